Source: an optimization exercise on an open RTL-to-GDS flow (aim: small area, a short achievable clock period and few clock cycles per item). Production flows keep margins and buffers that such runs may drop. Function was checked by simulation only, so behaviour that the tests miss may differ from the original. The runs stand in the order in which they began. Some may have run side by side, so a run need not build on the results above it, and the first need not be the original design. Not every run is shown, and edits may drop behaviour that the tests do not exercise. Power is estimated from default activity; no workload was simulated.

--- design/flow/design.v ---
`timescale 1ns/1ps
package dpPkg;
    localparam int dataWidth    = 32;
    localparam int regCount     = 16;
    localparam int regAddrWidth = 4;
    typedef logic [regAddrWidth-1:0] regAddrT;
    typedef logic [dataWidth-1:0]    wordT;
    typedef enum logic [3:0] {
        opAnd = 4'd0,
        opEor = 4'd1,
        opSub = 4'd2,
        opRsb = 4'd3,
        opAdd = 4'd4,
        opAdc = 4'd5,
        opSbc = 4'd6,
        opRsc = 4'd7,
        opTst = 4'd8,
        opTeq = 4'd9,
        opCmp = 4'd10,
        opCmn = 4'd11,
        opOrr = 4'd12,
        opMov = 4'd13,
        opBic = 4'd14,
        opMvn = 4'd15
    } aluOpT;
    typedef struct packed {
        logic n;
        logic z;
        logic c;
        logic v;
    } flagsT;
    typedef struct packed {
        logic [5:0] upper;    
        logic       immFlag;
        aluOpT      op;
        logic       setFlags;
        regAddrT    rn;
        regAddrT    rd;
        logic [3:0] rotate;   
        logic [7:0] imm8;
    } instrT;
    typedef struct packed {
        aluOpT   op;
        logic    setFlags;
        logic    writes;
        regAddrT rd;
        wordT    a;
        wordT    b;
    } operandT;
    typedef struct packed {
        regAddrT rd;
        logic    writes;
        wordT    value;
        flagsT   flags;
    } resultT;
endpackage
`timescale 1ns/1ps
module pipeReg #(
    parameter int width = 1
) (
    input  logic    Clk,
    input  logic    reset,
    input  logic    inValid,
    output logic    inReady,
    input  logic [width-1:0] inData,
    output logic    outValid,
    input  logic    outReady,
    output logic [width-1:0] outData
);
    logic    full;
    logic [width-1:0] data;
    assign inReady  = !full || outReady;  
    assign outValid = full;
    assign outData  = data;
    always_ff @(posedge Clk) begin
        if (reset) begin
            full <= 1'b0;
        end else if (inValid && inReady) begin
            full <= 1'b1;
        end else if (outReady) begin
            full <= 1'b0;
        end
    end
    always_ff @(posedge Clk) begin
        if (inValid && inReady) data <= inData;  
    end
endmodule
`timescale 1ns/1ps
module registerFile (
    input  logic           Clk,
    input  logic           reset,
    input  dpPkg::regAddrT rdAddrA,
    input  logic           bypA,       
    input  dpPkg::regAddrT rdAddrB,
    input  logic           bypB,
    input  dpPkg::wordT    bypData,
    output dpPkg::wordT    rdDataA,
    output dpPkg::wordT    rdDataB,
    input  logic           wrEn,
    input  dpPkg::regAddrT wrAddr,
    input  dpPkg::wordT    wrData
);
    dpPkg::wordT regs [0:dpPkg::regCount-1];
    logic [dpPkg::regCount-1:0] valid;
    logic [dpPkg::regCount-1:0] selA, selB;
    always_comb begin
        for (int i = 0; i < dpPkg::regCount; i++) begin
            selA[i] = (rdAddrA == i) && valid[i] && !bypA;
            selB[i] = (rdAddrB == i) && valid[i] && !bypB;
        end
    end
    always_comb begin
        rdDataA = bypA ? bypData : '0;
        rdDataB = bypB ? bypData : '0;
        for (int i = 0; i < dpPkg::regCount; i++) begin
            rdDataA = rdDataA | (regs[i] & {dpPkg::dataWidth{selA[i]}});
            rdDataB = rdDataB | (regs[i] & {dpPkg::dataWidth{selB[i]}});
        end
    end
    always_ff @(posedge Clk) begin
        if (reset) begin
            valid <= '0;
        end else if (wrEn) begin
            valid[wrAddr] <= 1'b1;
        end
    end
    always_ff @(posedge Clk) begin
        if (wrEn) regs[wrAddr] <= wrData;
    end
endmodule
`timescale 1ns/1ps
module operandFetch (
    input  dpPkg::instrT   instr,
    output dpPkg::regAddrT rdAddrA,
    output dpPkg::regAddrT rdAddrB,
    output logic           bypA,
    output logic           bypB,
    input  dpPkg::wordT    rdDataA,
    input  dpPkg::wordT    rdDataB,
    input  logic           slotValid,
    input  dpPkg::regAddrT slotRd,
    input  logic           execValid,
    input  dpPkg::regAddrT execRd,
    input  dpPkg::wordT    execData,
    output dpPkg::wordT    x,
    output dpPkg::wordT    y,
    output logic [1:0]     cinMode,    
    output logic           arith,
    output logic           selAnd,
    output logic           selXor,
    output logic           selOr,
    output logic           selY,
    output logic           setFlags,
    output logic           writes
);
    dpPkg::aluOpT op;
    logic isCompare;
    logic invA, invB;
    logic hitEA, hitEB;
    dpPkg::wordT bReg;
    assign op        = instr.op;
    assign isCompare = (op[3:2] == 2'b10);
    assign rdAddrA = instr.rn;
    assign rdAddrB = instr.imm8[3:0];
    assign bypA  = slotValid && (slotRd == rdAddrA);
    assign bypB  = slotValid && (slotRd == rdAddrB);
    assign hitEA = execValid && (execRd == rdAddrA);
    assign hitEB = execValid && (execRd == rdAddrB) && !instr.immFlag;
    always_comb begin
        invA = 1'b0;
        invB = 1'b0;
        arith = 1'b1;
        cinMode = 2'b00;
        selAnd = 1'b0;
        selXor = 1'b0;
        selOr  = 1'b0;
        selY   = 1'b0;
        case (op)
            dpPkg::opAnd, dpPkg::opTst: begin arith = 1'b0; selAnd = 1'b1; end
            dpPkg::opEor, dpPkg::opTeq: begin arith = 1'b0; selXor = 1'b1; end
            dpPkg::opSub, dpPkg::opCmp: begin invB = 1'b1; cinMode = 2'b01; end
            dpPkg::opRsb:               begin invA = 1'b1; cinMode = 2'b01; end
            dpPkg::opAdd, dpPkg::opCmn: cinMode = 2'b00;
            dpPkg::opAdc:               cinMode = 2'b10;
            dpPkg::opSbc:               begin invB = 1'b1; cinMode = 2'b10; end
            dpPkg::opRsc:               begin invA = 1'b1; cinMode = 2'b10; end
            dpPkg::opOrr:               begin arith = 1'b0; selOr = 1'b1; end
            dpPkg::opMov:               begin arith = 1'b0; selY = 1'b1; end
            dpPkg::opBic:               begin arith = 1'b0; selAnd = 1'b1; invB = 1'b1; end
            dpPkg::opMvn:               begin arith = 1'b0; selY = 1'b1; invB = 1'b1; end
        endcase
    end
    assign setFlags = instr.setFlags || isCompare;
    assign writes   = !isCompare;
    assign bReg = instr.immFlag ? {{(dpPkg::dataWidth-8){1'b0}}, instr.imm8} : rdDataB;
    assign x = (hitEA ? execData : rdDataA) ^ {dpPkg::dataWidth{invA}};
    assign y = (hitEB ? execData : bReg)    ^ {dpPkg::dataWidth{invB}};
endmodule
`timescale 1ns/1ps
module aluCore (
    input  dpPkg::wordT  x,
    input  dpPkg::wordT  y,
    input  logic         cin,
    input  logic         arith,
    input  logic         selAnd,
    input  logic         selXor,
    input  logic         selOr,
    input  logic         selY,
    output dpPkg::wordT  result,
    output logic         n,
    output logic         z,
    output logic         c,
    output logic         v
);
    logic [dpPkg::dataWidth:0] sum;
    dpPkg::wordT logicRes;
    dpPkg::wordT zeroCarry;
    logic        zArith;
    assign sum = {1'b0, x} + {1'b0, y} + {{dpPkg::dataWidth{1'b0}}, cin};
    assign logicRes = ((x & y) & {dpPkg::dataWidth{selAnd}}) |
                      ((x ^ y) & {dpPkg::dataWidth{selXor}}) |
                      ((x | y) & {dpPkg::dataWidth{selOr}})  |
                      (y & {dpPkg::dataWidth{selY}});
    assign result = arith ? sum[dpPkg::dataWidth-1:0] : logicRes;
    assign zeroCarry = {x[dpPkg::dataWidth-2:0] | y[dpPkg::dataWidth-2:0], cin};
    assign zArith    = ((x ^ y ^ zeroCarry) == '0);
    assign n = result[dpPkg::dataWidth-1];
    assign z = arith ? zArith : (logicRes == '0);
    assign c = sum[dpPkg::dataWidth];
    assign v = (x[dpPkg::dataWidth-1] == y[dpPkg::dataWidth-1]) &&
               (sum[dpPkg::dataWidth-1] != x[dpPkg::dataWidth-1]);
endmodule
`timescale 1ns/1ps
module executeStage (
    input  dpPkg::wordT  x,
    input  dpPkg::wordT  y,
    input  logic [1:0]   cinMode,
    input  logic         arith,
    input  logic         selAnd,
    input  logic         selXor,
    input  logic         selOr,
    input  logic         selY,
    input  logic         setFlags,
    input  dpPkg::flagsT flagsIn,
    output dpPkg::wordT  value,
    output dpPkg::flagsT flagsOut
);
    logic cin;
    logic n, z, c, v;
    assign cin = cinMode[1] ? flagsIn.c : cinMode[0];
    aluCore alu (
        .x, .y, .cin, .arith, .selAnd, .selXor, .selOr, .selY,
        .result(value), .n, .z, .c, .v
    );
    always_comb begin
        flagsOut = flagsIn;
        if (setFlags) begin
            flagsOut.n = n;
            flagsOut.z = z;
            if (arith) begin
                flagsOut.c = c;
                flagsOut.v = v;
            end
        end
    end
endmodule
`timescale 1ns/1ps
module dpCore (
    input  logic   Clk,
    input  logic   reset,
    input  logic   inValid,
    output logic   inReady,
    input  logic [31:0] inInstr,
    output logic   outValid,
    input  logic   outReady,
    output logic [40:0] outResult
);
    dpPkg::instrT instr;
    logic eFull, rFull, wbValid;
    logic accept, eAdv;
    dpPkg::wordT    eX, eY;
    logic [1:0]     eCinMode;
    logic           eArith, eAnd, eXor, eOr, eSelY, eSet, eWrites;
    dpPkg::regAddrT eRd;
    dpPkg::regAddrT rRd;
    logic           rWrites;
    dpPkg::wordT    rVal;
    dpPkg::flagsT   rFlags;
    dpPkg::regAddrT rdAddrA, rdAddrB;
    logic           bypA, bypB;
    dpPkg::wordT    rdDataA, rdDataB;
    dpPkg::wordT    fX, fY;
    logic [1:0]     fCinMode;
    logic           fArith, fAnd, fXor, fOr, fSelY, fSet, fWrites;
    dpPkg::wordT    exValue;
    dpPkg::flagsT   exFlags;
    assign instr    = inInstr;
    assign inReady  = !eFull || !rFull || outReady;
    assign accept   = inValid && inReady;
    assign eAdv     = eFull && (!rFull || outReady);
    assign outValid = rFull;
    assign outResult = {rRd, rWrites, rVal, rFlags};
    operandFetch fetch (
        .instr, .rdAddrA, .rdAddrB, .bypA, .bypB, .rdDataA, .rdDataB,
        .slotValid(wbValid && rWrites), .slotRd(rRd),
        .execValid(eFull && eWrites), .execRd(eRd), .execData(exValue),
        .x(fX), .y(fY), .cinMode(fCinMode), .arith(fArith),
        .selAnd(fAnd), .selXor(fXor), .selOr(fOr), .selY(fSelY),
        .setFlags(fSet), .writes(fWrites)
    );
    registerFile regFile (
        .Clk, .reset, .rdAddrA, .bypA, .rdAddrB, .bypB, .bypData(rVal),
        .rdDataA, .rdDataB,
        .wrEn(wbValid && rWrites), .wrAddr(rRd), .wrData(rVal)
    );
    executeStage execute (
        .x(eX), .y(eY), .cinMode(eCinMode), .arith(eArith),
        .selAnd(eAnd), .selXor(eXor), .selOr(eOr), .selY(eSelY),
        .setFlags(eSet), .flagsIn(rFlags), .value(exValue), .flagsOut(exFlags)
    );
    always_ff @(posedge Clk) begin
        if (reset) begin
            eFull   <= 1'b0;
            rFull   <= 1'b0;
            wbValid <= 1'b0;
        end else begin
            eFull <= accept || (eFull && !eAdv);
            rFull <= eAdv || (rFull && !outReady);
            if (eAdv) wbValid <= 1'b1;
        end
    end
    always_ff @(posedge Clk) begin
        if (accept) begin
            eX       <= fX;
            eY       <= fY;
            eCinMode <= fCinMode;
            eArith   <= fArith;
            eAnd     <= fAnd;
            eXor     <= fXor;
            eOr      <= fOr;
            eSelY    <= fSelY;
            eSet     <= fSet;
            eWrites  <= fWrites;
            eRd      <= instr.rd;
        end
    end
    always_ff @(posedge Clk) begin
        if (eAdv) begin
            rRd     <= eRd;
            rWrites <= eWrites;
            rVal    <= exValue;
        end
    end
    always_ff @(posedge Clk) begin
        if (reset) begin
            rFlags <= '0;
        end else if (eAdv) begin
            rFlags <= exFlags;
        end
    end
endmodule
--- design/flow/run.sh ---
#!/bin/bash
# synth_recipe.tcl (not shown) runs the flow's synth.tcl, then flattens the netlist and writes it again
# the make line also repeats each setting of config.mk as NAME=value (left out here)
make -C /OpenROAD-flow-scripts/flow DESIGN_CONFIG=/design/flow/config.mk WORK_HOME=/design/flow/orfs CLKGATE_MAP_FILE= SYNTH_SCRIPT=/design/flow/synth_recipe.tcl finish
--- design/flow/config.mk ---
export PLATFORM = sky130hd
export DESIGN_NAME = dpCore
export DESIGN_NICKNAME = dpCore
export VERILOG_FILES = /design/flow/design.v
export SDC_FILE = /design/flow/constraint.sdc
export NUM_CORES = 4
export LEC_CHECK = 0
export CAP_MARGIN = 20
export CORE_MARGIN = 2
export CORE_UTILIZATION = 40
export PLACE_DENSITY = 0.6
export SLEW_MARGIN = 20
--- design/flow/constraint.sdc ---
create_clock -name core_clock -period 6.5 [get_ports {Clk}]
set_input_delay 1.3000 -clock core_clock [delete_from_list [all_inputs] [get_ports {Clk}]]
set_output_delay 1.3000 -clock core_clock [all_outputs]
set_load 0.01 [all_outputs]
==> results.txt, run 1 <==
status complete, no violations; Non-Filler Instances 3786; slowest cell delay on critical path 1.00 ns; FILL cells 6917; Top delay family on crit path buffers and inverters; Routed WL per cell 35.6 um; worst-path maximum fanout 17; top cell type's share of synthesized area 0.585; largest net degree at the start of global routing 72; critical path buffer and inverter count 3; sequential fraction of the synthesis area 0.599; Gate Count Post-Synth 2618; Tmin final 5.10 ns; Peak VDD IR 0.175 mV; Clk pin slew, worst setup/hold paths 0.06 ns; crit path DAT 5.48 ns; routability cong. 0.946; post-route cell area 36900 um^2; clock tree buffer depth 3; vias in the first global route 25800; Avg Cell Area, Syn 12.3 um^2; Slowest cell on crit path clkdlybuf4s50_1; Slew Viols, Final 0; simple-gate share of the synthesized area 0.0924; dpl cells 3658; number of buffers added on ports 68; critical path type input pin to flip-flop; final core area utilization 0.466; post-synthesis compound-gate area fraction 0.203; CTS root buf clkbuf_16; synth top area cells edfxtp_1, a22oi_1, a221oi_1; Rows 103; actual slew at the worst max-slew pin 1.26 ns; overflow left after global routing 0; mux share of post-synthesis cell area 0.00261; number of synthesized flops with an enable pin 626; cell taking the most area after synthesis edfxtp_1; drt via density 7.10; share of cells above drive strength 1 0.112; DP Worst Slack 0.997 ns; number of routed nets with antenna violations 0; post-cts resize count 0; synth cell count leaders edfxtp_1, a22oi_1, nand2_1; unrepaired setup endpoints after global routing no; CP Cell Sequence clkdlybuf4s50_1, xor2_1, nor4_4, buf_4, a21oi_4, buf_4, a222oi_1, nand3_1, nor3_1, o2bb2ai_1, xor2_1; Syn Nets 2725; PwrDens 263 nW/um^2; CP Launch Type input pin; #FFs+latches synth 649; final worst path period share 0.785; vias 26900; final setup fails 0; Post-Syn Area 32100 um^2; all-layer global routing usage 0.321; Die Ht 287 um; largest family of logic cells by synthesized area compound AO/OA/AOI/OAI gates; Final Hold Fails 0; Placed Area 34700 um^2; Final #Nets 2786; final setup margin 1.40 ns; Cell variety after synth 85; Max Freq 196 MHz; top-count cell post-synth edfxtp_1; Warnings, synthesis 4; Synth Flop Type edfxtp_1; htree depth 3; drt drc 0; Worst setup EP type flip-flop; XOR/XNOR Fraction of Synth Area 0.0378; setup total negative slack 0 ns; adder-cell area share of the yosys netlist 0.0281; initial antenna violation count 3; WL final 135000 um; core area 79300 um^2; dpl hpwl 83700 um; Slew HR 0.158; async set or reset register ratio after synthesis 0; Max Cap Violations 0; first-pass GRT wire length 189000 um; Post-CTS Setup Inserts 0; CTS tree done; DRT Pass-1 Iters 10; Worst Hold Class flip-flop to flip-flop; initial core utilization 0.406; hold_buf cts 0; area grow syn2layout 14.9%; clk sinks 649; Die W 287 um; Die Area 82600 um^2; Required @ worst endpoint 6.87 ns; Worst-Skew Late Latency 0.64 ns; leakage power total 0.0121 uW; DRT iter0 DRCs 5411; CTS buffer count 69; Ports 79; Clock Skews 0.0345 ns
path summary, 6_finish.rpt:
kind / from / to / slack, ns / cells past startpoint
max: inInstr[0] / eY[20]$_DFFE_PP_ / 1.40 / 11
min: eWrites$_DFFE_PP_ / rWrites$_DFFE_PP_ / 0.47 / 0
max reg2reg: eCinMode[1]$_SDFFCE_PP0P_ / eX[20]$_DFFE_PP_ / 1.89 / 13
min reg2reg: eWrites$_DFFE_PP_ / rWrites$_DFFE_PP_ / 0.47 / 0
per-layer routing:
metal  track usage  routed length (um)
met4         0.167                8250
met1         0.415               48500
met2         0.479               58200
met3         0.104               19900
met5             0                  10
final cells by class:
class | count | area [um^2] | share of cell area
Sequential cell | 649 | 19300 | 0.522
Clock buffer | 84 | 1820 | 0.0494
Timing Repair Buffer | 192 | 1710 | 0.0464
Multi-Input combinational cell | 1674 | 12100 | 0.327
Clock inverter | 37 | 377 | 0.0102
Tap cell | 1050 | 1310 | 0.0356
Inverter | 93 | 349 | 0.00946
Antenna cell | 7 | 17.5 | 0.000475
layout by cell type (no fill, tap or decap), types with 76 or more instances in the layout:
cell        n
edfxtp_1  626
xnor2_1    80
o21ai_0    92
nand4_1    76
buf_4     116
nand3_1    96
a22oi_1   190
nand2_1   156
nor2_1     91
a221oi_1  124
a21oi_1   109
inv_1      92
through the flow:
stage / hold slack (ns) / total power, uW
2_1_floorplan: 0.426 / 5420
3_3_place_gp: 0.451 / 5820
3_5_place_dp: 0.469 / 5830
4_1_cts: 0.473 / 9690
5_1_grt: 0.490 / 9950
6_report: 0.470 / 9710
sequential cells by signal, indices dropped and copies added (netlist names), 4 cells and up:
register	flops
eRd	4
eX	32
eY	32
rFlags	4
rRd	4
rVal	32
regFile.regs	512
regFile.valid	16
cell families (layout without fill, tap and decap cells):
group / Yosys count / after routing
flip-flops: 649 / 649
adder cells (fa/ha/maj): 71 / 71
XOR/XNOR: 138 / 138
AND/OR/NAND/NOR: 591 / 591
buffers and inverters: 295 / 406
AO/OA/AOI/OAI: 866 / 866
other: 0 / 7
multiplexers: 8 / 8
report_power, final:
part | switching, uW | internal [uW]
sequential | 140 | 4710
clock | 1740 | 2190
combinational | 614 | 317
total | 2490 | 7220
Testbench counts, summed over its fixed seeds: cycles 8,016, items 8,000.
==> run 2, diff against run 1 <==
--- a/design/flow/design.v
+++ b/design/flow/design.v
@@ -92,6 +92,3 @@
     input  dpPkg::regAddrT rdAddrA,
-    input  logic           bypA,       
     input  dpPkg::regAddrT rdAddrB,
-    input  logic           bypB,
-    input  dpPkg::wordT    bypData,
     output dpPkg::wordT    rdDataA,
@@ -107,4 +104,4 @@
         for (int i = 0; i < dpPkg::regCount; i++) begin
-            selA[i] = (rdAddrA == i) && valid[i] && !bypA;
-            selB[i] = (rdAddrB == i) && valid[i] && !bypB;
+            selA[i] = (rdAddrA == i) && valid[i];
+            selB[i] = (rdAddrB == i) && valid[i];
         end
@@ -112,4 +109,4 @@
     always_comb begin
-        rdDataA = bypA ? bypData : '0;
-        rdDataB = bypB ? bypData : '0;
+        rdDataA = '0;
+        rdDataB = '0;
         for (int i = 0; i < dpPkg::regCount; i++) begin
@@ -135,11 +132,9 @@
     output dpPkg::regAddrT rdAddrB,
-    output logic           bypA,
-    output logic           bypB,
     input  dpPkg::wordT    rdDataA,
     input  dpPkg::wordT    rdDataB,
-    input  logic           slotValid,
-    input  dpPkg::regAddrT slotRd,
     input  logic           execValid,
     input  dpPkg::regAddrT execRd,
-    input  dpPkg::wordT    execData,
+    input  dpPkg::wordT    execCarry,
+    input  dpPkg::wordT    execIf0,
+    input  dpPkg::wordT    execIf1,
     output dpPkg::wordT    x,
@@ -164,4 +159,2 @@
     assign rdAddrB = instr.imm8[3:0];
-    assign bypA  = slotValid && (slotRd == rdAddrA);
-    assign bypB  = slotValid && (slotRd == rdAddrB);
     assign hitEA = execValid && (execRd == rdAddrA);
@@ -195,4 +188,11 @@
     assign bReg = instr.immFlag ? {{(dpPkg::dataWidth-8){1'b0}}, instr.imm8} : rdDataB;
-    assign x = (hitEA ? execData : rdDataA) ^ {dpPkg::dataWidth{invA}};
-    assign y = (hitEB ? execData : bReg)    ^ {dpPkg::dataWidth{invB}};
+    dpPkg::wordT xIf0, xIf1, yIf0, yIf1;
+    assign xIf0 = (hitEA ? execIf0 : rdDataA) ^ {dpPkg::dataWidth{invA}};
+    assign xIf1 = (hitEA ? execIf1 : rdDataA) ^ {dpPkg::dataWidth{invA}};
+    assign yIf0 = (hitEB ? execIf0 : bReg)    ^ {dpPkg::dataWidth{invB}};
+    assign yIf1 = (hitEB ? execIf1 : bReg)    ^ {dpPkg::dataWidth{invB}};
+    for (genvar i = 0; i < dpPkg::dataWidth; i++) begin : pick
+        assign x[i] = execCarry[i] ? xIf1[i] : xIf0[i];
+        assign y[i] = execCarry[i] ? yIf1[i] : yIf0[i];
+    end
 endmodule
@@ -208,5 +208,6 @@
     input  logic         selY,
-    output dpPkg::wordT  result,
-    output logic         n,
-    output logic         z,
+    output dpPkg::wordT  carry,      
+    output dpPkg::wordT  resIf0,     
+    output dpPkg::wordT  resIf1,     
+    output logic         zNoCarry,   
     output logic         c,
@@ -214,3 +215,7 @@
 );
-    logic [dpPkg::dataWidth:0] sum;
+    localparam int W = dpPkg::dataWidth;
+    dpPkg::wordT p, g, t;
+    dpPkg::wordT gl [0:5];
+    dpPkg::wordT pl [0:5];
+    logic [W:0]  cy;
     dpPkg::wordT logicRes;
@@ -218,15 +223,34 @@
     logic        zArith;
-    assign sum = {1'b0, x} + {1'b0, y} + {{dpPkg::dataWidth{1'b0}}, cin};
-    assign logicRes = ((x & y) & {dpPkg::dataWidth{selAnd}}) |
-                      ((x ^ y) & {dpPkg::dataWidth{selXor}}) |
-                      ((x | y) & {dpPkg::dataWidth{selOr}})  |
-                      (y & {dpPkg::dataWidth{selY}});
-    assign result = arith ? sum[dpPkg::dataWidth-1:0] : logicRes;
-    assign zeroCarry = {x[dpPkg::dataWidth-2:0] | y[dpPkg::dataWidth-2:0], cin};
-    assign zArith    = ((x ^ y ^ zeroCarry) == '0);
-    assign n = result[dpPkg::dataWidth-1];
-    assign z = arith ? zArith : (logicRes == '0);
-    assign c = sum[dpPkg::dataWidth];
-    assign v = (x[dpPkg::dataWidth-1] == y[dpPkg::dataWidth-1]) &&
-               (sum[dpPkg::dataWidth-1] != x[dpPkg::dataWidth-1]);
+    assign p = x ^ y;
+    assign g = x & y;
+    assign t = x | y;
+    assign gl[0] = g;
+    assign pl[0] = p;
+    for (genvar l = 0; l < 5; l++) begin : level
+        for (genvar i = 0; i < W; i++) begin : bitpos
+            if (i >= (1 << l)) begin : merge
+                assign gl[l+1][i] = gl[l][i] | (pl[l][i] & gl[l][i - (1 << l)]);
+                assign pl[l+1][i] = pl[l][i] & pl[l][i - (1 << l)];
+            end else begin : pass
+                assign gl[l+1][i] = gl[l][i];
+                assign pl[l+1][i] = pl[l][i];
+            end
+        end
+    end
+    assign cy[0] = cin;
+    for (genvar i = 0; i < W; i++) begin : carries
+        assign cy[i+1] = gl[5][i] | (pl[5][i] & cin);
+    end
+    assign carry = cy[W-1:0];
+    assign logicRes = (g & {W{selAnd}}) |
+                      (p & {W{selXor}}) |
+                      (t & {W{selOr}})  |
+                      (y & {W{selY}});
+    assign resIf0 = arith ? p  : logicRes;
+    assign resIf1 = arith ? ~p : logicRes;
+    assign zeroCarry = {t[W-2:0], cin};
+    assign zArith    = ((p ^ zeroCarry) == '0);
+    assign zNoCarry = arith ? zArith : (logicRes == '0);
+    assign c = cy[W];
+    assign v = cy[W] ^ cy[W-1];  
 endmodule
@@ -244,2 +268,5 @@
     input  dpPkg::flagsT flagsIn,
+    output dpPkg::wordT  carry,
+    output dpPkg::wordT  resIf0,
+    output dpPkg::wordT  resIf1,
     output dpPkg::wordT  value,
@@ -248,3 +275,3 @@
     logic cin;
-    logic n, z, c, v;
+    logic z, c, v;
     assign cin = cinMode[1] ? flagsIn.c : cinMode[0];
@@ -252,4 +279,7 @@
         .x, .y, .cin, .arith, .selAnd, .selXor, .selOr, .selY,
-        .result(value), .n, .z, .c, .v
+        .carry, .resIf0, .resIf1, .zNoCarry(z), .c, .v
     );
+    for (genvar i = 0; i < dpPkg::dataWidth; i++) begin : pick
+        assign value[i] = carry[i] ? resIf1[i] : resIf0[i];
+    end
     always_comb begin
@@ -257,3 +287,3 @@
         if (setFlags) begin
-            flagsOut.n = n;
+            flagsOut.n = value[dpPkg::dataWidth-1];
             flagsOut.z = z;
@@ -277,5 +307,5 @@
 );
-    dpPkg::instrT instr;
-    logic eFull, rFull, wbValid;
-    logic accept, eAdv;
+    logic dFull, eFull, rFull;
+    logic accept, dAdv, eAdv;
+    dpPkg::instrT   dInstr;
     dpPkg::wordT    eX, eY;
@@ -289,3 +319,2 @@
     dpPkg::regAddrT rdAddrA, rdAddrB;
-    logic           bypA, bypB;
     dpPkg::wordT    rdDataA, rdDataB;
@@ -294,8 +323,8 @@
     logic           fArith, fAnd, fXor, fOr, fSelY, fSet, fWrites;
-    dpPkg::wordT    exValue;
+    dpPkg::wordT    exValue, exCarry, exIf0, exIf1;
     dpPkg::flagsT   exFlags;
-    assign instr    = inInstr;
-    assign inReady  = !eFull || !rFull || outReady;
-    assign accept   = inValid && inReady;
     assign eAdv     = eFull && (!rFull || outReady);
+    assign dAdv     = dFull && (!eFull || !rFull || outReady);
+    assign inReady  = !dFull || !eFull || !rFull || outReady;
+    assign accept   = inValid && inReady;
     assign outValid = rFull;
@@ -303,5 +332,4 @@
     operandFetch fetch (
-        .instr, .rdAddrA, .rdAddrB, .bypA, .bypB, .rdDataA, .rdDataB,
-        .slotValid(wbValid && rWrites), .slotRd(rRd),
-        .execValid(eFull && eWrites), .execRd(eRd), .execData(exValue),
+        .instr(dInstr), .rdAddrA, .rdAddrB, .rdDataA, .rdDataB,
+        .execValid(eFull && eWrites), .execRd(eRd), .execCarry(exCarry), .execIf0(exIf0), .execIf1(exIf1),
         .x(fX), .y(fY), .cinMode(fCinMode), .arith(fArith),
@@ -311,5 +339,4 @@
     registerFile regFile (
-        .Clk, .reset, .rdAddrA, .bypA, .rdAddrB, .bypB, .bypData(rVal),
-        .rdDataA, .rdDataB,
-        .wrEn(wbValid && rWrites), .wrAddr(rRd), .wrData(rVal)
+        .Clk, .reset, .rdAddrA, .rdAddrB, .rdDataA, .rdDataB,
+        .wrEn(eAdv && eWrites), .wrAddr(eRd), .wrData(exValue)
     );
@@ -318,3 +345,4 @@
         .selAnd(eAnd), .selXor(eXor), .selOr(eOr), .selY(eSelY),
-        .setFlags(eSet), .flagsIn(rFlags), .value(exValue), .flagsOut(exFlags)
+        .setFlags(eSet), .flagsIn(rFlags), .carry(exCarry), .resIf0(exIf0), .resIf1(exIf1),
+        .value(exValue), .flagsOut(exFlags)
     );
@@ -322,9 +350,9 @@
         if (reset) begin
+            dFull   <= 1'b0;
             eFull   <= 1'b0;
             rFull   <= 1'b0;
-            wbValid <= 1'b0;
         end else begin
-            eFull <= accept || (eFull && !eAdv);
+            dFull <= accept || (dFull && !dAdv);
+            eFull <= dAdv || (eFull && !eAdv);
             rFull <= eAdv || (rFull && !outReady);
-            if (eAdv) wbValid <= 1'b1;
         end
@@ -333,2 +361,14 @@
         if (accept) begin
+            dInstr.immFlag  <= inInstr[25];
+            dInstr.op       <= dpPkg::aluOpT'(inInstr[24:21]);
+            dInstr.setFlags <= inInstr[20];
+            dInstr.rn       <= inInstr[19:16];
+            dInstr.rd       <= inInstr[15:12];
+            dInstr.imm8     <= inInstr[7:0];
+        end
+    end
+    assign dInstr.upper  = '0;
+    assign dInstr.rotate = '0;
+    always_ff @(posedge Clk) begin
+        if (dAdv) begin
             eX       <= fX;
@@ -343,3 +383,3 @@
             eWrites  <= fWrites;
-            eRd      <= instr.rd;
+            eRd      <= dInstr.rd;
         end
--- a/design/flow/config.mk
+++ b/design/flow/config.mk
@@ -11,2 +11,3 @@
 export PLACE_DENSITY = 0.6
+export SETUP_SLACK_MARGIN = 3.2
 export SLEW_MARGIN = 20
==> results.txt, run 2 <==
status complete, no violations; leakage power total 0.0131 uW; Die Ht 287 um; overflow left after global routing 0; Max Cap Violations 0; synth top area cells edfxtp_1, a22oi_1, a221oi_1; synth cell count leaders edfxtp_1, a22oi_1, nand2_1; Placed Area 34100 um^2; area of the multi-input gates 11700 um^2; number of buffers added on ports 68; Final Hold Fails 0; drt drc 0; Max Freq 303 MHz; cell taking the most area after synthesis edfxtp_1; Die Area 82400 um^2; FILL cells 6899; async set or reset register ratio after synthesis 0; largest net degree at the start of global routing 52; max reg flops 512; htree depth 3; Slew Viols, Final 0; WL final 121000 um; top-count cell post-synth edfxtp_1; Worst setup EP type flip-flop; XOR/XNOR Fraction of Synth Area 0.0364; adder-cell area share of the yosys netlist 0.0276; initial core utilization 0.405; vias in the first global route 23800; CTS buffer count 72; dpl cells 3492; Ports 79; number of routed nets with antenna violations 0; core area 79100 um^2; number of synthesized flops with an enable pin 648; setup total negative slack 0 ns; Final #Nets 2677; Slew HR 0.353; commonest non-fill, non-tap cells in the layout edfxtp_1, a22oi_1, nand2_1; critical path type flip-flop to flip-flop; Clock Skews 0.0217 ns; unrepaired setup endpoints after global routing yes; simple-gate share of the synthesized area 0.0763; Cell variety after synth 62; Worst Hold Class flip-flop to flip-flop; Non-Filler Instances 3679; Gate Count Post-Synth 2502; R2R Path End eY[13]$_DFFE_PP_; hold_buf cts 0; PwrDens 271 nW/um^2; Tmin final 3.30 ns; Register Area 20100 um^2; DRT iter0 DRCs 4388; Biggest register regFile.regs; Worst Hold Path EP eCinMode[1]$_DFFE_PP_; Worst-Skew Late Latency 0.62 ns; Post-Syn Area 32000 um^2; drt via density 6.76; Avg Cell Area, Syn 12.8 um^2; final setup margin 3.20 ns; Die W 287 um; DP Worst Slack 2.08 ns; area grow syn2layout 17.1%; DRT Pass-1 Iters 8; clock tree buffer depth 3; share of cells above drive strength 1 0.150; WHS Path Cells 0; dpl hpwl 66300 um; Clk pin slew, worst setup/hold paths 0.06 ns; R2R cell count 10; CTS root buf clkbuf_16; actual slew at the worst max-slew pin 0.967 ns; Rows 103; critical hold path startpoint fCinMode[1]$_SDFF_PP0_; Hold Slack 0.403 ns; CTS tree done; clk sinks 680; final setup fails 0; first-pass GRT wire length 170000 um; routability cong. 0.917; R2R Setup Slk 3.20 ns; all-layer global routing usage 0.286; Peak VDD IR 0.148 mV; post-synthesis compound-gate area fraction 0.180; final worst path period share 0.507; mux share of post-synthesis cell area 0.0179; worst-path maximum fanout 18; RR Startpoint dInstr[1]$_DFFE_PP_; Routed WL per cell 32.9 um; largest family of logic cells by synthesized area compound AO/OA/AOI/OAI gates; CP Launch Type flip-flop; commonest non-fill, non-tap cell in the layout edfxtp_1; Required @ worst endpoint 6.83 ns; top cell type's share of synthesized area 0.607; Warnings, synthesis 9; sequential fraction of the synthesis area 0.627; Syn Nets 2608; Synth Flop Type edfxtp_1; crit path DAT 3.63 ns; vias 24900; initial antenna violation count 3; #FFs+latches synth 680; post-route cell area 37500 um^2
-- run 2: layer usage --
layer | share of wire | vias up | track usage
met5 | 0 | - | 0
met4 | 0.054 | 0 | 0.143
met3 | 0.14 | 466 | 0.0802
met2 | 0.43 | 2169 | 0.422
met1 | 0.38 | 12200 | 0.387
li1 | - | 10000 | -
-- run 2: timing repair --
item                       4_1_cts  5_1_grt
setup buffers                   30       23
gates resized for setup         51       90
pin swaps                       17       12
gates cloned                     2        0
setup endpoints to repair      387      534
-- run 2: cell families after synthesis --
logic type | after synthesis
adder cells (fa/ha/maj) | 70
XOR/XNOR | 133
flip-flops | 680
AND/OR/NAND/NOR | 514
buffers and inverters | 293
multiplexers | 56
AO/OA/AOI/OAI | 756
-- run 2: area by class of cell --
| class | instances | area share |
|---|---|---|
| Multi-Input combinational cell | 1531 | 0.311 |
| Clock buffer | 82 | 0.0502 |
| Inverter | 91 | 0.00914 |
| Timing Repair Buffer | 195 | 0.0466 |
| Tap cell | 1050 | 0.0350 |
| Sequential cell | 680 | 0.536 |
| Antenna cell | 4 | 0.000267 |
| Clock inverter | 46 | 0.0117 |
-- run 2: how the worst max path moves through the flow --
stage / from / endpoint
6_report: dInstr[1]$_DFFE_PP_ / eY[13]$_DFFE_PP_
3_3_place_gp: outReady / inReady
2_1_floorplan: outReady / regFile.regs[12][0]$_DFFE_PP_
4_1_cts: outReady / inReady
5_1_grt: eX[18]$_DFFE_PP_ / eX[27]$_DFFE_PP_
3_5_place_dp: outReady / inReady
-- run 2: worst max-delay path: stages, from the launching register on --
cell	delay, ns
edfxtp_1	0.48
inv_1	0.15
nor2_1	0.10
and3_2	0.45
buf_4	0.40
a22oi_1	0.25
nand2_1	0.09
nor4_1	0.63
nor3_1	0.15
a21oi_1	0.19
xnor2_1	0.08
-- run 2: report_power, final --
group,internal (uW),switching [uW]
Sequential,5010,45.9
Combinational,333,640
Clock,2370,1750
Total,7720,2440
-- run 2: metrics by stage --
step | total power, uW | utilization
after floorplan | 5640 | -
after global routing | 10400 | 0.474
after global placement | 5970 | 0.430
after CTS | 10100 | 0.466
after detailed placement | 5980 | 0.430
final | 10200 | 0.474
Testbench counts for the RTL of run 2, summed over its fixed seeds: cycles 8,024, items 8,000.
==> run 3, diff against run 2 <==
--- a/design/flow/design.v
+++ b/design/flow/design.v
@@ -90,5 +90,7 @@
     input  logic           Clk,
-    input  logic           reset,
-    input  dpPkg::regAddrT rdAddrA,
-    input  dpPkg::regAddrT rdAddrB,
+    input  logic           clear,
+    input  logic [3:0]     selALo,
+    input  logic [3:0]     selAHi,
+    input  logic [3:0]     selBLo,
+    input  logic [3:0]     selBHi,
     output dpPkg::wordT    rdDataA,
@@ -100,8 +102,8 @@
     dpPkg::wordT regs [0:dpPkg::regCount-1];
-    logic [dpPkg::regCount-1:0] valid;
-    logic [dpPkg::regCount-1:0] selA, selB;
+    logic [dpPkg::regCount-1:0] selA, selB, load;
+    dpPkg::wordT wd;
     always_comb begin
         for (int i = 0; i < dpPkg::regCount; i++) begin
-            selA[i] = (rdAddrA == i) && valid[i];
-            selB[i] = (rdAddrB == i) && valid[i];
+            selA[i] = selALo[i % 4] && selAHi[i / 4];
+            selB[i] = selBLo[i % 4] && selBHi[i / 4];
         end
@@ -116,11 +118,12 @@
     end
-    always_ff @(posedge Clk) begin
-        if (reset) begin
-            valid <= '0;
-        end else if (wrEn) begin
-            valid[wrAddr] <= 1'b1;
+    assign wd = clear ? '0 : wrData;
+    always_comb begin
+        for (int i = 0; i < dpPkg::regCount; i++) begin
+            load[i] = clear || (wrEn && wrAddr == i);
         end
     end
-    always_ff @(posedge Clk) begin
-        if (wrEn) regs[wrAddr] <= wrData;
+    for (genvar i = 0; i < dpPkg::regCount; i++) begin : word
+        always_ff @(posedge Clk) begin
+            if (load[i]) regs[i] <= wd;
+        end
     end
@@ -129,7 +132,10 @@
 module operandFetch (
-    input  dpPkg::instrT   instr,
-    output dpPkg::regAddrT rdAddrA,
-    output dpPkg::regAddrT rdAddrB,
+    input  dpPkg::aluOpT   op,
+    input  logic           setFlagsIn,
+    input  logic           immFlag,
+    input  dpPkg::regAddrT rn,
+    input  dpPkg::regAddrT rm,
+    input  logic [7:0]     immMasked,   
     input  dpPkg::wordT    rdDataA,
-    input  dpPkg::wordT    rdDataB,
+    input  dpPkg::wordT    rdDataB,     
     input  logic           execValid,
@@ -150,3 +156,2 @@
 );
-    dpPkg::aluOpT op;
     logic isCompare;
@@ -155,8 +160,5 @@
     dpPkg::wordT bReg;
-    assign op        = instr.op;
     assign isCompare = (op[3:2] == 2'b10);
-    assign rdAddrA = instr.rn;
-    assign rdAddrB = instr.imm8[3:0];
-    assign hitEA = execValid && (execRd == rdAddrA);
-    assign hitEB = execValid && (execRd == rdAddrB) && !instr.immFlag;
+    assign hitEA = execValid && (execRd == rn);
+    assign hitEB = execValid && (execRd == rm) && !immFlag;
     always_comb begin
@@ -185,5 +187,5 @@
     end
-    assign setFlags = instr.setFlags || isCompare;
+    assign setFlags = setFlagsIn || isCompare;
     assign writes   = !isCompare;
-    assign bReg = instr.immFlag ? {{(dpPkg::dataWidth-8){1'b0}}, instr.imm8} : rdDataB;
+    assign bReg = rdDataB | {{(dpPkg::dataWidth-8){1'b0}}, immMasked};
     dpPkg::wordT xIf0, xIf1, yIf0, yIf1;
@@ -307,5 +309,12 @@
 );
-    logic dFull, eFull, rFull;
-    logic accept, dAdv, eAdv;
-    dpPkg::instrT   dInstr;
+    logic sFull, dFull, eFull, rFull;
+    logic accept, dLoad, dAdv, eAdv;
+    logic resetQ;
+    logic [21:0] sInstr;
+    logic [31:0] nextInstr;
+    dpPkg::aluOpT   dOp;
+    logic           dSet, dImm;
+    dpPkg::regAddrT dRn, dRm, dRd;
+    logic [7:0]     dImm8;
+    logic [3:0]     dSelALo, dSelAHi, dSelBLo, dSelBHi;
     dpPkg::wordT    eX, eY;
@@ -318,3 +327,2 @@
     dpPkg::flagsT   rFlags;
-    dpPkg::regAddrT rdAddrA, rdAddrB;
     dpPkg::wordT    rdDataA, rdDataB;
@@ -327,3 +335,4 @@
     assign dAdv     = dFull && (!eFull || !rFull || outReady);
-    assign inReady  = !dFull || !eFull || !rFull || outReady;
+    assign dLoad    = !dFull || dAdv;
+    assign inReady  = !sFull;
     assign accept   = inValid && inReady;
@@ -332,3 +341,4 @@
     operandFetch fetch (
-        .instr(dInstr), .rdAddrA, .rdAddrB, .rdDataA, .rdDataB,
+        .op(dOp), .setFlagsIn(dSet), .immFlag(dImm), .rn(dRn), .rm(dRm),
+        .immMasked(dImm8), .rdDataA, .rdDataB,
         .execValid(eFull && eWrites), .execRd(eRd), .execCarry(exCarry), .execIf0(exIf0), .execIf1(exIf1),
@@ -339,4 +349,5 @@
     registerFile regFile (
-        .Clk, .reset, .rdAddrA, .rdAddrB, .rdDataA, .rdDataB,
-        .wrEn(eAdv && eWrites), .wrAddr(eRd), .wrData(exValue)
+        .Clk, .clear(resetQ), .selALo(dSelALo), .selAHi(dSelAHi), .selBLo(dSelBLo),
+        .selBHi(dSelBHi), .rdDataA, .rdDataB,
+        .wrEn(eFull && eWrites), .wrAddr(eRd), .wrData(exValue)
     );
@@ -348,4 +359,6 @@
     );
+    always_ff @(posedge Clk) resetQ <= reset;
     always_ff @(posedge Clk) begin
         if (reset) begin
+            sFull   <= 1'b0;
             dFull   <= 1'b0;
@@ -354,3 +367,4 @@
         end else begin
-            dFull <= accept || (dFull && !dAdv);
+            sFull <= sFull ? !dLoad : (accept && !dLoad);
+            dFull <= (sFull || accept) || (dFull && !dAdv);
             eFull <= dAdv || (eFull && !eAdv);
@@ -360,13 +374,24 @@
     always_ff @(posedge Clk) begin
-        if (accept) begin
-            dInstr.immFlag  <= inInstr[25];
-            dInstr.op       <= dpPkg::aluOpT'(inInstr[24:21]);
-            dInstr.setFlags <= inInstr[20];
-            dInstr.rn       <= inInstr[19:16];
-            dInstr.rd       <= inInstr[15:12];
-            dInstr.imm8     <= inInstr[7:0];
+        if (accept && !sFull) sInstr <= {inInstr[25:12], inInstr[7:0]};
+    end
+    assign nextInstr = sFull ? {6'd0, sInstr[21:8], 4'd0, sInstr[7:0]} : inInstr;
+    dpPkg::instrT instr;
+    assign instr = nextInstr;
+    always_ff @(posedge Clk) begin
+        if (dLoad) begin
+            dImm    <= instr.immFlag;
+            dOp     <= instr.op;
+            dSet    <= instr.setFlags;
+            dRn     <= instr.rn;
+            dRm     <= instr.imm8[3:0];
+            dRd     <= instr.rd;
+            dImm8   <= instr.immFlag ? instr.imm8 : 8'd0;
+            for (int i = 0; i < 4; i++) begin
+                dSelALo[i] <= (instr.rn[1:0] == i);
+                dSelAHi[i] <= (instr.rn[3:2] == i);
+                dSelBLo[i] <= (instr.imm8[1:0] == i) && !instr.immFlag;
+                dSelBHi[i] <= (instr.imm8[3:2] == i);
+            end
         end
     end
-    assign dInstr.upper  = '0;
-    assign dInstr.rotate = '0;
     always_ff @(posedge Clk) begin
@@ -383,3 +408,3 @@
             eWrites  <= fWrites;
-            eRd      <= dInstr.rd;
+            eRd      <= dRd;
         end
--- a/design/flow/config.mk
+++ b/design/flow/config.mk
@@ -11,3 +11,3 @@
 export PLACE_DENSITY = 0.6
-export SETUP_SLACK_MARGIN = 3.2
+export SETUP_SLACK_MARGIN = 3.4
 export SLEW_MARGIN = 20
==> results.txt, run 3 <==
final setup fails 0; WL final 125000 um; Gate Count Post-Synth 2468; hold_buf cts 0; Die Ht 290 um; number of synthesized flops with an enable pin 690; Die Area 84400 um^2; core area 81700 um^2; Worst setup EP type flip-flop; leakage power total 0.0136 uW; largest net degree at the start of global routing 60; max reg flops 512; CP Launch Type flip-flop; first-pass GRT wire length 173000 um; Required @ worst endpoint 6.88 ns; unrepaired setup endpoints after global routing yes; Clock Skews 0.0313 ns; dpl cells 3476; CTS tree done; R2R Setup Slk 3.17 ns; share of cells above drive strength 1 0.183; Ports 79; overflow left after global routing 0; Non-Filler Instances 3685; power share of the combinational group 0.164; final core area utilization 0.480; CP Launch Point eX[7]$_DFFE_PP_; CTS root buf clkbuf_16; vias 25100; Slew Viols, Final 0; htree depth 3; setup total negative slack 0 ns; #FFs+latches synth 708; dpl hpwl 66500 um; Top delay family on crit path compound AO/OA/AOI/OAI gates; initial core utilization 0.402; Syn Nets 2569; number of buffers added on ports 68; Avg Cell Area, Syn 13.3 um^2; WP depth 14; DP Worst Slack 2.53 ns; drt drc 0; Post-Syn Area 32800 um^2; R2R cell count 14; number of routed nets with antenna violations 0; Placed Area 34800 um^2; Clk pwr share 0.341; critical path type flip-flop to flip-flop; Slew HR 0.163; area grow syn2layout 19.5%; Tmin final 3.33 ns; slowest cell delay on critical path 0.50 ns; Routed WL per cell 34.0 um; Biggest register regFile.regs; clk sinks 708; commonest non-fill, non-tap cells in the layout edfxtp_1, a22oi_1, a221oi_1; R2R Path End regFile.regs[1][31]$_DFFE_PP_; P_int 8620 uW; Reg power frac 0.495; final setup margin 3.17 ns; Max Cap Violations 0; sequential fraction of the synthesis area 0.642; worst-path maximum fanout 8; CTS buffer count 70; commonest non-fill, non-tap cell in the layout edfxtp_1; Synth Flop Type edfxtp_1; Rows 105; Clk pin slew, worst setup/hold paths 0.06 ns; all-layer global routing usage 0.284; top cell type's share of synthesized area 0.631; Slowest cell on crit path edfxtp_1; Final #Nets 2664; Max Freq 301 MHz; FILL cells 7032; switching power 3280 uW; final worst path period share 0.512; Most common cell on crit path buf_12; CP Cell Sequence inv_2, ha_4, buf_4, a211o_1, o21ai_1, o21ai_2, nand4_1, buf_6, a211oi_2, or3_4, o311ai_4, buf_12, nor2_4, buf_12; PwrDens 303 nW/um^2; cell taking the most area after synthesis edfxtp_1; Worst Hold Class flip-flop to flip-flop; async set or reset register ratio after synthesis 0; area of the multi-input gates 12100 um^2; DRT iter0 DRCs 4448; routability cong. 0.928; vias in the first global route 24200; DRT Pass-1 Iters 8; top-count cell post-synth edfxtp_1; Sw Share 0.276; initial antenna violation count 4; Warnings, synthesis 8; Peak VDD IR 0.172 mV; crit path DAT 3.71 ns; critical path buffer and inverter count 5; RR Startpoint eX[7]$_DFFE_PP_; status complete, no violations; clock tree buffer depth 3; Die W 290 um; drt via density 6.81; Register Area 21100 um^2; CP endpoint regFile.regs[1][31]$_DFFE_PP_; Cell variety after synth 71; ant diodes 0; Worst-Skew Late Latency 0.64 ns; post-route cell area 39200 um^2; synth top area cells edfxtp_1, a22oi_1, a221oi_1; actual slew at the worst max-slew pin 1.24 ns; synth cell count leaders edfxtp_1, a22oi_1, clkbuf_1; Final Hold Fails 0
[run 3: cell types whose count changed after synthesis, sizes merged, moves of 15 or more]
| cell | delta |
|---|---|
| nand3 | +41 |
| o21ai | +18 |
| edfxtp | +42 |
| inv | +16 |
| or3 | +16 |
| o22ai | +19 |
| and3 | -28 |
| nor4 | -33 |
| and2 | +42 |
| nand2 | -120 |
| a22oi | -34 |
| clkbuf | -15 |
| nand4 | +35 |
[run 3: worst min-delay path by stage]
stage | start | to | slack [ns] | cells after the start
after global placement | fArith$_DFF_P_ | eArith$_DFFE_PP_ | 0.39 | 0
after CTS | fArith$_DFF_P_ | eArith$_DFFE_PP_ | 0.40 | 0
after global routing | fXor$_DFF_P_ | eXor$_DFFE_PP_ | 0.41 | 0
after detailed placement | fArith$_DFF_P_ | eArith$_DFFE_PP_ | 0.39 | 0
final | fXor$_DFF_P_ | eXor$_DFFE_PP_ | 0.40 | 0
after floorplan | fAnd$_DFF_P_ | eAnd$_DFFE_PP_ | 0.39 | 0
[run 3: kinds of logic after synthesis]
family	after synthesis	share of synthesized area
AND/OR/NAND/NOR	441	0.0693
multiplexers	42	0.0131
buffers and inverters	304	0.0354
AO/OA/AOI/OAI	785	0.182
flip-flops	708	0.642
XOR/XNOR	123	0.0328
adder cells (fa/ha/maj)	65	0.0250
[run 3: power groups by stage]
stage / combinational (uW) / sequential [uW] / clock (uW)
finish: 1960 / 5880 / 4060
global route: 2030 / 5910 / 4270
CTS: 1690 / 5860 / 4090
global placement: 1420 / 5950 / 0
detailed placement: 1440 / 5960 / 0
floorplan: 877 / 5860 / 0
[run 3: repair_timing]
| item | in CTS | in global routing |
|---|---|---|
| resized for setup | 180 | 127 |
| pin swaps | 48 | 56 |
| endpoints found under the setup margin | 510 | 511 |
| setup buffers | 44 | 31 |
| endpoints found under the hold margin | 0 | 0 |
| cloned | 5 | 5 |
[run 3: metrics by stage]
step	hold WS, ns	power, uW
floorplan	0.386	6740
global placement	0.388	7360
detailed placement	0.389	7390
CTS	0.403	11600
global route	0.407	12200
finish	0.400	11900
[run 3: final cells by class]
class                      count  share of cell area
multi-input combinational   1463               0.309
clock buffer                  79              0.0469
inverter                     107              0.0103
sequential                   708               0.538
clock inverter                45              0.0103
timing repair buffer         213              0.0517
tap                         1070              0.0341
[run 3: per-layer routing]
layer  track usage  share of wire
met1         0.356           0.35
met2         0.441           0.44
met3        0.0782           0.13
met4         0.171          0.074
met5             0        0.00010
Testbench counts for the RTL of run 3, summed over its fixed seeds: cycles 8,024, items 8,000.
==> run 4, diff against run 3 <==
==> design/flow/design.v: back to that of run 2 <==
--- a/design/flow/config.mk
+++ b/design/flow/config.mk
@@ -10,4 +10,7 @@
 export CORE_UTILIZATION = 40
+export CTS_BUF_LIST = sky130_fd_sc_hd__clkbuf_16
+export CTS_CLUSTER_DIAMETER = 60
+export CTS_CLUSTER_SIZE = 25
 export PLACE_DENSITY = 0.6
-export SETUP_SLACK_MARGIN = 3.4
+export SETUP_SLACK_MARGIN = 3.2
 export SLEW_MARGIN = 20
==> results.txt, run 4 <==
number of routed nets with antenna violations 0; Post-Syn Area 32000 um^2; WL final 120000 um; critical path buffer and inverter count 2; final setup margin 3.16 ns; htree depth 2; status complete, no violations; leakage power total 0.0128 uW; actual slew at the worst max-slew pin 1.10 ns; Reg power frac 0.544; top-count cell post-synth edfxtp_1; Max Freq 300 MHz; DP Worst Slack 2.08 ns; top cell type's share of synthesized area 0.607; Slew HR 0.263; FILL cells 6937; hold_buf cts 0; routability cong. 0.917; CP Launch Type flip-flop; Routed WL per cell 33.0 um; slowest cell delay on critical path 0.74 ns; number of buffers added on ports 68; number of synthesized flops with an enable pin 648; Die Area 82400 um^2; clock tree buffer depth 3; crit path DAT 3.69 ns; Peak VDD IR 0.188 mV; area grow syn2layout 14.9%; Tmin final 3.34 ns; DRT iter0 DRCs 4399; Clock Skews 0.0243 ns; P_int 6870 uW; worst-path maximum fanout 19; final setup fails 0; Top delay family on crit path simple AND/OR/NAND/NOR gates; Worst-Skew Late Latency 0.64 ns; Clk pwr share 0.351; core area 79100 um^2; commonest non-fill, non-tap cell in the layout edfxtp_1; Sw Share 0.261; overflow left after global routing 0; Max Cap Violations 0; largest net degree at the start of global routing 52; synth cell count leaders edfxtp_1, a22oi_1, nand2_1; switching power 2420 uW; dpl hpwl 66300 um; #FFs+latches synth 680; all-layer global routing usage 0.283; Rows 103; PwrDens 252 nW/um^2; Clk pin slew, worst setup/hold paths 0.08 ns; Worst setup EP type flip-flop; Syn Nets 2608; CTS tree done; commonest non-fill, non-tap cells in the layout edfxtp_1, a22oi_1, nand2_1; Avg Cell Area, Syn 12.8 um^2; unrepaired setup endpoints after global routing no; final worst path period share 0.513; Synth Flop Type edfxtp_1; R2R Setup Slk 3.16 ns; CP Cell Sequence inv_1, nor2_1, and3_2, buf_4, a22oi_1, nand2_1, nor4_1, nor3_1, a21oi_1, xnor2_1; first-pass GRT wire length 168000 um; Cell variety after synth 62; Final #Nets 2653; Tot Pwr 9290 uW; critical path type flip-flop to flip-flop; initial core utilization 0.405; cell taking the most area after synthesis edfxtp_1; async set or reset register ratio after synthesis 0; Gate Count Post-Synth 2502; Final Hold Fails 0; vias 24600; Warnings, synthesis 9; Ports 79; max reg flops 512; DRT Pass-1 Iters 6; share of cells above drive strength 1 0.142; vias in the first global route 23500; Slowest cell on crit path nor4_1; Die Ht 287 um; Biggest register regFile.regs; power share of the combinational group 0.105; synth top area cells edfxtp_1, a22oi_1, a221oi_1; sequential fraction of the synthesis area 0.627; Worst Hold Class flip-flop to flip-flop; setup total negative slack 0 ns; clk sinks 680; Required @ worst endpoint 6.85 ns; Slew Viols, Final 0; initial antenna violation count 4; CTS root buf clkbuf_16; drt drc 0; drt via density 6.76; Die W 287 um; CTS buffer count 46
run 4: changes by cell type after synthesis, sizes merged, moves of 34 or more:
cell    before  now
edfxtp     690  648
nand3       68   27
and2        51    9
nand4       75   40
a22oi      244  278
nand2       75  195
run 4: repair_timing:
action                     4_1_cts  5_1_grt
gates resized for setup         51       81
setup buffers                   27       28
pin swaps                       16       18
hold endpoints to repair         0        0
cloned                           2        0
setup endpoints to repair      387      498
run 4: worst register-to-register path, cell delays in order, from the launching register on:
cell      delay (ns)
edfxtp_1        0.51
inv_1           0.15
nor2_1          0.09
and3_2          0.45
buf_4           0.38
a22oi_1         0.28
nand2_1         0.07
nor4_1          0.74
nor3_1          0.11
a21oi_1         0.21
xnor2_1         0.09
run 4: kinds of logic after synthesis:
kind of cell / Yosys count / share of synthesized area
compound gates: 756 / 0.180
xor+xnor: 133 / 0.0364
fa+ha+maj: 70 / 0.0276
buf+inv: 293 / 0.0346
flops: 680 / 0.627
mux: 56 / 0.0179
simple gates: 514 / 0.0763
run 4: metrics by stage:
stage               std cells  hold WS, ns   util  cell area [um^2]
detailed placement       3492        0.389  0.430             34100
finish                   3634        0.410  0.465             36800
CTS                      3605        0.411  0.457             36200
floorplan                2502        0.386      -             32100
global route             3633        0.413  0.465             36800
global placement         3492        0.393  0.430             34100
run 4: area by class of cell:
class                           count  area, um^2  area share
Antenna cell                        1        2.50   0.0000680
Timing Repair Buffer              197        1700      0.0462
Multi-Input combinational cell   1531       11700       0.317
Clock buffer                       47        1180      0.0319
Inverter                           91         343     0.00931
Clock inverter                     37         498      0.0135
Tap cell                         1050        1310      0.0357
Sequential cell                   680       20100       0.546
run 4: final timing paths:
path,start,endpoint,depth (start not counted)
max,dInstr[2]$_DFFE_PP_,eY[16]$_DFFE_PP_,10
min,fCinMode[0]$_DFF_P_,eCinMode[0]$_DFFE_PP_,0
max reg2reg,dInstr[2]$_DFFE_PP_,eY[16]$_DFFE_PP_,10
min reg2reg,fCinMode[0]$_DFF_P_,eCinMode[0]$_DFFE_PP_,0
run 4: power by group through the flow:
| stage | logic (uW) | clock network, uW | registers [uW] |
|---|---|---|---|
| 6_report | 979 | 3260 | 5050 |
| 5_1_grt | 1040 | 3450 | 5060 |
| 4_1_cts | 888 | 3310 | 5050 |
| 3_3_place_gp | 812 | 0 | 5150 |
| 2_1_floorplan | 500 | 0 | 5140 |
| 3_5_place_dp | 827 | 0 | 5160 |
run 4: routing by layer:
| metal | GRT usage | share of wire | up-vias |
|---|---|---|---|
| li1 | - | - | 9945 |
| met1 | 0.382 | 0.37 | 12000 |
| met2 | 0.419 | 0.43 | 2179 |
| met3 | 0.0852 | 0.15 | 472 |
| met4 | 0.130 | 0.054 | 4 |
| met5 | 0 | 0.00092 | - |
Testbench counts for the RTL of run 4, summed over its fixed seeds: cycles 8,024, items 8,000.
==> run 5, diff against run 4 <==
--- a/design/flow/config.mk
+++ b/design/flow/config.mk
@@ -14,3 +14,3 @@
 export PLACE_DENSITY = 0.6
-export SETUP_SLACK_MARGIN = 3.2
+export SETUP_SLACK_MARGIN = 3.4
 export SLEW_MARGIN = 20
==> results.txt, run 5 <==
largest net degree at the start of global routing 60; leakage power total 0.0131 uW; FILL cells 6921; Rows 103; drt drc 0; vias 25200; CTS tree done; Synth Flop Type edfxtp_1; overflow left after global routing 0; cell taking the most area after synthesis edfxtp_1; initial core utilization 0.405; dpl hpwl 70200 um; Max Freq 308 MHz; commonest non-fill, non-tap cell in the layout edfxtp_1; sequential fraction of the synthesis area 0.627; Cell variety after synth 62; WL final 124000 um; Die Area 82400 um^2; Die W 287 um; drt via density 6.85; Peak VDD IR 0.206 mV; share of cells above drive strength 1 0.179; Gate Count Post-Synth 2502; CP Launch Type input pin; number of buffers added on ports 68; CTS buffer count 51; critical path type input pin to flip-flop; synth top area cells edfxtp_1, a22oi_1, a221oi_1; actual slew at the worst max-slew pin 1.26 ns; core area 79100 um^2; CTS root buf clkbuf_16; clock tree buffer depth 3; setup total negative slack 0 ns; Final Hold Fails 0; Tmin final 3.25 ns; worst-path maximum fanout 20; number of routed nets with antenna violations 0; #FFs+latches synth 680; Die Ht 287 um; clk sinks 680; initial antenna violation count 2; Max Cap Violations 0; crit path DAT 3.56 ns; Final #Nets 2693; DRT iter0 DRCs 4484; top cell type's share of synthesized area 0.607; number of synthesized flops with an enable pin 648; Routed WL per cell 33.8 um; Clk pin slew, worst setup/hold paths 0.08 ns; area grow syn2layout 18.2%; Slew Viols, Final 0; synth cell count leaders edfxtp_1, a22oi_1, nand2_1; Ports 79; htree depth 2; max reg flops 512; first-pass GRT wire length 173000 um; all-layer global routing usage 0.294; Warnings, synthesis 9; Avg Cell Area, Syn 12.8 um^2; Biggest register regFile.regs; DRT Pass-1 Iters 9; Worst setup EP type flip-flop; hold_buf cts 0; routability cong. 0.930; Worst Hold Class flip-flop to flip-flop; Clock Skews 0.0377 ns; async set or reset register ratio after synthesis 0; final setup fails 0; commonest non-fill, non-tap cells in the layout edfxtp_1, a22oi_1, nand2_1; Required @ worst endpoint 6.82 ns; unrepaired setup endpoints after global routing yes; status complete, no violations; final worst path period share 0.500; Worst-Skew Late Latency 0.64 ns; Hold Slack 0.408 ns; Slew HR 0.155; top-count cell post-synth edfxtp_1; Syn Nets 2608; vias in the first global route 24000; Post-Syn Area 32000 um^2; PwrDens 252 nW/um^2
## run 5: cell counts after synthesis
Identical to the previous run, type by type.
## run 5: final timing paths
check	start	end	slack [ns]	cells after the start
setup / recovery	outReady	regFile.regs[8][14]$_DFFE_PP_	3.25	7
hold / removal	fCinMode[1]$_SDFF_PP0_	eCinMode[1]$_DFFE_PP_	0.41	0
setup reg to reg	eX[3]$_DFFE_PP_	eY[26]$_DFFE_PP_	3.33	12
hold reg to reg	fCinMode[1]$_SDFF_PP0_	eCinMode[1]$_DFFE_PP_	0.41	0
## run 5: critical path, stage by stage
cell and delay, ns:
buf_2 0.10, nor2b_4 0.04, buf_4 0.17, nor2_4 0.25
nand2_2 0.23, nor2_4 0.99, buf_4 0.44
## run 5: routing by layer
layer	routed length (um)	up-vias	track usage
met3	17800	509	0.0906
met5	0	-	0.00640
met4	7760	0	0.151
met1	45600	12400	0.384
met2	53200	2281	0.441
li1	-	10000	-
## run 5: power breakdown
| group | leakage (uW) | switching (uW) | internal [uW] |
|---|---|---|---|
| Sequential | 0.00615 | 50.2 | 5010 |
| Clock | 0.000890 | 1770 | 1650 |
| Combinational | 0.00610 | 686 | 393 |
## run 5: kinds of logic (layout without fill, tap and decap cells)
family / after synthesis / in the layout / synth area share
buffers and inverters: 293 / 414 / 0.0346
AO/OA/AOI/OAI: 756 / 756 / 0.180
XOR/XNOR: 133 / 133 / 0.0364
flip-flops: 680 / 680 / 0.627
adder cells (fa/ha/maj): 70 / 70 / 0.0276
AND/OR/NAND/NOR: 514 / 515 / 0.0763
other: 0 / 2 / 0
multiplexers: 56 / 58 / 0.0179
## run 5: cell type report
cell class                      count  area [um^2]  share of cell area
Sequential cell                   680        20100               0.531
Multi-Input combinational cell   1532        12300               0.324
Timing Repair Buffer              231         2060              0.0545
Tap cell                         1050         1310              0.0347
Clock buffer                       52         1300              0.0344
Clock inverter                     40          483              0.0128
Inverter                           91          345             0.00912
Antenna cell                        2         5.00            0.000132
## run 5: through the flow
step / instance area [um^2] / total power, uW / cells / util / worst slack (ns)
3_3_place_gp: 34100 / 5970 / 3489 / 0.431 / 2.30
6_report: 37900 / 9550 / 3678 / 0.479 / 3.25
3_5_place_dp: 34200 / 5990 / 3491 / 0.432 / 2.21
2_1_floorplan: 32300 / 5650 / 2502 / - / 3.25
5_1_grt: 37900 / 9810 / 3677 / 0.478 / 3.29
4_1_cts: 37100 / 9480 / 3643 / 0.469 / 3.25
## run 5: repair_timing
item,in CTS,in global routing
endpoints found under the setup margin,576,330
hold endpoints to repair,0,0
pin swaps,37,37
setup buffers,57,33
cloned,3,0
resized for setup,148,103
==> run 6, diff against run 5 <==
--- a/design/flow/design.v
+++ b/design/flow/design.v
@@ -227,3 +227,3 @@
     assign gl[0] = g;
-    assign pl[0] = p;
+    assign pl[0] = t;
     for (genvar l = 0; l < 5; l++) begin : level
--- a/design/flow/config.mk
+++ b/design/flow/config.mk
@@ -14,3 +14,3 @@
 export PLACE_DENSITY = 0.6
-export SETUP_SLACK_MARGIN = 3.4
+export SETUP_SLACK_MARGIN = 3.3
 export SLEW_MARGIN = 20
==> results.txt, run 6 <==
CP Launch Type flip-flop; ant diodes 0; power share of the combinational group 0.101; Ports 79; P_int 6990 uW; Worst Hold Class flip-flop to flip-flop; Post-Syn Area 31900 um^2; Required @ worst endpoint 6.99 ns; DRT iter0 DRCs 4284; crit path DAT 3.67 ns; area of the multi-input gates 11700 um^2; CTS buffer count 49; Tmin final 3.18 ns; dpl cells 3508; Clk pin slew, worst setup/hold paths 0.09 ns; Max Freq 315 MHz; DRT Pass-1 Iters 8; final setup fails 0; Register Area 20100 um^2; core area 78900 um^2; R2R cell count 13; Worst setup EP type flip-flop; synth cell count leaders edfxtp_1, a22oi_1, nand2_1; Cell variety after synth 76; synth top area cells edfxtp_1, a22oi_1, a221oi_1; number of buffers added on ports 68; WL final 119000 um; Rows 103; CP endpoint regFile.regs[0][29]$_DFFE_PP_; first-pass GRT wire length 166000 um; actual slew at the worst max-slew pin 1.03 ns; number of routed nets with antenna violations 0; Die W 286 um; share of cells above drive strength 1 0.151; unrepaired setup endpoints after global routing yes; overflow left after global routing 0; Die Area 81900 um^2; Max Cap Violations 0; grt met3 use 0.100; switching power 2510 uW; leakage power total 0.0129 uW; Biggest register regFile.regs; cell taking the most area after synthesis edfxtp_1; Die Ht 286 um; Avg Cell Area, Syn 12.8 um^2; initial core utilization 0.404; number of synthesized flops with an enable pin 648; CTS tree done; max reg flops 512; Synth Flop Type edfxtp_1; largest net degree at the start of global routing 74; commonest non-fill, non-tap cell in the layout edfxtp_1; Slew Viols, Final 0; drt via density 6.71; clock tree buffer depth 3; RR Startpoint eX[16]$_DFFE_PP_; dpl hpwl 65200 um; Gate Count Post-Synth 2485; all-layer global routing usage 0.280; htree depth 2; R2R Path End regFile.regs[0][29]$_DFFE_PP_; #FFs+latches synth 680; Peak VDD IR 0.206 mV; GRT Max-Usage Layer met2; initial antenna violation count 3; Worst-Skew Late Latency 0.67 ns; final worst path period share 0.488; Warnings, synthesis 9; FILL cells 6852; CTS root buf clkbuf_16; drt drc 0; top cell type's share of synthesized area 0.611; CP Launch Point eX[16]$_DFFE_PP_; critical path type flip-flop to flip-flop; async set or reset register ratio after synthesis 0; Final #Nets 2662; clk sinks 680; PwrDens 256 nW/um^2; Syn Nets 2591; sequential fraction of the synthesis area 0.631; top-count cell post-synth edfxtp_1; Clock Skews 0.0520 ns; R2R Setup Slk 3.32 ns; routability cong. 0.941; setup total negative slack 0 ns; Final Hold Fails 0; Reg power frac 0.532; routing usage on met2 0.430; commonest non-fill, non-tap cells in the layout edfxtp_1, a22oi_1, nand2_1; vias 24400; vias in the first global route 23500; Sw Share 0.264; Routed WL per cell 32.5 um; M1 GR Usage 0.356; Slew HR 0.315; final core area utilization 0.470; Tot Pwr 9500 uW; area grow syn2layout 16.2%; Clk pwr share 0.366; worst-path maximum fanout 9; status complete, no violations; Non-Filler Instances 3643
run 6: worst max-delay path: stages, from the launching register on:
cell       delay (ns)
edfxtp_1         0.37
inv_1            0.08
ha_4             0.18
or3_4            0.40
or4_4            0.46
nor4_4           0.19
o21ai_2          0.12
a21o_1           0.21
a2bb2oi_2        0.18
xor2_2           0.30
nor2_2           0.10
nor2_4           0.11
buf_12           0.14
buf_6            0.17
run 6: logic make-up (layout without fill, tap and decap cells):
| group | count (synthesis) | count (layout) | share of synthesized area |
|---|---|---|---|
| AOI/OAI and AO/OA | 765 | 766 | 0.180 |
| xor gates and xnor gates | 134 | 134 | 0.0368 |
| adders and majority gates | 70 | 70 | 0.0277 |
| buffers and inverters | 281 | 387 | 0.0333 |
| DFF | 680 | 680 | 0.631 |
| muxes | 42 | 42 | 0.0134 |
| and+or+nand+nor | 513 | 514 | 0.0784 |
run 6: power by group through the flow:
stage          sequential, uW  clock (uW)  combinational [uW]
2_1_floorplan            5150           0                 481
3_3_place_gp             5160           0                 805
3_5_place_dp             5160           0                 820
6_report                 5060        3480                 964
5_1_grt                  5060        3670                1020
4_1_cts                  5060        3510                 876
run 6: what timing repair did:
action | 4_1_cts | 5_1_grt
pin swaps | 14 | 20
gates resized for setup | 71 | 95
setup buffers | 18 | 25
cloned | 2 | 1
endpoints found under the setup margin | 410 | 246
hold buffers | 0 | 0
run 6: routing by layer:
metal  vias up  wire, um
met1     11900     42600
li1       9951         -
met5         -        19
met2      2069     51800
met3       483     18000
met4         2      6230
run 6: stage by stage:
step | setup WS, ns | cell area [um^2] | hold WS (ns)
final | 3.32 | 37000 | 0.410
after global routing | 3.20 | 37000 | 0.415
after CTS | 3.24 | 36300 | 0.412
after detailed placement | 2.37 | 34100 | 0.389
after global placement | 2.39 | 34100 | 0.386
after floorplan | 3.20 | 32000 | 0.386
run 6: layout make-up:
class | count | share of cell area
Clock buffer | 49 | 0.0331
Clock inverter | 39 | 0.0159
Inverter | 101 | 0.0111
Multi-Input combinational cell | 1526 | 0.315
Sequential cell | 680 | 0.543
Tap cell | 1050 | 0.0355
Timing Repair Buffer | 198 | 0.0468
run 6: worst min path at each step:
stage	from	end	slack [ns]	cells after the start
2_1_floorplan	fAnd$_DFF_P_	eAnd$_DFFE_PP_	0.39	0
3_3_place_gp	fCinMode[1]$_SDFF_PP0_	eCinMode[1]$_DFFE_PP_	0.39	0
3_5_place_dp	fSelY$_SDFF_PN0_	eSelY$_DFFE_PP_	0.39	0
4_1_cts	fXor$_DFF_P_	eXor$_DFFE_PP_	0.41	0
5_1_grt	fCinMode[1]$_SDFF_PP0_	eCinMode[1]$_DFFE_PP_	0.42	0
6_report	fXor$_DFF_P_	eXor$_DFFE_PP_	0.41	0
Testbench counts for the RTL of run 6, summed over its fixed seeds: cycles 8,024, items 8,000.
==> run 7, diff against run 6 <==
--- a/design/flow/config.mk
+++ b/design/flow/config.mk
@@ -14,3 +14,3 @@
 export PLACE_DENSITY = 0.6
-export SETUP_SLACK_MARGIN = 3.3
+export SETUP_SLACK_MARGIN = 3.5
 export SLEW_MARGIN = 20
==> results.txt, run 7 <==
status complete, no violations; critical path type flip-flop to flip-flop; final setup fails 0; Synth Flop Type edfxtp_1; crit path DAT 3.57 ns; Max Cap Violations 0; overflow left after global routing 0; Die W 286 um; area grow syn2layout 19.7%; drt via density 6.67; Warnings, synthesis 9; htree depth 2; vias in the first global route 23900; CP Launch Type flip-flop; drt drc 0; slowest cell delay on critical path 0.39 ns; Max Freq 313 MHz; clk sinks 680; async set or reset register ratio after synthesis 0; final worst path period share 0.492; CP Cell Sequence inv_2, ha_4, nor4_4, and4_4, and3_4, a22o_4, buf_4, nor2_4, xnor2_1, mux2i_1, inv_2, o21ai_0, xnor2_1; WL final 122000 um; Worst-Skew Late Latency 0.64 ns; Avg Cell Area, Syn 12.8 um^2; Hold Slack 0.409 ns; Syn Nets 2591; Worst Hold Class flip-flop to flip-flop; CTS buffer count 45; initial antenna violation count 5; worst-path maximum fanout 18; Routed WL per cell 32.8 um; max reg flops 512; Required @ worst endpoint 6.87 ns; area of the multi-input gates 12200 um^2; leakage power total 0.0134 uW; synth cell count leaders edfxtp_1, a22oi_1, nand2_1; DRT Pass-1 Iters 6; critical path buffer and inverter count 3; hold_buf cts 0; CTS tree done; initial core utilization 0.404; final core area utilization 0.484; largest family of logic cells by synthesized area compound AO/OA/AOI/OAI gates; FILL cells 6834; routability cong. 0.920; commonest non-fill, non-tap cell in the layout edfxtp_1; Gate Count Post-Synth 2485; mux share of post-synthesis cell area 0.0134; #FFs+latches synth 680; core area 78900 um^2; Register Area 20100 um^2; XOR/XNOR Fraction of Synth Area 0.0368; dpl hpwl 65600 um; largest net degree at the start of global routing 71; Slowest cell on crit path edfxtp_1; number of buffers added on ports 68; post-synthesis compound-gate area fraction 0.180; vias 24800; Worst setup EP type flip-flop; Tmin final 3.20 ns; Ports 79; Die Ht 286 um; Post-Syn Area 31900 um^2; setup total negative slack 0 ns; CTS root buf clkbuf_16; Slew Viols, Final 0; actual slew at the worst max-slew pin 1.09 ns; Slew HR 0.270; Final Hold Fails 0; clock tree buffer depth 3; PwrDens 244 nW/um^2; first-pass GRT wire length 169000 um; adder-cell area share of the yosys netlist 0.0277; Cell variety after synth 76; sequential fraction of the synthesis area 0.631; Top delay family on crit path simple AND/OR/NAND/NOR gates; DRT iter0 DRCs 3691; Clock Skews 0.0309 ns; simple-gate share of the synthesized area 0.0784; Clk pin slew, worst setup/hold paths 0.09 ns; unrepaired setup endpoints after global routing yes; all-layer global routing usage 0.286; cell taking the most area after synthesis edfxtp_1; commonest non-fill, non-tap cells in the layout edfxtp_1, a22oi_1, nand2_1; Peak VDD IR 0.175 mV; Die Area 81900 um^2; synth top area cells edfxtp_1, a22oi_1, a221oi_1; top cell type's share of synthesized area 0.611; Biggest register regFile.regs; number of routed nets with antenna violations 0; Rows 103; share of cells above drive strength 1 0.197; top-count cell post-synth edfxtp_1; Final #Nets 2736; number of synthesized flops with an enable pin 648
==> run 7: cell counts after synthesis <==
No cell type changed its count.
==> run 7: final cells by class <==
cell class,count,share of cell area
clock inverter,36,0.0109
timing repair buffer,276,0.0672
antenna,3,0.000197
multi-input combinational,1526,0.320
clock buffer,45,0.0295
tap,1050,0.0344
inverter,101,0.0104
sequential,680,0.527
==> run 7: kinds of logic after synthesis <==
family | after synthesis
fa+ha+maj | 70
compound gates | 765
buf+inv | 281
mux | 42
flops | 680
xor+xnor | 134
simple gates | 513
==> run 7: timing repair <==
item                                    4_1_cts  5_1_grt
endpoints found under the setup margin      689      394
setup buffers                                50       77
gates cloned                                  2        4
gates resized for setup                     139      163
pin swaps                                    33       58
==> run 7: worst reg2reg max path, delay by kind of cell, from the launching register on <==
kind	cells	cell delay [ns]
simple gates	4	0.87
buf+inv	3	0.46
fa+ha+maj	1	0.17
xor+xnor	2	0.21
mux	1	0.37
flops	1	0.39
compound gates	2	0.47
==> run 7: worst paths after layout <==
path | start | end | slack [ns] | cells past startpoint
min | fAnd$_DFF_P_ | eAnd$_DFFE_PP_ | 0.41 | 0
max reg2reg | eY[13]$_DFFE_PP_ | eY[15]$_DFFE_PP_ | 3.30 | 13
min reg2reg | fAnd$_DFF_P_ | eAnd$_DFFE_PP_ | 0.41 | 0
max | eY[13]$_DFFE_PP_ | eY[15]$_DFFE_PP_ | 3.30 | 13
==> run 7: routing by layer <==
layer  up-vias  wire (um)  track usage
met4         2       6970        0.147
met1     12200      43100        0.354
li1      10100          -            -
met3       444      17300       0.0921
met5         -         13            0
met2      2074      54400        0.448
==> run 7: metrics by stage <==
stage	power, uW	instances	instance area [um^2]	setup slack [ns]
after floorplan	5640	2485	32200	3.25
after global routing	9550	3714	38100	3.19
final	9300	3717	38100	3.30
after global placement	5960	3500	34100	2.31
after detailed placement	5980	3500	34100	2.29
after CTS	9170	3633	36700	3.20
==> run 7: where the power goes <==
group	leakage (uW)	switching, uW	internal, uW
Sequential	0.00615	44.5	5010
Clock	0.000747	1730	1420
Combinational	0.00648	692	414
Total	0.0134	2460	6840
==> run 8, diff against run 7 <==
--- a/design/flow/config.mk
+++ b/design/flow/config.mk
@@ -10,7 +10,7 @@
 export CORE_UTILIZATION = 40
-export CTS_BUF_LIST = sky130_fd_sc_hd__clkbuf_16
-export CTS_CLUSTER_DIAMETER = 60
-export CTS_CLUSTER_SIZE = 25
+export CTS_BUF_LIST = sky130_fd_sc_hd__clkbuf_16 sky130_fd_sc_hd__clkbuf_8
+export CTS_CLUSTER_DIAMETER = 80
+export CTS_CLUSTER_SIZE = 30
 export PLACE_DENSITY = 0.6
-export SETUP_SLACK_MARGIN = 3.5
+export SETUP_SLACK_MARGIN = 3.3
 export SLEW_MARGIN = 20
==> results.txt, run 8 <==
hold_buf cts 0; area grow syn2layout 14.5%; ant diodes 0; met2 routed WL 51600 um; R2R Path End eX[27]$_DFFE_PP_; drt via density 6.70; clock tree buffer depth 3; Ports 79; met1 wire length 42700 um; RR Startpoint dInstr[19]$_DFFE_PP_; Rows 103; Biggest register regFile.regs; Max Cap Violations 0; Synth Flop Type edfxtp_1; P_int 6490 uW; CTS buffer count 35; htree depth 2; initial core utilization 0.404; post-route cell area 36500 um^2; switching power 2200 uW; final setup fails 0; leakage power total 0.0127 uW; Top delay family on crit path simple AND/OR/NAND/NOR gates; routability cong. 0.941; Routed WL per cell 32.6 um; dpl hpwl 65200 um; DRT Pass-1 Iters 7; actual slew at the worst max-slew pin 1.09 ns; critical hold path startpoint fCinMode[1]$_SDFF_PP0_; Final Hold Fails 0; Syn Nets 2591; Worst Hold Path EP eCinMode[1]$_DFFE_PP_; final worst path period share 0.490; commonest non-fill, non-tap cell in the layout edfxtp_1; DP Worst Slack 2.37 ns; XOR/XNOR Fraction of Synth Area 0.0368; largest net degree at the start of global routing 74; critical path buffer and inverter count 1; share of cells above drive strength 1 0.143; Clk pin slew, worst setup/hold paths 0.10 ns; vias 24300; PwrDens 238 nW/um^2; Die W 286 um; highest routed metal layer met5; Tmin final 3.19 ns; final setup margin 3.31 ns; core area 78900 um^2; critical path type flip-flop to flip-flop; Avg Cell Area, Syn 12.8 um^2; synth top area cells edfxtp_1, a22oi_1, a221oi_1; Final #Nets 2663; WL final 118000 um; status complete, no violations; Worst-Skew Late Latency 0.62 ns; setup total negative slack 0 ns; adder-cell area share of the yosys netlist 0.0277; Die Ht 286 um; synth cell count leaders edfxtp_1, a22oi_1, nand2_1; slowest cell delay on critical path 0.72 ns; Slew HR 0.276; top-count cell post-synth edfxtp_1; first-pass GRT wire length 164000 um; Post-Syn Area 31900 um^2; DRT iter0 DRCs 3952; Slowest cell on crit path and3_2; Warnings, synthesis 9; CP Launch Type flip-flop; CP Cell Sequence nor2b_1, and3_2, buf_4, a22o_1, a221oi_1, nand4_1, mux2i_1, xnor2_2; sequential fraction of the synthesis area 0.631; worst-path maximum fanout 18; drt drc 0; vias in the first global route 23400; Peak VDD IR 0.157 mV; CTS root buf clkbuf_16; async set or reset register ratio after synthesis 0; met3 wire length 17600 um; number of synthesized flops with an enable pin 648; unrepaired setup endpoints after global routing yes; Placed Area 34100 um^2; clk sinks 680; number of buffers added on ports 68; Clock Skews 0.0339 ns; commonest non-fill, non-tap cells in the layout edfxtp_1, a22oi_1, nand2_1; Cell variety after synth 76; #FFs+latches synth 680; simple-gate share of the synthesized area 0.0784; CTS tree done; Max Freq 314 MHz; Clk pwr share 0.307; cell taking the most area after synthesis edfxtp_1; Worst Hold Class flip-flop to flip-flop; power share of the combinational group 0.111; Required @ worst endpoint 6.82 ns; initial antenna violation count 6; all-layer global routing usage 0.277; largest family of logic cells by synthesized area compound AO/OA/AOI/OAI gates; Slew Viols, Final 0; mux share of post-synthesis cell area 0.0134; max reg flops 512; Worst setup EP type flip-flop; top cell type's share of synthesized area 0.611; crit path DAT 3.50 ns; number of routed nets with antenna violations 0; Reg power frac 0.582; post-synthesis compound-gate area fraction 0.180; R2R cell count 8; R2R Setup Slk 3.31 ns; FILL cells 6905; WHS Path Cells 0; Sw Share 0.253; Die Area 81900 um^2; Gate Count Post-Synth 2485; overflow left after global routing 0; Hold Slack 0.412 ns
[run 8: cell types whose count changed in the layout (fill, tap and decap cells not counted), sizes merged, moves of 2 or more]
cell / delta
clkdlybuf4s50: +3
clkbuf: -9
diode: -3
inv: -9
dlygate4sd2: -2
buf: -62
clkinvlp: -6
[run 8: cell type report]
cell class                      instances  area [um^2]  share of cell area
Clock buffer                           37          926              0.0254
Multi-Input combinational cell       1526        11600               0.319
Sequential cell                       680        20100               0.551
Clock inverter                         22          263             0.00720
Timing Repair Buffer                  213         1880              0.0514
Tap cell                             1050         1310              0.0360
Inverter                              101          385              0.0106
[run 8: stage by stage]
step | total power (uW) | utilization | instances
after floorplan | 5630 | - | 2485
after global placement | 5960 | 0.432 | 3508
final | 8690 | 0.463 | 3629
after global routing | 8940 | 0.463 | 3629
after CTS | 8610 | 0.452 | 3583
after detailed placement | 5980 | 0.432 | 3508
[run 8: timing repair]
| item | 4_1_cts | 5_1_grt |
|---|---|---|
| gates cloned | 0 | 3 |
| resized for setup | 62 | 100 |
| hold endpoints to repair | 0 | 0 |
| pin swaps | 11 | 28 |
| setup buffers | 16 | 43 |
| endpoints found under the setup margin | 409 | 302 |
[run 8: worst max-delay path by stage]
stage                         startpoint                              to  slack (ns)  depth (start not counted)
global route             eX[0]$_DFFE_PP_                eX[13]$_DFFE_PP_        3.16                         12
CTS                     eX[16]$_DFFE_PP_                eX[31]$_DFFE_PP_        3.05                         11
detailed placement              outReady  regFile.regs[12][14]$_DFFE_PP_        2.37                          7
floorplan                       outReady                  eAnd$_DFFE_PP_        3.20                          3
finish              dInstr[19]$_DFFE_PP_                eX[27]$_DFFE_PP_        3.31                          8
global placement                outReady  regFile.regs[12][14]$_DFFE_PP_        2.39                          7
[run 8: logic make-up (layout without fill, tap and decap cells)]
group / count (synthesis) / in the layout
muxes: 42 / 42
xor gates and xnor gates: 134 / 134
DFF: 680 / 680
and+or+nand+nor: 513 / 514
adders and majority gates: 70 / 70
AOI/OAI and AO/OA: 765 / 766
buffers and inverters: 281 / 373
[run 8: metal layers]
metal | global-route usage | vias to the layer above
li1 | - | 9925
met1 | 0.354 | 11900
met2 | 0.426 | 2058
met3 | 0.0956 | 453
met4 | 0.125 | 6
met5 | 0 | -
[run 8: power groups by stage]
| stage | clock network [uW] | registers [uW] | logic (uW) |
|---|---|---|---|
| floorplan | 0 | 5150 | 481 |
| global placement | 0 | 5160 | 805 |
| detailed placement | 0 | 5160 | 820 |
| CTS | 2690 | 5060 | 859 |
| global route | 2850 | 5070 | 1020 |
| finish | 2670 | 5060 | 963 |
==> run 9, diff against run 8 <==
--- a/design/flow/config.mk
+++ b/design/flow/config.mk
@@ -14,3 +14,3 @@
 export PLACE_DENSITY = 0.6
-export SETUP_SLACK_MARGIN = 3.3
+export SETUP_SLACK_MARGIN = 3.4
 export SLEW_MARGIN = 20
==> results.txt, run 9 <==
Gate Count Post-Synth 2485; initial core utilization 0.404; all-layer global routing usage 0.287; Final #Nets 2667; number of synthesized flops with an enable pin 648; CP Cell Sequence inv_1, nor2_1, and3_2, buf_4, a22oi_1, nand2_1, nor4_1, buf_4, o31ai_1, a31oi_4, xnor2_1; RR Startpoint dInstr[1]$_DFFE_PP_; cell taking the most area after synthesis edfxtp_1; top cell type's share of synthesized area 0.611; critical path type flip-flop to flip-flop; Peak VDD IR 0.144 mV; setup total negative slack 0 ns; Syn Nets 2591; number of routed nets with antenna violations 0; Register Area 20100 um^2; WL final 121000 um; Tmin final 3.20 ns; Worst setup EP type flip-flop; DRT Pass-1 Iters 7; Routed WL per cell 33.3 um; Clock Skews 0.0327 ns; WHS Path Cells 0; Worst Hold Path EP eXor$_DFFE_PP_; Clk pin slew, worst setup/hold paths 0.11 ns; simple-gate share of the synthesized area 0.0784; synth top area cells edfxtp_1, a22oi_1, a221oi_1; CTS buffer count 35; PwrDens 242 nW/um^2; Cell variety after synth 76; Die Area 81900 um^2; slowest cell delay on critical path 0.58 ns; post-synthesis compound-gate area fraction 0.180; vias in the first global route 23500; Die W 286 um; Synth Flop Type edfxtp_1; adder-cell area share of the yosys netlist 0.0277; sequential fraction of the synthesis area 0.631; CP Launch Type flip-flop; actual slew at the worst max-slew pin 1.09 ns; final worst path period share 0.493; initial antenna violation count 4; drt via density 6.72; commonest non-fill, non-tap cell in the layout edfxtp_1; XOR/XNOR Fraction of Synth Area 0.0368; Slew Viols, Final 0; Worst-Skew Late Latency 0.62 ns; drt drc 0; largest net degree at the start of global routing 74; R2R Path End eY[29]$_DFFE_PP_; max reg flops 512; critical hold path startpoint fXor$_DFF_P_; mux share of post-synthesis cell area 0.0134; final core area utilization 0.468; #FFs+latches synth 680; Warnings, synthesis 9; first-pass GRT wire length 169000 um; htree depth 2; Final Hold Fails 0; Required @ worst endpoint 6.85 ns; unrepaired setup endpoints after global routing yes; overflow left after global routing 0; DRT iter0 DRCs 4199; clk sinks 680; Tot Pwr 8930 uW; clock tree buffer depth 3; async set or reset register ratio after synthesis 0; dpl hpwl 63200 um; final setup fails 0; Max Cap Violations 0; routability cong. 0.923; core area 78900 um^2; R2R Setup Slk 3.30 ns; area grow syn2layout 15.9%; status complete, no violations; largest family of logic cells by synthesized area compound AO/OA/AOI/OAI gates; Slew HR 0.265; CTS tree done; FILL cells 6862; commonest non-fill, non-tap cells in the layout edfxtp_1, a22oi_1, nand2_1; Biggest register regFile.regs; R2R cell count 11; Post-Syn Area 31900 um^2; Die Ht 286 um; area of the multi-input gates 11800 um^2; crit path DAT 3.55 ns; Max Freq 312 MHz; Avg Cell Area, Syn 12.8 um^2; synth cell count leaders edfxtp_1, a22oi_1, nand2_1; Most common cell on crit path buf_4; worst-path maximum fanout 32; Worst Hold Class flip-flop to flip-flop; Rows 103; leakage power total 0.0128 uW; CTS root buf clkbuf_16; top-count cell post-synth edfxtp_1; number of buffers added on ports 68; share of cells above drive strength 1 0.153; Ports 79; ant diodes 0; hold_buf cts 0; vias 24400; Slowest cell on crit path buf_4
[run 9: cell counts after synthesis]
No cell type changed its count.
[run 9: what timing repair did]
item | CTS | global route
resized for setup | 105 | 113
gates cloned | 6 | 1
endpoints found under the setup margin | 585 | 257
setup buffers | 47 | 18
pin swaps | 30 | 34
[run 9: worst max-delay path by stage]
stage / startpoint / endpoint / slack [ns] / cells past startpoint
6_report: dInstr[1]$_DFFE_PP_ / eY[29]$_DFFE_PP_ / 3.30 / 11
5_1_grt: eX[16]$_DFFE_PP_ / eX[28]$_DFFE_PP_ / 3.24 / 11
4_1_cts: outReady / inReady / 3.25 / 4
3_5_place_dp: outReady / inReady / 2.03 / 4
3_3_place_gp: outReady / inReady / 2.05 / 4
2_1_floorplan: outReady / eAnd$_DFFE_PP_ / 3.20 / 3
[run 9: critical path: cells and delay by family (launching register included)]
kind | cells | cell delay, ns
AOI/OAI and AO/OA | 3 | 0.73
and+or+nand+nor | 4 | 0.66
buffers and inverters | 3 | 0.86
xor gates and xnor gates | 1 | 0.17
DFF | 1 | 0.46
[run 9: layer usage]
metal  track usage  share of wire  up-vias
li1              -              -     9905
met1         0.383           0.37    12000
met2         0.435           0.43     2024
met3        0.0886           0.14      428
met4         0.117          0.048        6
met5             0        0.00033        -
[run 9: cell families (layout without fill, tap and decap cells)]
| logic type | Yosys count | after routing |
|---|---|---|
| AOI/OAI and AO/OA | 765 | 766 |
| xor gates and xnor gates | 134 | 134 |
| adders and majority gates | 70 | 70 |
| buffers and inverters | 281 | 372 |
| DFF | 680 | 680 |
| muxes | 42 | 42 |
| and+or+nand+nor | 513 | 514 |
[run 9: power breakdown]
group | leakage [uW] | total [uW] | switching (uW) | internal (uW)
clock | 0.000608 | 2800 | 1560 | 1240
combinational | 0.00599 | 1070 | 675 | 395
sequential | 0.00615 | 5060 | 47.6 | 5010
[run 9: cell type report]
class | count | share of cell area
Multi-Input combinational cell | 1526 | 0.320
Sequential cell | 680 | 0.544
Timing Repair Buffer | 217 | 0.0542
Clock buffer | 37 | 0.0251
Clock inverter | 17 | 0.00965
Inverter | 101 | 0.0109
Tap cell | 1050 | 0.0356
[run 9: through the flow]
step           worst slack, ns  area [um^2]  instances  hold WS [ns]
5_1_grt                   3.24        36900       3628         0.428
2_1_floorplan             3.20        32100       2485         0.386
3_3_place_gp              2.05        34100       3502         0.389
6_report                  3.30        36900       3628         0.415
3_5_place_dp              2.03        34100       3502         0.390
4_1_cts                   3.25        36300       3609         0.417

-- static timing again, ports no longer ideal --
The results above use ideal ports. As a check the final layouts listed here were re-extracted and re-timed, cells and wires unchanged. Step 1 sets driving cells, clkbuf_16 on the clock port and buf_2 on the other inputs (assumed; they add their load-dependent delay and slew). Step 2, shift: input delay + t, output delay - t, t = (earliest + latest rising clock arrival at the registers) / 2. This alone moves slack from input paths to output paths. a / b / c = no drivers / after step 1 / after step 2; a / b = the first two.
| run | shift t [ns] | setup WS [ns] | worst setup path after step 2 | worst register clock-pin slew, ns | worst slew at a driven data input, ns |
|---|---|---|---|---|---|
| run 1 | 0.693 | 1.397 / 1.435 / 0.742 | input to register | 0.07 / 0.07 | 0.05 |
| run 2 | 0.678 | 3.202 / 3.202 / 2.845 | input to register | 0.07 / 0.07 | 0.06 |
| run 3 | 0.690 | 3.173 / 3.173 / 2.968 | input to register | 0.08 / 0.08 | 0.05 |
| run 4 | 0.694 | 3.163 / 3.163 / 2.645 | input to register | 0.10 / 0.10 | 0.06 |
| run 5 | 0.688 | 3.252 / 3.288 / 2.600 | input to register | 0.10 / 0.10 | 0.04 |
| run 6 | 0.711 | 3.325 / 3.325 / 2.700 | input to register | 0.10 / 0.10 | 0.05 |
| run 7 | 0.696 | 3.304 / 3.304 / 3.002 | input to register | 0.10 / 0.10 | 0.04 |
| run 8 | 0.665 | 3.314 / 3.314 / 2.715 | input to register | 0.11 / 0.11 | 0.05 |
| run 9 | 0.667 | 3.299 / 3.299 / 3.018 | input to register | 0.12 / 0.12 | 0.04 |
After both steps setup and hold are still met in every run listed. The setup slack of run 1, which loses most, moves by +0.038 ns with the drivers and by -0.655 ns with both steps.
